What follows belongs to an exercise in optimizing a design on an open flow for small area; a production flow would make more cautious choices. Function was checked by simulation only, so behaviour that the tests miss may differ from the original. The runs stand in the order in which they began. Some may have run side by side, so a run need not build on the results above it, and the first need not be the original design. The series may have gaps, and a smaller design here may also do less where the tests do not look. Power figures rest on the tool's default switching activity, not on a simulated workload.

File: flow/config.mk
export PLATFORM = sky130hd
export DESIGN_NAME = dram_address_mapper_core
export DESIGN_NICKNAME = dram_address_mapper_core
export VERILOG_FILES = /design/flow/design.v
export SDC_FILE = /design/flow/constraint.sdc
export NUM_CORES = 4
export LEC_CHECK = 0
export CAP_MARGIN = 20
export CORE_MARGIN = 2
export CORE_UTILIZATION = 40
export SLEW_MARGIN = 20
File: flow/constraint.sdc
create_clock -name core_clock -period 7.5 [get_ports {clk}]
set_input_delay 1.5000 -clock core_clock [delete_from_list [all_inputs] [get_ports {clk}]]
set_output_delay 1.5000 -clock core_clock [all_outputs]
set_load 0.01 [all_outputs]
File: flow/design.v
package dam_pkg;
	localparam int CFG_IDX_W  = 3;
	localparam int CFG_DATA_W = 5;
	localparam int POS_W = 7;
	typedef enum logic [CFG_IDX_W-1:0] {
		REG_MAPPING_MODE   = 3'd0,
		REG_MOP_LOG2       = 3'd1,
		REG_PERMUTE_ENABLE = 3'd2,
		REG_CHANNEL_BITS   = 3'd3,
		REG_BANKGROUP_BITS = 3'd4,
		REG_BANK_BITS      = 3'd5,
		REG_COLUMN_BITS    = 3'd6,
		REG_CACHE_SET_BITS = 3'd7
	} reg_idx_t;
	localparam logic MAP_MOP = 1'b0;
	localparam logic MAP_ZEN = 1'b1;
	localparam logic REQ_DECODE  = 1'b0;
	localparam logic REQ_REWRITE = 1'b1;
	typedef struct packed {
		logic       mapping_mode;
		logic [3:0] mop_log2;
		logic       permute_enable;
		logic [2:0] channel_bits;
		logic [2:0] bankgroup_bits;
		logic [2:0] bank_bits;
		logic [3:0] column_bits;
		logic [4:0] cache_set_bits;
	} cfg_t;
	typedef struct packed {
		logic        req_type;
		logic [63:0] address;
		logic [7:0]  new_bank_index;
	} req_t;
	typedef struct packed {
		logic [3:0]  channel;
		logic [3:0]  bankgroup;
		logic [3:0]  bank;
		logic [15:0] row;
		logic [7:0]  flat_bank;
		logic [63:0] rewritten_address;
	} rsp_t;
	function automatic logic [7:0] low_mask8(input logic [2:0] w);
		logic [8:0] one;
		logic [8:0] msk;
		one = 9'd1 << w;
		msk = one - 9'd1;
		low_mask8 = msk[7:0];
	endfunction
	function automatic logic [15:0] low_mask16(input logic [3:0] w);
		logic [16:0] one;
		logic [16:0] msk;
		one = 17'd1 << w;
		msk = one - 17'd1;
		low_mask16 = msk[15:0];
	endfunction
endpackage
module dam_cfg_regs (
	input  logic                         clk,
	input  logic                         arst_n,
	input  logic                         cfg_we,
	input  logic [dam_pkg::CFG_IDX_W-1:0]  cfg_index,
	input  logic [dam_pkg::CFG_DATA_W-1:0] cfg_wdata,
	output dam_pkg::cfg_t                cfg
);
	dam_pkg::cfg_t cfg_q;
	always_ff @(posedge clk or negedge arst_n) begin
		if (!arst_n) begin
			cfg_q.mapping_mode   <= dam_pkg::MAP_MOP;
			cfg_q.mop_log2       <= 4'd2;
			cfg_q.permute_enable <= 1'b0;
			cfg_q.channel_bits   <= 3'd1;
			cfg_q.bankgroup_bits <= 3'd2;
			cfg_q.bank_bits      <= 3'd2;
			cfg_q.column_bits    <= 4'd7;
			cfg_q.cache_set_bits <= 5'd11;
		end else if (cfg_we) begin
			case (cfg_index)
				dam_pkg::REG_MAPPING_MODE:   cfg_q.mapping_mode   <= cfg_wdata[0];
				dam_pkg::REG_MOP_LOG2:       cfg_q.mop_log2       <= cfg_wdata[3:0];
				dam_pkg::REG_PERMUTE_ENABLE: cfg_q.permute_enable <= cfg_wdata[0];
				dam_pkg::REG_CHANNEL_BITS:   cfg_q.channel_bits   <= cfg_wdata[2:0];
				dam_pkg::REG_BANKGROUP_BITS: cfg_q.bankgroup_bits <= cfg_wdata[2:0];
				dam_pkg::REG_BANK_BITS:      cfg_q.bank_bits      <= cfg_wdata[2:0];
				dam_pkg::REG_COLUMN_BITS:    cfg_q.column_bits    <= cfg_wdata[3:0];
				dam_pkg::REG_CACHE_SET_BITS: cfg_q.cache_set_bits <= cfg_wdata[4:0];
				default: ;
			endcase
		end
	end
	assign cfg = cfg_q;
endmodule
module dam_map_logic #(
	parameter int BLOCK_OFFSET_BITS = 6,
	parameter int ROW_BITS          = 16
) (
	input  dam_pkg::cfg_t cfg,
	input  dam_pkg::req_t req,
	output dam_pkg::rsp_t rsp
);
	localparam logic [dam_pkg::POS_W-1:0] BLK = dam_pkg::POS_W'(BLOCK_OFFSET_BITS);
	localparam logic [63:0] ROW_MASK = (64'd1 << ROW_BITS) - 64'd1;
	logic [dam_pkg::POS_W-1:0] ch_pos, bg_pos, ba_pos, row_pos, perm_pos, permb_pos;
	logic [63:0] ch_sh, bg_sh, ba_sh, row_sh, pbg_sh, pba_sh;
	logic [7:0]  ch_v, bg_v, ba_v, flat_sh;
	logic [63:0] row_v;
	logic [3:0]  n_bits;
	logic [15:0] n_mask;
	logic [63:0] clr_mask, ins_bits;
	always_comb begin
		case (cfg.mapping_mode)
			dam_pkg::MAP_MOP: begin
				ch_pos = dam_pkg::POS_W'(cfg.mop_log2);
				bg_pos = dam_pkg::POS_W'(cfg.mop_log2) + dam_pkg::POS_W'(cfg.channel_bits);
			end
			dam_pkg::MAP_ZEN: begin
				ch_pos = '0;
				bg_pos = dam_pkg::POS_W'(cfg.channel_bits) + dam_pkg::POS_W'(1);
			end
			default: begin
				ch_pos = '0;
				bg_pos = '0;
			end
		endcase
		ba_pos  = bg_pos + dam_pkg::POS_W'(cfg.bankgroup_bits);
		row_pos = dam_pkg::POS_W'(cfg.channel_bits) + dam_pkg::POS_W'(cfg.bankgroup_bits)
			+ dam_pkg::POS_W'(cfg.bank_bits) + dam_pkg::POS_W'(cfg.column_bits);
		perm_pos  = dam_pkg::POS_W'(cfg.cache_set_bits) + BLK;
		permb_pos = perm_pos + dam_pkg::POS_W'(cfg.bankgroup_bits);
	end
	assign ch_sh  = req.address >> (ch_pos + BLK);
	assign bg_sh  = req.address >> (bg_pos + BLK);
	assign ba_sh  = req.address >> (ba_pos + BLK);
	assign row_sh = req.address >> (row_pos + BLK);
	assign pbg_sh = req.address >> perm_pos;
	assign pba_sh = req.address >> permb_pos;
	always_comb begin
		ch_v = ch_sh[7:0] & dam_pkg::low_mask8(cfg.channel_bits);
		bg_v = bg_sh[7:0] & dam_pkg::low_mask8(cfg.bankgroup_bits);
		ba_v = ba_sh[7:0] & dam_pkg::low_mask8(cfg.bank_bits);
		if (cfg.permute_enable) begin
			bg_v = bg_v ^ (pbg_sh[7:0] & dam_pkg::low_mask8(cfg.bankgroup_bits));
			ba_v = ba_v ^ (pba_sh[7:0] & dam_pkg::low_mask8(cfg.bank_bits));
		end
		row_v   = row_sh & ROW_MASK;
		flat_sh = bg_v << cfg.bank_bits;
	end
	assign n_bits   = 4'(cfg.bankgroup_bits) + 4'(cfg.bank_bits);
	assign n_mask   = dam_pkg::low_mask16(n_bits);
	assign clr_mask = {48'd0, n_mask} << (bg_pos + BLK);
	assign ins_bits = {56'd0, req.new_bank_index & n_mask[7:0]} << (bg_pos + BLK);
	always_comb begin
		rsp.channel   = ch_v[3:0];
		rsp.bankgroup = bg_v[3:0];
		rsp.bank      = ba_v[3:0];
		rsp.row       = row_v[15:0];
		rsp.flat_bank = flat_sh + ba_v;
		if (req.req_type == dam_pkg::REQ_REWRITE) begin
			rsp.rewritten_address = (req.address & ~clr_mask) | ins_bits;
		end else begin
			rsp.rewritten_address = '0;
		end
	end
endmodule
module dram_address_mapper_core #(
	parameter int BLOCK_OFFSET_BITS = 6,
	parameter int ROW_BITS          = 16
) (
	input  logic                           clk,
	input  logic                           arst_n,
	input  logic                           req_valid,
	output logic                           req_ready,
	input  logic                           req_type,
	input  logic [63:0]                    req_address,
	input  logic [7:0]                     req_new_bank_index,
	output logic                           rsp_valid,
	input  logic                           rsp_ready,
	output logic [3:0]                     rsp_channel,
	output logic [3:0]                     rsp_bankgroup,
	output logic [3:0]                     rsp_bank,
	output logic [15:0]                    rsp_row,
	output logic [7:0]                     rsp_flat_bank,
	output logic [63:0]                    rsp_rewritten_address,
	input  logic                           cfg_we,
	input  logic [dam_pkg::CFG_IDX_W-1:0]  cfg_index,
	input  logic [dam_pkg::CFG_DATA_W-1:0] cfg_wdata
);
	dam_pkg::cfg_t cfg;
	dam_pkg::req_t req_s1;
	dam_pkg::rsp_t map_rsp;
	dam_pkg::rsp_t rsp_s2;
	logic          valid_s1;
	logic          valid_s2;
	logic          advance;
	dam_cfg_regs u_cfg (
		.clk       (clk),
		.arst_n    (arst_n),
		.cfg_we    (cfg_we),
		.cfg_index (cfg_index),
		.cfg_wdata (cfg_wdata),
		.cfg       (cfg)
	);
	assign advance   = !valid_s2 || rsp_ready;
	assign req_ready = !valid_s1 || advance;
	always_ff @(posedge clk or negedge arst_n) begin
		if (!arst_n) begin
			valid_s1 <= 1'b0;
		end else if (req_ready) begin
			valid_s1 <= req_valid;
		end
	end
	always_ff @(posedge clk) begin
		if (req_valid && req_ready) begin
			req_s1.req_type       <= req_type;
			req_s1.address        <= req_address;
			req_s1.new_bank_index <= req_new_bank_index;
		end
	end
	dam_map_logic #(
		.BLOCK_OFFSET_BITS (BLOCK_OFFSET_BITS),
		.ROW_BITS          (ROW_BITS)
	) u_map (
		.cfg (cfg),
		.req (req_s1),
		.rsp (map_rsp)
	);
	always_ff @(posedge clk or negedge arst_n) begin
		if (!arst_n) begin
			valid_s2 <= 1'b0;
		end else if (advance) begin
			valid_s2 <= valid_s1;
		end
	end
	always_ff @(posedge clk) begin
		if (advance && valid_s1) begin
			rsp_s2 <= map_rsp;
		end
	end
	assign rsp_valid             = valid_s2;
	assign rsp_channel           = rsp_s2.channel;
	assign rsp_bankgroup         = rsp_s2.bankgroup;
	assign rsp_bank              = rsp_s2.bank;
	assign rsp_row               = rsp_s2.row;
	assign rsp_flat_bank         = rsp_s2.flat_bank;
	assign rsp_rewritten_address = rsp_s2.rewritten_address;
endmodule
File: flow/run.sh
#!/bin/bash
# synth_recipe.tcl (not shown) runs the flow's synth.tcl, then flattens the netlist and writes it again
# the make line also repeats each setting of config.mk as NAME=value (left out here)
make -C /OpenROAD-flow-scripts/flow DESIGN_CONFIG=/design/flow/config.mk WORK_HOME=/design/flow/orfs CLKGATE_MAP_FILE= SYNTH_SCRIPT=/design/flow/synth_recipe.tcl finish
==> results of run 1 <==
==> Yosys cell counts (11+ instances only) <==
master,count
edfxtp_1,173
xnor2_1,16
a22oi_1,19
o21a_1,15
mux2_2,78
nor2_1,170
nor3_1,28
inv_1,40
a21oi_1,149
fa_1,11
mux2i_1,233
nand2b_1,16
a21boi_0,22
dfrtp_1,16
o22ai_1,16
a21o_1,17
buf_1,32
and2_1,27
a31oi_1,33
buf_2,41
nor2b_1,32
ha_1,41
and3_1,22
a211oi_1,63
mux4_2,205
xor2_1,15
nand3_1,44
clkbuf_1,194
o21ai_0,168
nand2_1,259
o211ai_1,42
==> worst max-delay path, stage by stage (launching register included) <==
cell	delay (ns)
dfstp_2	0.63
ha_1	0.21
fa_1	0.46
mux2_4	0.32
inv_2	0.08
ha_1	0.22
inv_1	0.09
ha_4	0.13
inv_1	0.05
fa_1	0.52
xnor2_4	0.23
xnor2_4	0.57
o21ai_0	0.28
mux4_2	0.50
mux2i_1	0.35
xor2_2	0.35
nor2_1	0.17
ha_1	0.33
a21o_1	0.18
a21oi_1	0.22
o21bai_1	0.09
a21oi_1	0.26
o21bai_1	0.13
a21oi_1	0.21
nor2_1	0.06
mux2i_1	0.13
o311ai_1	0.11
==> through the flow <==
step	hold slack, ns	cells	cell area, µm²
2_1_floorplan	0.449	2428	23300
3_3_place_gp	0.472	3226	26000
3_5_place_dp	0.492	3226	26000
4_1_cts	0.506	3258	26700
5_1_grt	0.532	3258	26700
6_report	0.503	3259	26700
==> worst paths after layout <==
| check | start | endpoint | slack [ns] | cells after the start |
|---|---|---|---|---|
| hold reg to reg | valid_s1 | valid_s2 | 0.50 | 1 |
| hold / removal | valid_s1 | valid_s2 | 0.50 | 1 |
| setup reg to reg | u_cfg.cfg_q[15] | rsp_s2[71] | 0.37 | 26 |
| min in group asynchronous | arst_n | u_cfg.cfg_q[12] | 1.35 | 2 |
| setup / recovery | u_cfg.cfg_q[15] | rsp_s2[71] | 0.37 | 26 |
| max in group asynchronous | arst_n | u_cfg.cfg_q[3] | 5.84 | 2 |
==> state kept, by name (all words and copies together) (netlist names) <==
register	cells
rsp_s2	100
valid_s1	1
u_cfg.cfg_q	24
valid_s2	1
req_s1	73
==> logic make-up (layout without fill, tap and decap cells) <==
group | after synthesis | in the layout | synth area share (%)
AOI/OAI and AO/OA | 659 | 659 | 18.5
xor gates and xnor gates | 35 | 35 | 1.49
adders and majority gates | 53 | 53 | 3.19
buffers and inverters | 327 | 392 | 5.73
DFF | 199 | 199 | 25.1
muxes | 517 | 517 | 33.7
other | 0 | 1 | 0
and+or+nand+nor | 638 | 638 | 12.3
==> layer usage <==
layer,track usage [%],vias to the layer above,wire [µm]
met5,0,-,28
met4,19.6,4,6770
met3,10.7,404,12100
met2,48.5,1507,43000
met1,44.5,10900,40500
li1,-,9433,-
==> cell type report <==
class                      instances  area share, %
timing repair buffer             310           10.5
multi-input combinational       1902           60.9
antenna                            1        0.00937
sequential                       199           21.9
clock inverter                    15          0.791
tap                              765           3.58
inverter                          50          0.702
clock buffer                      17           1.59
==> flow_summary.toml, run 1 <==
[setup_path]
crit_fanout = 24
crit_type = "flip-flop to flip-flop"
startpoint_type = "flip-flop"
cp.required_ns = 7.76
end_kind = "flip-flop"
arrival_ns = 7.39

[yosys]
synth_area_leaders = "edfxtp_1 (22%), mux4_2 (20%), mux2i_1 (10%)"
synth_top_area_cell = "edfxtp_1"
syn_avg_cell_area_um2 = 9.60
synth.distinct_cells = 95
ys.flop_type = "edfxtp_1"
synthArstFlopShare_pct = 13.1
ys_seq_area_share_pct = 25.1
synth_edf_count = 173
syn-num-nets = 2566
ys_ff_latch = 199
synth.cell_area_mm2 = 0.0233
yosysWarningCount = 3
netlist.area_leader.share_pct = 22.3
netlist_instances = 2428

[cells_and_area]
fin_util_pct = 46.3
final_common_cell = "nand2_1"
syn_to_final_growth_pct = 14.7
drive_gt1_share_pct = 20.3
seqCellArea_mm2 = 0.00586
fin_nets = 2618
final_cell_mix = "nand2_1 (259), mux2i_1 (233), mux4_2 (205)"
nFillCells = 5557
multi_input_area_mm2 = 0.0163

[floorplan]
die_w_um = 245
core_area_mm2 = 0.0577
die_height_um = 245
dieArea_mm2 = 0.0602
num_rows = 88
pin_count = 188
start_util_pct = 40.4

[clocking]
clkTransAtPathRegs_ns = 0.09
tritoncts = "done"
ctsResizeCount = 0
htree_levels = 4
cts_inserted_buffers = 17
cts_buffer_depth = 2
clk_latency_ns = 0.52
postCtsSetupRepairBufs = 0
cts_hold_buf = 0
root_buffer = "clkbuf_16"
clock-sinks = 199

[placement]
portBuffers = 187
gp_congestion = 1.01
hpwl_mm = 70.5
dpl_worst_slack_ns = 0.0993

[routing]
drt_pass1_iterations = 8
drt-initial-drc-count = 3130
drt-wirelength-per-cell_um = 31.4
drt.antenna.violating_nets = 0
finalWirelength_mm = 102
via_per_inst = 6.84
drcViolationCount = 0
via_count = 22300

[global_routing]
grt_pass1_wl_mm = 148
grt_max_degree = 77
antenna_found_initial = 8
overflow = 0
grt_pass1_vias = 21600
grt_usage_pct = 33.7

[sta]
rsz0062_at_grt = "false"
period_needed_ns = 7.13
skew_ns = 0.0179
setup_slack_ns = 0.370
timing.fmax_mhz = 140
finalHoldViolCount = 0
finalCritPeriodShare_pct = 95.1
setup_viol = 0
drv_slew = 0
setup_tns_ns = 0
relSlewSlack_pct = 20.6
tightest_slew_ns = 1.19

[job]
cap_violations = 0

[outcome]
outcome = "no timing/DRC/antenna violations"

[hold_path]
min_path_type = "flip-flop to flip-flop"
Power of run 1 is not shown: the default activity estimate is doubtful for this run.
==> run 2: changes to the inputs <==
==> flow/design.v (replaced) <==
package dam_pkg;
	localparam int CFG_IDX_W  = 3;
	localparam int CFG_DATA_W = 5;
	localparam logic [CFG_IDX_W-1:0] REG_MAPPING_MODE   = 3'd0;
	localparam logic [CFG_IDX_W-1:0] REG_MOP_LOG2       = 3'd1;
	localparam logic [CFG_IDX_W-1:0] REG_PERMUTE_ENABLE = 3'd2;
	localparam logic [CFG_IDX_W-1:0] REG_CHANNEL_BITS   = 3'd3;
	localparam logic [CFG_IDX_W-1:0] REG_BANKGROUP_BITS = 3'd4;
	localparam logic [CFG_IDX_W-1:0] REG_BANK_BITS      = 3'd5;
	localparam logic [CFG_IDX_W-1:0] REG_COLUMN_BITS    = 3'd6;
	localparam logic [CFG_IDX_W-1:0] REG_CACHE_SET_BITS = 3'd7;
	typedef struct packed {
		logic       mapping_mode;
		logic [3:0] mop_log2;
		logic       permute_enable;
		logic [2:0] channel_bits;
		logic [2:0] bankgroup_bits;
		logic [2:0] bank_bits;
		logic [3:0] column_bits;
		logic [4:0] cache_set_bits;
	} cfg_t;
	typedef struct packed {
		logic        req_type;
		logic [63:0] address;
		logic [7:0]  new_bank_index;
	} req_t;
endpackage
module dam_cfg_regs (
	input  logic                           clk,
	input  logic                           arst_n,
	input  logic                           cfg_we,
	input  logic [dam_pkg::CFG_IDX_W-1:0]  cfg_index,
	input  logic [dam_pkg::CFG_DATA_W-1:0] cfg_wdata,
	output dam_pkg::cfg_t                  cfg
);
	dam_pkg::cfg_t cfg_q;
	always_ff @(posedge clk or negedge arst_n) begin
		if (!arst_n) begin
			cfg_q.mapping_mode   <= 1'b0;
			cfg_q.mop_log2       <= 4'd2;
			cfg_q.permute_enable <= 1'b0;
			cfg_q.channel_bits   <= 3'd1;
			cfg_q.bankgroup_bits <= 3'd2;
			cfg_q.bank_bits      <= 3'd2;
			cfg_q.column_bits    <= 4'd7;
			cfg_q.cache_set_bits <= 5'd11;
		end else if (cfg_we) begin
			case (cfg_index)
				dam_pkg::REG_MAPPING_MODE:   cfg_q.mapping_mode   <= cfg_wdata[0];
				dam_pkg::REG_MOP_LOG2:       cfg_q.mop_log2       <= cfg_wdata[3:0];
				dam_pkg::REG_PERMUTE_ENABLE: cfg_q.permute_enable <= cfg_wdata[0];
				dam_pkg::REG_CHANNEL_BITS:   cfg_q.channel_bits   <= cfg_wdata[2:0];
				dam_pkg::REG_BANKGROUP_BITS: cfg_q.bankgroup_bits <= cfg_wdata[2:0];
				dam_pkg::REG_BANK_BITS:      cfg_q.bank_bits      <= cfg_wdata[2:0];
				dam_pkg::REG_COLUMN_BITS:    cfg_q.column_bits    <= cfg_wdata[3:0];
				default:                     cfg_q.cache_set_bits <= cfg_wdata[4:0];
			endcase
		end
	end
	assign cfg = cfg_q;
endmodule
module dam_map_logic (
	input  dam_pkg::cfg_t cfg,
	input  dam_pkg::req_t req,
	output logic [3:0]    channel,
	output logic [3:0]    bankgroup,
	output logic [3:0]    bank,
	output logic [15:0]   row,
	output logic [7:0]    flat_bank,
	output logic [63:0]   rewritten_address
);
	logic [57:0] a6;
	logic [3:0]  ch_pos;
	logic [4:0]  bg_pos;
	logic [3:0]  n_bits;
	logic [5:0]  row_pos;
	logic [5:0]  end_pos;
	logic [3:0]  ch_win;
	logic [13:0] bg_win, perm_win, x_win;
	logic [6:0]  ba_win;
	logic [6:0]  bg_v, ba_v;
	logic [7:0]  bg_sh;
	logic [35:0] ins;
	assign a6 = req.address[63:6];
	assign ch_pos  = cfg.mapping_mode ? 4'd0 : cfg.mop_log2;
	assign bg_pos  = 5'(ch_pos) + 5'(cfg.channel_bits) + 5'(cfg.mapping_mode);
	assign n_bits  = 4'(cfg.bankgroup_bits) + 4'(cfg.bank_bits);
	assign row_pos = 6'(cfg.channel_bits) + 6'(n_bits) + 6'(cfg.column_bits);
	assign end_pos = 6'(bg_pos) + 6'(n_bits);
	logic [13:0] cs_win;
	dam_rsh #(.IW(19), .OW(4),  .SW(4)) u_ch (.d(a6[18:0]), .s(ch_pos),  .q(ch_win));
	dam_rsh #(.IW(36), .OW(14), .SW(5)) u_bg (.d(a6[35:0]), .s(bg_pos),  .q(bg_win));
	dam_rsh #(.IW(45), .OW(14), .SW(5)) u_cs (.d(a6[44:0]), .s(cfg.cache_set_bits), .q(cs_win));
	dam_rsh #(.IW(14), .OW(7),  .SW(3)) u_ba (.d(x_win),    .s(cfg.bankgroup_bits), .q(ba_win));
	dam_rsh #(.IW(52), .OW(16), .SW(6)) u_row (.d(a6[51:0]), .s(row_pos), .q(row));
	assign perm_win = cfg.permute_enable ? cs_win : 14'd0;
	assign x_win    = bg_win ^ perm_win;
	always_comb begin
		for (int i = 0; i < 4; i++)
			channel[i] = ch_win[i] & (3'(i) < cfg.channel_bits);
		for (int i = 0; i < 7; i++) begin
			bg_v[i] = x_win[i] & (3'(i) < cfg.bankgroup_bits);
			ba_v[i] = ba_win[i] & (3'(i) < cfg.bank_bits);
		end
	end
	assign bankgroup = bg_v[3:0];
	assign bank      = ba_v[3:0];
	assign bg_sh     = 8'({1'b0, bg_v} << cfg.bank_bits);
	assign flat_bank = bg_sh | {1'b0, ba_v};
	logic [7:0]  nbi_m;
	logic [35:0] keep;
	logic [35:0] st [6];
	logic [4:0]  p_gt_h, p_eq_h, e_le_h, e_eq_h;
	logic [7:0]  p_gt_l, e_le_l;
	always_comb begin
		for (int i = 0; i < 8; i++)
			nbi_m[i] = req.new_bank_index[i] & req.req_type & (4'(i) < n_bits);
		st[0] = {28'd0, nbi_m};
		for (int j = 0; j < 5; j++)
			st[j+1] = bg_pos[j] ? (st[j] << (1 << j)) : st[j];
		for (int h = 0; h < 5; h++) begin
			p_gt_h[h] = req.req_type & ({1'b0, bg_pos[4:3]} > 3'(h));
			p_eq_h[h] = req.req_type & ({1'b0, bg_pos[4:3]} == 3'(h));
			e_le_h[h] = req.req_type & (end_pos[5:3] < 3'(h));
			e_eq_h[h] = req.req_type & (end_pos[5:3] == 3'(h));
		end
		for (int l = 0; l < 8; l++) begin
			p_gt_l[l] = bg_pos[2:0] > 3'(l);
			e_le_l[l] = end_pos[2:0] <= 3'(l);
		end
		for (int k = 0; k < 36; k++)
			keep[k] = p_gt_h[k/8] | e_le_h[k/8] | (p_eq_h[k/8] & p_gt_l[k%8])
				| (e_eq_h[k/8] & e_le_l[k%8]);
	end
	assign ins = st[5];
	always_comb begin
		rewritten_address = req.address & {64{req.req_type}};
		for (int k = 0; k < 36; k++)
			rewritten_address[k+6] = (req.address[k+6] & keep[k]) | ins[k];
	end
endmodule
module dam_rsh #(
	parameter int IW = 16,
	parameter int OW = 8,
	parameter int SW = 3
) (
	input  logic [IW-1:0] d,
	input  logic [SW-1:0] s,
	output logic [OW-1:0] q
);
	logic [IW-1:0] st [SW+1];
	always_comb begin
		st[SW] = d;
		for (int j = SW-1; j >= 0; j--)
			st[j] = s[j] ? (st[j+1] >> (1 << j)) : st[j+1];
	end
	assign q = st[0][OW-1:0];
endmodule
module dram_address_mapper_core #(
	parameter int BLOCK_OFFSET_BITS = 6,
	parameter int ROW_BITS          = 16
) (
	input  logic                           clk,
	input  logic                           arst_n,
	input  logic                           req_valid,
	output logic                           req_ready,
	input  logic                           req_type,
	input  logic [63:0]                    req_address,
	input  logic [7:0]                     req_new_bank_index,
	output logic                           rsp_valid,
	input  logic                           rsp_ready,
	output logic [3:0]                     rsp_channel,
	output logic [3:0]                     rsp_bankgroup,
	output logic [3:0]                     rsp_bank,
	output logic [15:0]                    rsp_row,
	output logic [7:0]                     rsp_flat_bank,
	output logic [63:0]                    rsp_rewritten_address,
	input  logic                           cfg_we,
	input  logic [dam_pkg::CFG_IDX_W-1:0]  cfg_index,
	input  logic [dam_pkg::CFG_DATA_W-1:0] cfg_wdata
);
	dam_pkg::cfg_t cfg;
	dam_pkg::cfg_t cfg_s2;
	dam_pkg::req_t req_s1;
	dam_pkg::req_t req_s2;
	logic          valid_s1;
	logic          valid_s2;
	logic          advance;
	dam_cfg_regs u_cfg (
		.clk       (clk),
		.arst_n    (arst_n),
		.cfg_we    (cfg_we),
		.cfg_index (cfg_index),
		.cfg_wdata (cfg_wdata),
		.cfg       (cfg)
	);
	assign advance   = !valid_s2 || rsp_ready;
	assign req_ready = !valid_s1 || advance;
	always_ff @(posedge clk or negedge arst_n) begin
		if (!arst_n) begin
			valid_s1 <= 1'b0;
		end else if (req_ready) begin
			valid_s1 <= req_valid;
		end
	end
	always_ff @(posedge clk) begin
		if (req_ready) begin
			req_s1.req_type       <= req_type;
			req_s1.address        <= req_address;
			req_s1.new_bank_index <= req_new_bank_index;
		end
	end
	always_ff @(posedge clk or negedge arst_n) begin
		if (!arst_n) begin
			valid_s2 <= 1'b0;
		end else if (advance) begin
			valid_s2 <= valid_s1;
		end
	end
	always_ff @(posedge clk) begin
		if (advance) begin
			req_s2 <= req_s1;
			cfg_s2 <= cfg;
		end
	end
	dam_map_logic u_map (
		.cfg               (cfg_s2),
		.req               (req_s2),
		.channel           (rsp_channel),
		.bankgroup         (rsp_bankgroup),
		.bank              (rsp_bank),
		.row               (rsp_row),
		.flat_bank         (rsp_flat_bank),
		.rewritten_address (rsp_rewritten_address)
	);
	assign rsp_valid = valid_s2;
endmodule
==> flow/flow/run.sh (new file) <==
#!/bin/bash
# Standard layout with two changes: the synthesis maps the logic with an
# area-oriented ABC script (flow/abc_small.script) in place of ORFS's, and the
# port buffers are made from the smallest buffer cell. Everything else,
# registers included, is the standard synthesis and layout.
set -euo pipefail
here=$(pwd)
export FLOW_ABC_SCRIPT="$here/flow/abc_small.script"
{
	head -n 1 synth_recipe.tcl
	cat <<'TCL'
proc abc {args} {
  set i [lsearch -exact $args -script]
  if {$i >= 0} { lset args [expr {$i + 1}] $::env(FLOW_ABC_SCRIPT) }
  yosys abc {*}$args
}
TCL
	tail -n +2 synth_recipe.tcl
} > flow_synth.tcl
export BUFFER_PORTS_ARGS="-buffer_cell sky130_fd_sc_hd__buf_1"
bash standard.sh "SYNTH_SCRIPT=$here/flow_synth.tcl" "BUFFER_PORTS_ARGS=$BUFFER_PORTS_ARGS" synth > synth.log 2>&1
bash standard.sh "SYNTH_SCRIPT=$here/flow_synth.tcl" "BUFFER_PORTS_ARGS=$BUFFER_PORTS_ARGS" finish > layout.log 2>&1
==> flow/flow/abc_small.script (new file) <==
strash
dc2
dch -f
amap
topo
dnsize -c
==> flow/standard.sh (new file) <==
#!/bin/bash
# synth_recipe.tcl (not shown) runs the flow's synth.tcl, then flattens the netlist and writes it again
# the make line also repeats each setting of config.mk as NAME=value (left out here)
make -C /OpenROAD-flow-scripts/flow DESIGN_CONFIG=/design/flow/config.mk WORK_HOME=/design/flow/orfs CLKGATE_MAP_FILE= SYNTH_SCRIPT=/design/flow/synth_recipe.tcl "${@:-finish}"
--- a/flow/config.mk
+++ b/flow/config.mk
@@ -8,4 +8,5 @@
 export CAP_MARGIN = 20
 export CORE_MARGIN = 2
-export CORE_UTILIZATION = 40
+export CORE_UTILIZATION = 45
+export GPL_TIMING_DRIVEN = 0
 export SLEW_MARGIN = 20
removed: flow/run.sh
==> run 2 against run 1 <==
Cell count decreased by 45%. Non-clock buffer count is 109 lower. First-iteration DRC count fell by 56%. Critical path depth fell by 1. Hold slack worse by 0.097 ns. Area after synthesis shrank 51%. Clock-buffer cell count is the same. Core utilization is 7.9 points higher. Still clean on timing, DRC and antenna. Setup slack lost 0.13 ns. Global-route usage fell by 3.9 points.
==> flow_summary.toml, run 2 <==
[sta]
setup_slack_ns = 0.235
setup_viol = 0
setup_tns_ns = 0
drv_slew = 0
relSlewSlack_pct = 32.4
finalHoldViolCount = 0
period_needed_ns = 7.26
timing.fmax_mhz = 138
skew_ns = 0.0189
tightest_slew_ns = 1.01
finalCritPeriodShare_pct = 96.9

[yosys]
synth_edf_count = 170
synth.distinct_cells = 44
synthMostInstantiatedCell = "nor2_1"
synth_area_leaders = "edfxtp_1 (44%), nor2_1 (7.9%), o22ai_1 (7.7%)"
synthTopCellsByCount = "nor2_1 (242), edfxtp_1 (170), o22ai_1 (142), clkinv_1 (125), a21oi_1 (101)"
syn_avg_cell_area_um2 = 9.38
synthArstFlopShare_pct = 13.3
ys_seq_area_share_pct = 50.1
ys_ff_latch = 196
synth_top_area_cell = "edfxtp_1"
synth.cell_area_mm2 = 0.0115
syn-num-nets = 1335
netlist.area_leader.share_pct = 44.3
yosysWarningCount = 14
netlist_instances = 1228
ys.flop_type = "edfxtp_1"

[outcome]
outcome = "no timing/DRC/antenna violations"

[power]
powerDensity_mw_per_mm2 = 500
power.leakage_nw = 4.54
p_total_mw = 6.82
max-vdd-ir-drop_uv = 330

[clocking]
htree_levels = 4
cts_inserted_buffers = 17
cts_hold_buf = 0
root_buffer = "clkbuf_16"
tritoncts = "done"
clock-sinks = 196
clk_latency_ns = 0.45
clkTransAtPathRegs_ns = 0.10
cts_buffer_depth = 2

[setup_path]
r2r_slack_ns = 5.68
cp.required_ns = 6.00
crit_family = "compound AO/OA/AOI/OAI gates"
path_depth = 25
cp_num_buf_inv = 7
startpoint = "cfg_s2[23]"
end_kind = "output pin"
crit_fanout = 30
r2r_cells = 3
r2r-end = "req_s2[31]"
timing.rr.start = "valid_s2"
crit_type = "flip-flop to output pin"
slowest_delay_ns = 0.50
startpoint_type = "flip-flop"
arrival_ns = 5.76
cpMaxStageDelayCell = "edfxtp_1"
critPathMostFrequentCell = "o22ai_1"

[cells_and_area]
drive_gt1_share_pct = 6.56
fin_util_pct = 54.2
nFillCells = 2328
syn_to_final_growth_pct = 18.5
design_area_mm2 = 0.0137
top_regs = "req_s1 (73), req_s2 (73)"
final_cell_mix = "nor2_1 (233), buf_1 (186), edfxtp_1 (170)"
fin_nets = 1557
antenna_cells = 0
final_common_cell = "nor2_1"

[floorplan]
die_w_um = 164
pin_count = 188
die_height_um = 164
start_util_pct = 45.8
dieArea_mm2 = 0.0269
num_rows = 58
core_area_mm2 = 0.0252

[hold_path]
min_path_type = "flip-flop to flip-flop"
min_from = "req_s1[18]"
worstHoldEndpoint = "req_s2[18]"
hold_depth = 0

[routing]
drt.antenna.violating_nets = 0
drcViolationCount = 0
drt-initial-drc-count = 1391
via_count = 11200
drt-wirelength-per-cell_um = 22.5
via_per_inst = 6.27
drt_pass1_iterations = 6
finalWirelength_mm = 40.3

[global_routing]
grt_pass1_vias = 10300
grt_pass1_wl_mm = 60.5
antenna_found_initial = 0
overflow = 0
grt_usage_pct = 29.8
grt_max_degree = 73

[placement]
hpwl_mm = 29.1
dpl_worst_slack_ns = -1.89
gp_congestion = 0.962
placement.cell_area_mm2 = 0.0128
portBuffers = 187

[job]
cap_violations = 0
## run 2: cell types whose count changed after synthesis, sizes merged, moves of 60 or more
cell	before	now
nor2	174	242
a211oi	64	3
mux2i	233	0
o22a	6	66
o22ai	16	142
mux4	205	0
buf	83	0
mux2	79	0
clkinv	6	125
clkbuf	194	0
o21ai	172	74
nand2	261	66
## run 2: where the power goes
part	internal [mW]	total [mW]	switching, mW
sequential	1.34	1.47	0.130
clock	0.463	0.990	0.526
combinational	1.53	4.36	2.84
total	3.33	6.82	3.49
## run 2: layer usage
layer	up-vias	part of all wire [%]	global-route usage (%)
met5	-	0	0
met4	0	3.0	10.6
met3	85	9.2	5.08
met2	598	44	45.2
met1	5301	44	43.2
li1	5252	-	-
## run 2: final cells by class
cell class              count  area [µm²]  area share, %
multi-input cells         909        5450           39.9
clock inverters            15         193           1.41
inverters                 125         507           3.71
well taps                 330         413           3.02
clock buffers              17         425           3.12
flip-flops and latches    196        5770           42.2
repair buffers            201         900           6.59
## run 2: how the worst max path moves through the flow
stage | end | slack [ns]
2_1_floorplan | rsp_row[14] | 0.04
3_3_place_gp | rsp_row[15] | -2.38
5_1_grt | rsp_flat_bank[4] | -0.05
6_report | rsp_flat_bank[4] | 0.24
4_1_cts | rsp_flat_bank[4] | -0.01
3_5_place_dp | rsp_flat_bank[4] | -1.89
## run 2: kinds of logic (layout without fill, tap and decap cells)
logic type                 after synthesis  after routing  share of synthesized area (%)
DFF                                    196            196                           50.1
and+or+nand+nor                        371            371                           13.2
buffers and inverters                  125            358                           4.07
AOI/OAI and AO/OA                      515            517                           30.2
adders and majority gates               21             21                           2.54
## run 2: per-stage QoR
stage	hold WS (ns)	std cells
floorplan	0.400	1228
global placement	0.401	1745
detailed placement	0.405	1752
CTS	0.414	1790
global route	0.421	1793
finish	0.406	1793
## run 2: worst reg2reg max path: stages, from the launching register on
cell and delay (ns):
dfrtp_1 0.36, nor2b_1 0.40, clkinv_4 0.35, buf_16 0.32
## run 2: repair_timing
action / in CTS / in global routing
setup endpoints to repair: 68 / 53
cloned: 2 / 0
pin swaps: 2 / 2
setup buffers: 4 / 3
gates resized for setup: 21 / 19
hold endpoints to repair: 0 / 0
==> run 3: changes to the inputs <==
==> flow/flow/run.sh (replaced) <==
#!/bin/bash
# Standard layout with three changes: the synthesis maps the logic with an
# area-oriented ABC script (flow/abc_small.script) in place of ORFS's, the
# port buffers are made from the smallest buffer cell, and clock tree
# synthesis inserts no dummy loads. Everything else, registers included, is
# the standard synthesis and layout.
set -euo pipefail
here=$(pwd)
export FLOW_ABC_SCRIPT="$here/flow/abc_small.script"
{
	head -n 1 synth_recipe.tcl
	cat <<'TCL'
proc abc {args} {
  set i [lsearch -exact $args -script]
  if {$i >= 0} { lset args [expr {$i + 1}] $::env(FLOW_ABC_SCRIPT) }
  yosys abc {*}$args
}
TCL
	tail -n +2 synth_recipe.tcl
} > flow_synth.tcl
export BUFFER_PORTS_ARGS="-buffer_cell sky130_fd_sc_hd__buf_1"
export CTS_ARGS="-sink_clustering_enable -repair_clock_nets -buf_list sky130_fd_sc_hd__clkbuf_16 -dont_use_dummy_load"
vars=("SYNTH_SCRIPT=$here/flow_synth.tcl" "BUFFER_PORTS_ARGS=$BUFFER_PORTS_ARGS" "CTS_ARGS=$CTS_ARGS")
bash standard.sh "${vars[@]}" synth > synth.log 2>&1
bash standard.sh "${vars[@]}" finish > layout.log 2>&1
--- a/flow/config.mk
+++ b/flow/config.mk
@@ -8,5 +8,5 @@
 export CAP_MARGIN = 20
 export CORE_MARGIN = 2
-export CORE_UTILIZATION = 45
+export CORE_UTILIZATION = 50
 export GPL_TIMING_DRIVEN = 0
 export SLEW_MARGIN = 20
==> run 3 against run 2 <==
Clock skew grew 0.014 ns. Still clean on timing, DRC and antenna. First-iteration DRC count decreased by 24%. Clock power fell by 21%. Critical endpoint is now rsp_flat_bank[2]. Die area shrank 9.8%. Wire length decreased by 2.4%. Flip-flop and latch count unchanged. Critical path depth fell by 1. Sequential power barely moved. Register-to-register slack worse by 0.03 ns.
==> flow_summary.toml, run 3 <==
[outcome]
outcome = "no timing/DRC/antenna violations"

[yosys]
synthMostInstantiatedCell = "nor2_1"
ys_seq_area_share_pct = 50.1
netlist_instances = 1228
ys.flop_type = "edfxtp_1"
synthArstFlopShare_pct = 13.3
netlist.area_leader.share_pct = 44.3
synth.cell_area_mm2 = 0.0115
synth_top_area_cell = "edfxtp_1"
yosysWarningCount = 14
syn_avg_cell_area_um2 = 9.38
synth_edf_count = 170
synth_area_leaders = "edfxtp_1 (44%), nor2_1 (7.9%), o22ai_1 (7.7%)"
synthTopCellsByCount = "nor2_1 (242), edfxtp_1 (170), o22ai_1 (142), clkinv_1 (125), a21oi_1 (101)"
ys_ff_latch = 196
syn-num-nets = 1335
synth.distinct_cells = 44

[cells_and_area]
final_cell_mix = "nor2_1 (232), buf_1 (186), edfxtp_1 (170)"
nFillCells = 2044
top_regs = "req_s1 (73), req_s2 (73)"
instances_no_fill = 1741
antenna_cells = 0
drive_gt1_share_pct = 6.18
seqCellArea_mm2 = 0.00577
multi_input_area_mm2 = 0.00548
fin_util_pct = 59.5
syn_to_final_growth_pct = 16.9
fin_nets = 1565
final_common_cell = "nor2_1"

[setup_path]
crit_fanout = 30
r2r_cells = 3
end_kind = "output pin"
arrival_ns = 5.79
cp.required_ns = 6.00
startpoint_type = "flip-flop"
crit_type = "flip-flop to output pin"

[clocking]
root_buffer = "clkbuf_16"
clock-sinks = 196
clk_latency_ns = 0.44
cts_buffer_depth = 2
clkTransAtPathRegs_ns = 0.08
tritoncts = "done"
htree_levels = 4
cts_hold_buf = 0
cts_inserted_buffers = 17

[global_routing]
antenna_found_initial = 0
grt_pass1_wl_mm = 59.4
overflow = 0
grt_max_degree = 73
grt_usage_pct = 32.3
grt_pass1_vias = 10300

[routing]
drt-wirelength-per-cell_um = 22.6
via_per_inst = 6.48
via_count = 11300
drt-initial-drc-count = 1060
drt.antenna.violating_nets = 0
drcViolationCount = 0
finalWirelength_mm = 39.4
drt_pass1_iterations = 9

[power]
power.leakage_nw = 4.48
powerDensity_mw_per_mm2 = 490
max-vdd-ir-drop_uv = 300
p_total_mw = 6.60

[sta]
timing.fmax_mhz = 137
relSlewSlack_pct = 35.0
setup_slack_ns = 0.206
finalCritPeriodShare_pct = 97.3
finalHoldViolCount = 0
drv_slew = 0
skew_ns = 0.0330
period_needed_ns = 7.29
setup_viol = 0
tightest_slew_ns = 0.975

[placement]
gp_congestion = 0.986
portBuffers = 187
hpwl_mm = 28.2
dpl_worst_slack_ns = -1.77
dp_cells = 1706

[job]
cap_violations = 0

[floorplan]
pin_count = 188
core_area_mm2 = 0.0226
start_util_pct = 50.9
die_height_um = 156
num_rows = 55
die_w_um = 156
dieArea_mm2 = 0.0243

[hold_path]
hold_depth = 0
min_path_type = "flip-flop to flip-flop"
==> run 3: cell counts after synthesis <==
Identical to the previous run, type by type.
==> run 3: cell type report <==
type                       instances  share of cell area, %
inverter                         125                   3.83
multi-input combinational        910                   40.7
timing repair buffer             208                   6.87
clock buffer                      17                   3.16
sequential                       196                   42.8
tap                              285                   2.65
==> run 3: timing repair <==
| action | in CTS | in global routing |
|---|---|---|
| resized for setup | 24 | 19 |
| pin swaps | 3 | 3 |
| setup endpoints to repair | 67 | 54 |
| cloned | 3 | 0 |
| setup buffers | 6 | 9 |
==> run 3: per-stage QoR <==
step                cell area (µm²)  TNS, ns  hold WS (ns)
floorplan                     11500        0         0.400
global placement              12600   -97.20         0.401
detailed placement            12700   -48.67         0.405
CTS                           13300  -0.0172         0.402
global route                  13500  -0.0149         0.399
finish                        13500        0         0.400
==> run 3: layer usage <==
metal / routed length [µm] / global-route usage, % / vias up
li1: - / - / 5256
met1: 16500 / 45.0 / 5330
met2: 17300 / 49.0 / 582
met3: 3950 / 8.25 / 122
met4: 1610 / 12.2 / 0
met5: 0 / 0 / -
==> run 3: final timing paths <==
path	end	slack, ns	from
worst min register to register	req_s2[70]	0.40	req_s1[70]
max in group asynchronous	u_cfg.cfg_q[6]	6.05	arst_n
worst min-delay path	req_s2[70]	0.40	req_s1[70]
min in group asynchronous	valid_s2	1.04	arst_n
worst max register to register	req_s1[65]	5.65	valid_s2
worst max-delay path	rsp_flat_bank[2]	0.21	cfg_s2[23]
==> run 3: cell families after synthesis <==
| family | Yosys count | share of synthesized area (%) |
|---|---|---|
| adders and majority gates | 21 | 2.54 |
| DFF | 196 | 50.1 |
| AOI/OAI and AO/OA | 515 | 30.2 |
| buffers and inverters | 125 | 4.07 |
| and+or+nand+nor | 371 | 13.2 |
==> run 3: critical path: stages, from the launching register on <==
cell and delay, ns:
edfxtp_1 0.48, clkinv_1 0.15, nand2_1 0.18, clkinvlp_4 0.23, ha_1 0.37, clkinvlp_4 0.23, nor3_2 0.30, nor2_4 0.09
buf_4 0.16, o22ai_4 0.27, clkinv_8 0.21, a222oi_1 0.55, buf_4 0.19, o22a_1 0.14, o22a_1 0.17, o22ai_1 0.09
nand2_1 0.10, o21ai_0 0.10, or2_0 0.24, a21boi_0 0.16, o22ai_1 0.24, nor2_1 0.07, nor3_1 0.28, o21bai_1 0.15
buf_1 0.17
==> run 3: power by group <==
group          total (mW)  switching (mW)  leakage, nW  internal (mW)
clock               0.778           0.382        0.209          0.396
combinational        4.35            2.81         2.28           1.54
sequential           1.47           0.130         1.99           1.34
total                6.60            3.32         4.48           3.28
==> run 4: changes to the inputs <==
--- a/flow/design.v
+++ b/flow/design.v
@@ -181,10 +181,12 @@
 );
 	dam_pkg::cfg_t cfg;
-	dam_pkg::cfg_t cfg_s2;
 	dam_pkg::req_t req_s1;
-	dam_pkg::req_t req_s2;
 	logic          valid_s1;
 	logic          valid_s2;
 	logic          advance;
+	logic [3:0]    map_channel, map_bankgroup, map_bank;
+	logic [15:0]   map_row;
+	logic [7:0]    map_flat_bank;
+	logic [63:0]   map_rewritten_address;
 	dam_cfg_regs u_cfg (
 		.clk       (clk),
@@ -211,4 +213,14 @@
 		end
 	end
+	dam_map_logic u_map (
+		.cfg               (cfg),
+		.req               (req_s1),
+		.channel           (map_channel),
+		.bankgroup         (map_bankgroup),
+		.bank              (map_bank),
+		.row               (map_row),
+		.flat_bank         (map_flat_bank),
+		.rewritten_address (map_rewritten_address)
+	);
 	always_ff @(posedge clk or negedge arst_n) begin
 		if (!arst_n) begin
@@ -220,18 +232,12 @@
 	always_ff @(posedge clk) begin
 		if (advance) begin
-			req_s2 <= req_s1;
-			cfg_s2 <= cfg;
-		end
-	end
-	dam_map_logic u_map (
-		.cfg               (cfg_s2),
-		.req               (req_s2),
-		.channel           (rsp_channel),
-		.bankgroup         (rsp_bankgroup),
-		.bank              (rsp_bank),
-		.row               (rsp_row),
-		.flat_bank         (rsp_flat_bank),
-		.rewritten_address (rsp_rewritten_address)
-	);
+			rsp_channel           <= map_channel;
+			rsp_bankgroup         <= map_bankgroup;
+			rsp_bank              <= map_bank;
+			rsp_row               <= map_row;
+			rsp_flat_bank         <= map_flat_bank;
+			rsp_rewritten_address <= map_rewritten_address;
+		end
+	end
 	assign rsp_valid = valid_s2;
 endmodule
==> run 4 against run 3 <==
Still clean. Clock skew shrank 0.010 ns. Critical path depth shrank 2. Design area decreased by 0.92%. Largest cell class unchanged.
==> flow_summary.toml, run 4 <==
[routing]
drcViolationCount = 0
drt-wirelength-per-cell_um = 22.3
via_per_inst = 6.51
drt-initial-drc-count = 1233
via_count = 11100
drt.antenna.violating_nets = 0
finalWirelength_mm = 38.1
drt_pass1_iterations = 6

[setup_path]
arrival_ns = 7.17
critPathMostFrequentCell = "nor2_1"
crit_fanout = 30
cpMaxStageDelayCell = "o22ai_4"
slowest_delay_ns = 0.73
end_kind = "flip-flop"
crit_family = "compound AO/OA/AOI/OAI gates"
timing.rr.start = "u_cfg.cfg_q[23]"
r2r_cells = 22
cp_num_buf_inv = 4
r2r-end = "rsp_flat_bank[4]"
r2r_slack_ns = 0.64
startpoint_type = "flip-flop"
cp.required_ns = 7.81
crit_type = "flip-flop to flip-flop"
path_cells = "nor2_1 -> ha_1 -> clkinv_1 -> nor3_1 -> nor2_1 -> clkinv_1 -> o22ai_4 -> clkinvlp_4 -> nor2_2 -> clkinv_1 -> o21ai_0 -> a21oi_1 -> nor2_1 -> a21oi_1 -> o21ai_0 -> o21ai_0 -> a21oi_1 -> o22ai_1 -> nor2_1 -> nor2_1 -> a221oi_1 -> a31o_1"

[sta]
skew_ns = 0.0226
finalCritPeriodShare_pct = 91.5
relSlewSlack_pct = 26.6
setup_viol = 0
holdWs_ns = 0.489
drv_slew = 0
rsz0062_at_grt = "false"
tightest_slew_ns = 1.10
timing.fmax_mhz = 146
finalHoldViolCount = 0
setup_slack_ns = 0.635
setup_tns_ns = 0
period_needed_ns = 6.86

[floorplan]
num_rows = 55
pin_count = 188
dieArea_mm2 = 0.0244
start_util_pct = 51.1
die_w_um = 156
core_area_mm2 = 0.0227
die_height_um = 156

[clocking]
cts_inserted_buffers = 17
clkTransAtPathRegs_ns = 0.07
clk_latency_ns = 0.44
ctsResizeCount = 0
postCtsSetupRepairBufs = 0
clock-sinks = 199
tritoncts = "done"
cts_hold_buf = 0
htree_levels = 4
root_buffer = "clkbuf_16"
cts_buffer_depth = 2

[placement]
dp_cells = 1689
portBuffers = 187
gp_congestion = 1.00
dpl_worst_slack_ns = 0.0345
hpwl_mm = 28.0

[yosys]
syn-num-nets = 1316
ys_seq_area_share_pct = 50.5
synth_area_leaders = "edfxtp_1 (45%), o22ai_1 (8.3%), nor2_1 (6.0%)"
synth_xor_area_share_pct = 0
synth.distinct_cells = 45
synth_compound_area_share_pct = 30.6
synth_edf_count = 173
synthTopCellsByCount = "nor2_1 (186), edfxtp_1 (173), o22ai_1 (154), clkinv_1 (123), nand2_1 (85)"
synthAdderAreaFrac_pct = 2.52
synth-simple-area-share_pct = 12.4
synthArstFlopShare_pct = 13.1
synth.cell_area_mm2 = 0.0116
ys_ff_latch = 199
synth.area.mux_share_pct = 0
syn_avg_cell_area_um2 = 9.59
yosysWarningCount = 14
synthMostInstantiatedCell = "nor2_1"
synth_top_area_cell = "edfxtp_1"
synth_comb_area_leader = "compound AO/OA/AOI/OAI gates"
netlist.area_leader.share_pct = 44.8
ys.flop_type = "edfxtp_1"
netlist_instances = 1209

[power]
seq_power_share_pct = 26.3
p_clk_share_pct = 11.2
power.share.switching_pct = 48.3
power.leakage_nw = 4.47
internal_power_mw = 3.47
p_total_mw = 6.71
p_switching_mw = 3.24
powerDensity_mw_per_mm2 = 503
p_comb_share_pct = 62.6
max-vdd-ir-drop_uv = 232

[global_routing]
overflow = 0
grt_max_degree = 65
grt_pass1_wl_mm = 56.9
grt_pass1_vias = 10000
antenna_found_initial = 0
grt_usage_pct = 30.7

[cells_and_area]
syn_to_final_growth_pct = 15.1
antenna_cells = 0
fin_nets = 1531
final_cell_mix = "buf_1 (186), nor2_1 (183), edfxtp_1 (173)"
top_regs = "req_s1 (73), rsp_rewritten_address (64), u_cfg.cfg_q (24)"
instances_no_fill = 1707
final_common_cell = "buf_1"
regMostFlops = "req_s1"
largest_reg_flops = 73
drive_gt1_share_pct = 3.66

[hold_path]
min_path_type = "flip-flop to flip-flop"
worstHoldEndpoint = "u_cfg.cfg_q[20]"
min_from = "u_cfg.cfg_q[20]"
hold_depth = 2

[outcome]
outcome = "no timing/DRC/antenna violations"

[job]
cap_violations = 0
[run 4: kinds of logic after synthesis]
group,count (synthesis)
simple gates,345
flops,199
fa+ha+maj,21
compound gates,521
buf+inv,123
[run 4: stage by stage]
step,util (%),area (µm²)
after floorplan,-,11600
after global placement,55.7,12700
after detailed placement,56.8,12900
after CTS,58.7,13300
after global routing,58.7,13300
final,58.7,13300
[run 4: how the worst max path moves through the flow]
stage                             endpoint  depth (start not counted)       startpoint  slack [ns]
final                     rsp_flat_bank[4]                         22  u_cfg.cfg_q[23]        0.64
after global placement    rsp_flat_bank[6]                         26  u_cfg.cfg_q[20]       -3.36
after detailed placement  rsp_flat_bank[2]                         20  u_cfg.cfg_q[22]        0.03
after global routing      rsp_flat_bank[4]                         22  u_cfg.cfg_q[23]        0.11
after CTS                 rsp_flat_bank[2]                         18  u_cfg.cfg_q[23]        0.02
after floorplan           rsp_flat_bank[2]                         25  u_cfg.cfg_q[20]        0.06
[run 4: cell type report]
cell class	count	area [µm²]
Fill cell	2019	9370
Sequential cell	199	5860
Multi-Input combinational cell	887	5360
Timing Repair Buffer	195	866
Inverter	123	472
Clock buffer	17	425
Tap cell	285	357
Timing Repair inverter	1	5.00
[run 4: power groups by stage]
stage / sequential, mW / clock [mW] / combinational (mW)
3_5_place_dp: 1.78 / 0 / 4.05
6_report: 1.76 / 0.751 / 4.20
2_1_floorplan: 1.85 / 0 / 2.74
3_3_place_gp: 1.79 / 0 / 3.93
4_1_cts: 1.76 / 0.766 / 4.08
5_1_grt: 1.79 / 0.801 / 4.53
[run 4: worst min-delay path, stage by stage, from the launching register on]
cell and delay [ns]:
dfstp_2 0.36, clkinv_1 0.05, o22ai_1 0.07
[run 4: routing by layer]
layer,vias up,GRT usage [%],wire (µm),share of wire [%]
li1,5193,-,-,-
met1,5196,43.5,16400,43
met2,621,46.4,16600,44
met3,104,6.48,3650,9.6
met4,0,11.8,1420,3.7
met5,-,0,0,0
==> run 5: changes to the inputs <==
--- a/flow/flow/run.sh
+++ b/flow/flow/run.sh
@@ -20,5 +20,5 @@
 } > flow_synth.tcl
 export BUFFER_PORTS_ARGS="-buffer_cell sky130_fd_sc_hd__buf_1"
-export CTS_ARGS="-sink_clustering_enable -repair_clock_nets -buf_list sky130_fd_sc_hd__clkbuf_16 -dont_use_dummy_load"
+export CTS_ARGS="-sink_clustering_enable -repair_clock_nets -buf_list sky130_fd_sc_hd__clkbuf_16 -dont_use_dummy_load -sink_clustering_size 30 -sink_clustering_max_diameter 100"
 vars=("SYNTH_SCRIPT=$here/flow_synth.tcl" "BUFFER_PORTS_ARGS=$BUFFER_PORTS_ARGS" "CTS_ARGS=$CTS_ARGS")
 bash standard.sh "${vars[@]}" synth > synth.log 2>&1
--- a/flow/config.mk
+++ b/flow/config.mk
@@ -6,7 +6,7 @@
 export NUM_CORES = 4
 export LEC_CHECK = 0
-export CAP_MARGIN = 20
+export CAP_MARGIN = 5
 export CORE_MARGIN = 2
 export CORE_UTILIZATION = 50
 export GPL_TIMING_DRIVEN = 0
-export SLEW_MARGIN = 20
+export SLEW_MARGIN = 5
==> run 5 against run 4 <==
Still clean on timing, DRC and antenna. Setup slack worse by 0.27 ns. Via count about the same. Total power fell by 0.75%.
==> flow_summary.toml, run 5 <==
[placement]
gp_congestion = 1.00
hpwl_mm = 28.0
portBuffers = 187

[sta]
timing.fmax_mhz = 140
holdWs_ns = 0.486
rsz0062_at_grt = "true"
finalHoldViolCount = 0
relSlewSlack_pct = 17.8
setup_viol = 0
drv_slew = 0
skew_ns = 0.0219
finalCritPeriodShare_pct = 95.1
setup_tns_ns = 0
period_needed_ns = 7.14
tightest_slew_ns = 1.22

[cells_and_area]
fin_nets = 1529
largest_reg_flops = 73
antenna_cells = 0
top_regs = "req_s1 (73), rsp_rewritten_address (64), u_cfg.cfg_q (24)"
final_cell_mix = "buf_1 (186), nor2_1 (183), edfxtp_1 (173)"
syn_to_final_growth_pct = 14.6
final_common_cell = "buf_1"
regMostFlops = "req_s1"
drive_gt1_share_pct = 3.38

[clocking]
clk_latency_ns = 0.44
clkTransAtPathRegs_ns = 0.07
cts_inserted_buffers = 17
cts_buffer_depth = 2
clock-sinks = 199
root_buffer = "clkbuf_16"
tritoncts = "done"
htree_levels = 4
postCtsSetupRepairBufs = 0

[global_routing]
grt_pass1_wl_mm = 57.2
grt_pass1_vias = 10100
overflow = 0
grt_max_degree = 65
antenna_found_initial = 0
grt_usage_pct = 30.9

[floorplan]
core_area_mm2 = 0.0227
die_height_um = 156
die_w_um = 156
start_util_pct = 51.1
dieArea_mm2 = 0.0244
pin_count = 188
num_rows = 55

[yosys]
netlist.area_leader.share_pct = 44.8
synthTopCellsByCount = "nor2_1 (186), edfxtp_1 (173), o22ai_1 (154), clkinv_1 (123), nand2_1 (85)"
synth_top_area_cell = "edfxtp_1"
synthMostInstantiatedCell = "nor2_1"
synth.distinct_cells = 45
syn-num-nets = 1316
synth_area_leaders = "edfxtp_1 (45%), o22ai_1 (8.3%), nor2_1 (6.0%)"
synthArstFlopShare_pct = 13.1
ys.flop_type = "edfxtp_1"
ys_ff_latch = 199
yosysWarningCount = 14
synth.cell_area_mm2 = 0.0116
netlist_instances = 1209
ys_seq_area_share_pct = 50.5
syn_avg_cell_area_um2 = 9.59
synth_edf_count = 173

[routing]
via_per_inst = 6.51
drt.antenna.violating_nets = 0
finalWirelength_mm = 38.1
drt_pass1_iterations = 6
via_count = 11100
drt-initial-drc-count = 1406
drcViolationCount = 0
drt-wirelength-per-cell_um = 22.3

[setup_path]
startpoint_type = "flip-flop"
cp.required_ns = 7.68
crit_family = "simple AND/OR/NAND/NOR gates"
cp_num_buf_inv = 5
timing.rr.start = "u_cfg.cfg_q[23]"
r2r_cells = 24
crit_type = "flip-flop to flip-flop"
path_cells = "nor2_1 -> ha_1 -> clkinv_1 -> nor3_1 -> nor2_1 -> clkinv_1 -> o22ai_2 -> buf_8 -> clkinv_1 -> nor2_2 -> clkinv_1 -> nor2_1 -> a221oi_1 -> o22a_1 -> o22a_1 -> o22ai_1 -> nand2_1 -> o21ai_0 -> or2_0 -> a21boi_0 -> o22ai_1 -> nor2_1 -> nor3_1 -> o21bai_1"
cpMaxStageDelayCell = "nor2_2"
end_kind = "flip-flop"
path_depth = 24
slowest_delay_ns = 0.82
startpoint = "u_cfg.cfg_q[23]"
crit_fanout = 27
arrival_ns = 7.32

[power]
powerDensity_mw_per_mm2 = 501
power.leakage_nw = 4.46
max-vdd-ir-drop_uv = 259
p_total_mw = 6.66

[hold_path]
min_from = "u_cfg.cfg_q[20]"
hold_depth = 2
min_path_type = "flip-flop to flip-flop"

[job]
cap_violations = 0

[outcome]
outcome = "no timing/DRC/antenna violations"
## run 5: path summary, 6_finish.rpt
| path | endpoint | slack (ns) |
|---|---|---|
| worst min register to register | u_cfg.cfg_q[20] | 0.49 |
| worst min-delay path | u_cfg.cfg_q[20] | 0.49 |
| max in group asynchronous | u_cfg.cfg_q[20] | 6.07 |
| worst max-delay path | rsp_flat_bank[2] | 0.36 |
| min in group asynchronous | u_cfg.cfg_q[11] | 1.04 |
| worst max register to register | rsp_flat_bank[2] | 0.36 |
## run 5: worst register-to-register path, cell delays in order (launching register included)
cell      delay (ns)
dfrtp_1         0.49
nor2_1          0.67
ha_1            0.38
clkinv_1        0.10
nor3_1          0.07
nor2_1          0.23
clkinv_1        0.22
o22ai_2         0.55
buf_8           0.25
clkinv_1        0.69
nor2_2          0.82
clkinv_1        0.20
nor2_1          0.13
a221oi_1        0.08
o22a_1          0.23
o22a_1          0.24
o22ai_1         0.25
nand2_1         0.08
o21ai_0         0.12
or2_0           0.17
a21boi_0        0.31
o22ai_1         0.17
nor2_1          0.14
nor3_1          0.08
o21bai_1        0.18
## run 5: per-stage QoR
| step | cells | setup WS, ns | utilization, % | instance area, µm² |
|---|---|---|---|---|
| 2_1_floorplan | 1209 | 0.0592 | - | 11600 |
| 3_3_place_gp | 1681 | -3.36 | 55.7 | 12700 |
| 3_5_place_dp | 1688 | 0.313 | 56.6 | 12900 |
| 4_1_cts | 1705 | 0.282 | 58.5 | 13300 |
| 5_1_grt | 1705 | -0.134 | 58.5 | 13300 |
| 6_report | 1705 | 0.364 | 58.5 | 13300 |
## run 5: layout make-up
class	count	area (µm²)
Timing Repair Buffer	194	842
Multi-Input combinational cell	887	5340
Clock buffer	17	425
Inverter	123	467
Sequential cell	199	5860
Fill cell	2068	9420
Tap cell	285	357
## run 5: cell families (layout without fill, tap and decap cells)
group / Yosys count / after routing / share of synthesized area (%)
AOI/OAI and AO/OA: 521 / 521 / 30.6
and+or+nand+nor: 345 / 345 / 12.4
DFF: 199 / 199 / 50.5
buffers and inverters: 123 / 334 / 3.98
adders and majority gates: 21 / 21 / 2.52
## run 5: layer usage
layer  GRT usage, %  vias up  part of all wire (%)
met5              0        -                     0
met4           10.8        0                   3.2
met3           6.04       93                   9.4
met2           47.5      610                    45
met1           43.9     5214                    43
li1               -     5191                     -
## run 5: power breakdown
part	internal, mW	switching [mW]
Clock	0.395	0.364
Combinational	1.44	2.70
Sequential	1.60	0.163
## run 5: timing repair
item / in CTS / in global routing
gates resized for setup: 0 / 3
hold buffers: 0 / 0
setup endpoints to repair: 0 / 12
==> run 6: changes to the inputs <==
--- a/flow/flow/run.sh
+++ b/flow/flow/run.sh
@@ -20,5 +20,5 @@
 } > flow_synth.tcl
 export BUFFER_PORTS_ARGS="-buffer_cell sky130_fd_sc_hd__buf_1"
-export CTS_ARGS="-sink_clustering_enable -repair_clock_nets -buf_list sky130_fd_sc_hd__clkbuf_16 -dont_use_dummy_load -sink_clustering_size 30 -sink_clustering_max_diameter 100"
+export CTS_ARGS="-sink_clustering_enable -repair_clock_nets -buf_list sky130_fd_sc_hd__clkbuf_8 -dont_use_dummy_load"
 vars=("SYNTH_SCRIPT=$here/flow_synth.tcl" "BUFFER_PORTS_ARGS=$BUFFER_PORTS_ARGS" "CTS_ARGS=$CTS_ARGS")
 bash standard.sh "${vars[@]}" synth > synth.log 2>&1
==> run 6 against run 5 <==
Core utilization down 0.79 points. Die area stayed put. Register-to-register slack improved by 0.08 ns. Sequential share of layout area rose by 0.60 points. Synthesized cell count did not move. Clock power fell by 28%. Global-route usage shrank 0.076 points. Non-clock buffer count unchanged. Highest routed layer unchanged.
==> flow_summary.toml, run 6 <==
[yosys]
synth_edf_count = 173
synthArstFlopShare_pct = 13.1
yosysWarningCount = 14
synth.distinct_cells = 45
ys.flop_type = "edfxtp_1"
syn-num-nets = 1316
ys_ff_latch = 199
synth_top_area_cell = "edfxtp_1"
synthMostInstantiatedCell = "nor2_1"
synth_area_leaders = "edfxtp_1 (45%), o22ai_1 (8.3%), nor2_1 (6.0%)"
ys_seq_area_share_pct = 50.5
netlist_instances = 1209
netlist.area_leader.share_pct = 44.8
synth.cell_area_mm2 = 0.0116
synthTopCellsByCount = "nor2_1 (186), edfxtp_1 (173), o22ai_1 (154), clkinv_1 (123), nand2_1 (85)"
syn_avg_cell_area_um2 = 9.59

[routing]
drt-initial-drc-count = 1272
via_count = 11100
finalWirelength_mm = 38.0
via_per_inst = 6.50
drcViolationCount = 0
drt-wirelength-per-cell_um = 22.3
drt.antenna.violating_nets = 0
drt_pass1_iterations = 6

[setup_path]
arrival_ns = 7.30
startpoint_type = "flip-flop"
timing.rr.start = "u_cfg.cfg_q[23]"
startpoint = "u_cfg.cfg_q[23]"
crit_type = "flip-flop to flip-flop"
endpoint = "rsp_flat_bank[2]"
end_kind = "flip-flop"
cp.required_ns = 7.74
r2r-end = "rsp_flat_bank[2]"
r2r_slack_ns = 0.44
crit_fanout = 27
r2r_cells = 24

[cells_and_area]
nFillCells = 2090
drive_gt1_share_pct = 3.45
regMostFlops = "req_s1"
largest_reg_flops = 73
final_common_cell = "buf_1"
antenna_cells = 0
final_cell_mix = "buf_1 (186), nor2_1 (183), edfxtp_1 (173)"
fin_nets = 1529
syn_to_final_growth_pct = 13.0
top_regs = "req_s1 (73), rsp_rewritten_address (64), u_cfg.cfg_q (24)"
design_area_mm2 = 0.0131

[clocking]
clock-sinks = 199
cts_hold_buf = 0
htree_levels = 4
ctsResizeCount = 0
root_buffer = "clkbuf_8"
clkTransAtPathRegs_ns = 0.10
clk_latency_ns = 0.49
postCtsSetupRepairBufs = 0
tritoncts = "done"
cts_buffer_depth = 2
cts_inserted_buffers = 17

[placement]
gp_congestion = 1.00
dpl_worst_slack_ns = 0.313
placement.cell_area_mm2 = 0.0129
hpwl_mm = 28.0
portBuffers = 187

[floorplan]
dieArea_mm2 = 0.0244
die_w_um = 156
start_util_pct = 51.1
pin_count = 188
die_height_um = 156
num_rows = 55
core_area_mm2 = 0.0227

[hold_path]
min_path_type = "flip-flop to flip-flop"
hold_depth = 2

[sta]
timing.fmax_mhz = 142
finalCritPeriodShare_pct = 94.1
drv_slew = 0
skew_ns = 0.0343
relSlewSlack_pct = 19.3
setup_viol = 0
rsz0062_at_grt = "false"
period_needed_ns = 7.06
setup_tns_ns = 0
finalHoldViolCount = 0
setup_slack_ns = 0.439
tightest_slew_ns = 1.20

[global_routing]
grt_max_degree = 65
grt_pass1_vias = 10000
grt_usage_pct = 30.8
grt_pass1_wl_mm = 57.0
overflow = 0
antenna_found_initial = 0

[power]
p_total_mw = 6.44
powerDensity_mw_per_mm2 = 491
max-vdd-ir-drop_uv = 259
power.leakage_nw = 4.37

[outcome]
outcome = "no timing/DRC/antenna violations"

[job]
cap_violations = 0
==> run 6: worst min-delay path by stage <==
stage | endpoint | from
2_1_floorplan | valid_s2 | valid_s1
3_3_place_gp | valid_s2 | valid_s1
3_5_place_dp | u_cfg.cfg_q[20] | u_cfg.cfg_q[20]
4_1_cts | u_cfg.cfg_q[20] | u_cfg.cfg_q[20]
5_1_grt | u_cfg.cfg_q[20] | u_cfg.cfg_q[20]
6_report | u_cfg.cfg_q[20] | u_cfg.cfg_q[20]
==> run 6: worst max-delay path, cell delays in order (launching register included) <==
cell and delay (ns):
dfrtp_1 0.51, nor2_1 0.65, ha_1 0.37, clkinv_1 0.10, nor3_1 0.07, nor2_1 0.24
clkinv_1 0.23, o22ai_2 0.56, buf_8 0.25, clkinv_1 0.79, nor2_4 0.66, clkinv_1 0.16
nor2_1 0.13, a221oi_1 0.08, o22a_1 0.24, o22a_1 0.25, o22ai_1 0.25, nand2_1 0.08
o21ai_0 0.13, or2_0 0.18, a21boi_0 0.31, o22ai_1 0.18, nor2_1 0.14, nor3_1 0.08
o21bai_1 0.18
==> run 6: final cells by class <==
| class | count | area, µm² | area share [%] |
|---|---|---|---|
| sequential | 199 | 5860 | 44.7 |
| timing repair buffer | 194 | 842 | 6.42 |
| clock buffer | 17 | 234 | 1.78 |
| multi-input combinational | 887 | 5350 | 40.8 |
| inverter | 123 | 467 | 3.56 |
| tap | 285 | 357 | 2.72 |
==> run 6: cell families after synthesis <==
| logic type | count (synthesis) | share of synthesized area (%) |
|---|---|---|
| flops | 199 | 50.5 |
| compound gates | 521 | 30.6 |
| buf+inv | 123 | 3.98 |
| simple gates | 345 | 12.4 |
| fa+ha+maj | 21 | 2.52 |
==> run 6: power breakdown <==
part           internal [mW]  switching (mW)
clock                  0.201           0.341
sequential              1.60           0.163
combinational           1.44            2.70
total                   3.24            3.20
==> run 6: routing by layer <==
layer  part of all wire [%]  vias to the layer above  global-route usage, %
met5                      0                        -                      0
met2                     45                      583                   47.5
met1                     42                     5237                   43.9
met3                    9.7                       77                   5.70
li1                       -                     5189                      -
met4                    2.8                        0                   10.6
==> run 6: metrics by stage <==
| step | hold slack [ns] | utilization [%] | std cells |
|---|---|---|---|
| final | 0.488 | 57.7 | 1705 |
| after global routing | 0.495 | 57.7 | 1705 |
| after CTS | 0.490 | 57.6 | 1705 |
| after detailed placement | 0.479 | 56.6 | 1688 |
| after global placement | 0.448 | 55.7 | 1681 |
| after floorplan | 0.443 | - | 1209 |
==> run 7: changes to the inputs <==
--- a/flow/flow/run.sh
+++ b/flow/flow/run.sh
@@ -20,5 +20,5 @@
 } > flow_synth.tcl
 export BUFFER_PORTS_ARGS="-buffer_cell sky130_fd_sc_hd__buf_1"
-export CTS_ARGS="-sink_clustering_enable -repair_clock_nets -buf_list sky130_fd_sc_hd__clkbuf_8 -dont_use_dummy_load"
+export CTS_ARGS="-sink_clustering_enable -repair_clock_nets -buf_list sky130_fd_sc_hd__clkbuf_16 -dont_use_dummy_load"
 vars=("SYNTH_SCRIPT=$here/flow_synth.tcl" "BUFFER_PORTS_ARGS=$BUFFER_PORTS_ARGS" "CTS_ARGS=$CTS_ARGS")
 bash standard.sh "${vars[@]}" synth > synth.log 2>&1
==> flow/flow/abc_small.script (replaced) <==
strash
dc2
dch -f
amap
strash
dch -f
amap
strash
dch -f
amap
topo
dnsize -c
==> run 7 against run 6 <==
Sequential share of layout area decreased by 0.30 points. Clock power up 39%. Die area shrank 0.47%. Non-clock buffer count fell by 1. Clock skew down 0.0090 ns. Largest power group unchanged.
==> flow_summary.toml, run 7 <==
[yosys]
yosysWarningCount = 14
netlist.area_leader.share_pct = 45.0
netlist_instances = 1192
ys_seq_area_share_pct = 50.8
synthMostInstantiatedCell = "o22ai_1"
synth_top_area_cell = "edfxtp_1"
synth_xor_area_share_pct = 0
syn-num-nets = 1299
ys.flop_type = "edfxtp_1"
synth.cell_area_mm2 = 0.0115
synthTopCellsByCount = "o22ai_1 (177), edfxtp_1 (173), nor2_1 (171), clkinv_1 (125), o21ai_0 (86)"
synth.area.mux_share_pct = 0
ys_ff_latch = 199
syn_avg_cell_area_um2 = 9.68
synth_edf_count = 173
synthAdderAreaFrac_pct = 2.54
synth_comb_area_leader = "compound AO/OA/AOI/OAI gates"
synth-simple-area-share_pct = 11.5
synthArstFlopShare_pct = 13.1
synth_compound_area_share_pct = 31.1
synth.distinct_cells = 45
synth_area_leaders = "edfxtp_1 (45%), o22ai_1 (9.6%), o22a_1 (5.7%)"

[global_routing]
met1_usage_pct = 43.6
grt_usage_pct = 30.9
grt_pass1_wl_mm = 56.9
grt_pass1_vias = 10000
met2_usage_pct = 47.7
busiest_layer = "met2"
grt_max_degree = 64
grt_use_met3_pct = 6.03
antenna_found_initial = 0
overflow = 0

[clocking]
cts_buffer_depth = 2
cts_hold_buf = 0
root_buffer = "clkbuf_16"
cts_inserted_buffers = 17
clkTransAtPathRegs_ns = 0.08
clock-sinks = 199
clk_latency_ns = 0.45
htree_levels = 4
postCtsSetupRepairBufs = 0
tritoncts = "done"
ctsResizeCount = 0

[cells_and_area]
design_area_mm2 = 0.0132
multi_input_area_mm2 = 0.00526
nFillCells = 2063
seqCellArea_mm2 = 0.00586
largest_reg_flops = 73
fin_nets = 1511
drive_gt1_share_pct = 3.35
top_regs = "req_s1 (73), rsp_rewritten_address (64), u_cfg.cfg_q (24)"
final_cell_mix = "buf_1 (186), o22ai_1 (176), edfxtp_1 (173)"
final_common_cell = "buf_1"
antenna_cells = 0
regMostFlops = "req_s1"
syn_to_final_growth_pct = 14.4

[power]
max-vdd-ir-drop_uv = 234
powerDensity_mw_per_mm2 = 490
power.leakage_nw = 4.39

[floorplan]
pin_count = 188
dieArea_mm2 = 0.0243
start_util_pct = 51.0
core_area_mm2 = 0.0226
num_rows = 55
die_height_um = 156
die_w_um = 156

[hold_path]
hold_depth = 2
min_from = "u_cfg.cfg_q[7]"
worstHoldEndpoint = "u_cfg.cfg_q[7]"
min_path_type = "flip-flop to flip-flop"

[setup_path]
r2r_cells = 24
critPathMostFrequentCell = "nor2_1"
end_kind = "flip-flop"
cp.required_ns = 7.65
path_depth = 24
slowest_delay_ns = 0.86
startpoint_type = "flip-flop"
crit_type = "flip-flop to flip-flop"
path_cells = "ha_1 -> fa_1 -> a21oi_1 -> ha_1 -> clkinv_1 -> nor2_1 -> a21oi_1 -> ha_1 -> clkinv_1 -> nor2_1 -> nor2_1 -> o21ai_0 -> nor2_1 -> a21oi_2 -> clkinv_1 -> nand2_1 -> nor2_1 -> a21oi_1 -> nor2_1 -> a21oi_1 -> nor2_1 -> a21oi_1 -> o22a_1 -> o22ai_1"
cpMaxStageDelayCell = "clkinv_1"
arrival_ns = 7.06
crit_fanout = 25
timing.rr.start = "u_cfg.cfg_q[9]"
r2r-end = "rsp_row[5]"
r2r_slack_ns = 0.59
cp_num_buf_inv = 3
crit_family = "compound AO/OA/AOI/OAI gates"

[sta]
finalCritPeriodShare_pct = 92.1
tightest_slew_ns = 1.23
relSlewSlack_pct = 17.4
timing.fmax_mhz = 145
skew_ns = 0.0253
holdWs_ns = 0.481
period_needed_ns = 6.91
finalHoldViolCount = 0
setup_tns_ns = 0
drv_slew = 0
rsz0062_at_grt = "false"
setup_viol = 0

[routing]
drt_pass1_iterations = 5
drt-wirelength-per-cell_um = 22.4
via_count = 11000
drt-initial-drc-count = 1186
drt.antenna.violating_nets = 0
finalWirelength_mm = 37.8
drcViolationCount = 0
via_per_inst = 6.54

[job]
cap_violations = 0

[outcome]
outcome = "no timing/DRC/antenna violations"

[placement]
hpwl_mm = 28.1
portBuffers = 187
placement.cell_area_mm2 = 0.0128
gp_congestion = 0.967
## run 7: changes by cell type after synthesis, sizes merged, moves of 5 or more
| cell | previous run | this run |
|---|---|---|
| o21ai | 81 | 86 |
| or2 | 8 | 14 |
| nor2 | 186 | 171 |
| a21oi | 78 | 72 |
| o22ai | 154 | 177 |
| o221ai | 31 | 24 |
| nand2 | 85 | 71 |
| nand3 | 12 | 6 |
## run 7: cells by family (layout without fill, tap and decap cells)
group,count (synthesis),in the layout
AO/OA/AOI/OAI,532,532
adder cells (fa/ha/maj),21,21
buffers and inverters,125,335
flip-flops,199,199
AND/OR/NAND/NOR,315,315
## run 7: final cells by class
cell class / count / share of cell area [%]
sequential: 199 / 44.4
timing repair buffer: 193 / 6.17
inverter: 125 / 3.65
clock buffer: 17 / 3.22
tap: 285 / 2.70
multi-input combinational: 868 / 39.9
## run 7: worst min-delay path, stage by stage (launching register included)
cell,delay (ns)
dfstp_2,0.37
nand2_1,0.04
o21ai_0,0.06
## run 7: worst max path at each step
stage / startpoint / to / slack, ns
2_1_floorplan: u_cfg.cfg_q[20] / rsp_flat_bank[6] / 0.46
3_3_place_gp: u_cfg.cfg_q[20] / rsp_flat_bank[6] / -2.56
3_5_place_dp: u_cfg.cfg_q[9] / rsp_row[5] / 0.22
4_1_cts: u_cfg.cfg_q[9] / rsp_row[5] / 0.15
5_1_grt: u_cfg.cfg_q[9] / rsp_row[2] / 0.09
6_report: u_cfg.cfg_q[9] / rsp_row[5] / 0.59
## run 7: routing by layer
| layer | up-vias | share of wire (%) |
|---|---|---|
| li1 | 5132 | - |
| met1 | 5222 | 43 |
| met2 | 595 | 44 |
| met3 | 87 | 9.2 |
| met4 | 0 | 3.4 |
| met5 | - | 0 |
## run 7: where the power goes
group	switching (mW)	internal, mW
clock network	0.361	0.395
registers	0.163	1.59
logic	2.58	1.38
## run 7: per-stage QoR
| step | std cells | power, mW | worst slack [ns] | utilization [%] |
|---|---|---|---|---|
| after global routing | 1687 | 6.90 | 0.0885 | 58.3 |
| after CTS | 1687 | 6.39 | 0.148 | 58.2 |
| after floorplan | 1192 | 4.51 | 0.459 | - |
| after global placement | 1664 | 5.57 | -2.56 | 55.6 |
| after detailed placement | 1670 | 5.61 | 0.222 | 56.4 |
| final | 1687 | 6.47 | 0.591 | 58.3 |
==> run 8: changes to the inputs <==
--- a/flow/flow/run.sh
+++ b/flow/flow/run.sh
@@ -20,5 +20,5 @@
 } > flow_synth.tcl
 export BUFFER_PORTS_ARGS="-buffer_cell sky130_fd_sc_hd__buf_1"
-export CTS_ARGS="-sink_clustering_enable -repair_clock_nets -buf_list sky130_fd_sc_hd__clkbuf_16 -dont_use_dummy_load"
+export CTS_ARGS="-sink_clustering_enable -repair_clock_nets -buf_list sky130_fd_sc_hd__clkbuf_8 -dont_use_dummy_load"
 vars=("SYNTH_SCRIPT=$here/flow_synth.tcl" "BUFFER_PORTS_ARGS=$BUFFER_PORTS_ARGS" "CTS_ARGS=$CTS_ARGS")
 bash standard.sh "${vars[@]}" synth > synth.log 2>&1
==> run 8 against run 7 <==
Design area fell by 1.5%. Setup slack improved by 0.016 ns. Clock power down 29%. Synthesized cell count stayed put. Critical path depth did not move. Core utilization is 0.85 points lower. Critical path type unchanged. Largest cell class unchanged. Highest routed layer unchanged.
==> flow_summary.toml, run 8 <==
[yosys]
ys_seq_area_share_pct = 50.8
synthArstFlopShare_pct = 13.1
synth_edf_count = 173
syn-num-nets = 1299
synth_area_leaders = "edfxtp_1 (45%), o22ai_1 (9.6%), o22a_1 (5.7%)"
synthMostInstantiatedCell = "o22ai_1"
synth.cell_area_mm2 = 0.0115
ys.flop_type = "edfxtp_1"
netlist.area_leader.share_pct = 45.0
yosysWarningCount = 14
synth.distinct_cells = 45
synth_top_area_cell = "edfxtp_1"
synthTopCellsByCount = "o22ai_1 (177), edfxtp_1 (173), nor2_1 (171), clkinv_1 (125), o21ai_0 (86)"
netlist_instances = 1192
ys_ff_latch = 199
syn_avg_cell_area_um2 = 9.68

[setup_path]
crit_fanout = 25
cp.required_ns = 7.70
cp_num_buf_inv = 3
cpMaxStageDelayCell = "clkinv_1"
path_cells = "ha_1 -> fa_1 -> a21oi_1 -> ha_1 -> clkinv_1 -> nor2_1 -> a21oi_1 -> ha_1 -> clkinv_1 -> nor2_1 -> nor2_1 -> o21ai_0 -> nor2_1 -> a21oi_2 -> clkinv_1 -> nand2_1 -> nor2_1 -> a21oi_1 -> nor2_1 -> a21oi_1 -> nor2_1 -> a21oi_1 -> o22a_1 -> o22ai_1"
crit_family = "compound AO/OA/AOI/OAI gates"
arrival_ns = 7.09
startpoint_type = "flip-flop"
end_kind = "flip-flop"
crit_type = "flip-flop to flip-flop"
slowest_delay_ns = 0.84
critPathMostFrequentCell = "nor2_1"

[floorplan]
core_area_mm2 = 0.0226
die_height_um = 156
pin_count = 188
die_w_um = 156
num_rows = 55
dieArea_mm2 = 0.0243
start_util_pct = 51.0

[outcome]
outcome = "no timing/DRC/antenna violations"

[sta]
drv_slew = 0
period_needed_ns = 6.89
setup_tns_ns = 0
tightest_slew_ns = 1.14
finalHoldViolCount = 0
relSlewSlack_pct = 23.3
timing.fmax_mhz = 145
rsz0062_at_grt = "false"
setup_slack_ns = 0.607
finalCritPeriodShare_pct = 91.9
skew_ns = 0.0392
setup_viol = 0

[routing]
drt.antenna.violating_nets = 0
finalWirelength_mm = 37.9
drt-wirelength-per-cell_um = 22.5
via_count = 11100
drt-initial-drc-count = 1199
drt_pass1_iterations = 7
drcViolationCount = 0
via_per_inst = 6.55

[clocking]
root_buffer = "clkbuf_8"
clk_latency_ns = 0.49
htree_levels = 4
postCtsSetupRepairBufs = 0
clock-sinks = 199
cts_buffer_depth = 2
clkTransAtPathRegs_ns = 0.11
tritoncts = "done"
cts_inserted_buffers = 17

[power]
power.leakage_nw = 4.30
powerDensity_mw_per_mm2 = 481
max-vdd-ir-drop_uv = 235

[global_routing]
grt_max_degree = 64
grt_pass1_vias = 10100
grt_usage_pct = 30.8
antenna_found_initial = 0
overflow = 0
grt_pass1_wl_mm = 56.8

[placement]
dpl_worst_slack_ns = 0.222
hpwl_mm = 28.1
placement.cell_area_mm2 = 0.0128
portBuffers = 187
gp_congestion = 0.967
dp_cells = 1670

[hold_path]
min_path_type = "flip-flop to flip-flop"

[cells_and_area]
nFillCells = 2084
instances_no_fill = 1687
top_regs = "req_s1 (73), rsp_rewritten_address (64), u_cfg.cfg_q (24)"
regMostFlops = "req_s1"
design_area_mm2 = 0.0130
fin_nets = 1511
largest_reg_flops = 73
drive_gt1_share_pct = 3.35
syn_to_final_growth_pct = 12.7
final_cell_mix = "buf_1 (186), o22ai_1 (176), edfxtp_1 (173)"
final_common_cell = "buf_1"
antenna_cells = 0

[job]
cap_violations = 0
==> run 8: cell counts after synthesis <==
No cell type changed its count.
==> run 8: cell type report <==
type	count	area, µm²	share of cell area (%)
repair buffers	193	815	6.26
clock buffers	17	234	1.80
flip-flops and latches	199	5860	45.0
multi-input cells	868	5260	40.4
inverters	125	482	3.70
well taps	285	357	2.74
==> run 8: cells by family after synthesis <==
family | Yosys count | synth area share [%]
flip-flops | 199 | 50.8
AO/OA/AOI/OAI | 532 | 31.1
buffers and inverters | 125 | 4.07
adder cells (fa/ha/maj) | 21 | 2.54
AND/OR/NAND/NOR | 315 | 11.5
==> run 8: final timing paths <==
check                          startpoint               to  slack, ns  cells past startpoint
min in group asynchronous          arst_n  u_cfg.cfg_q[11]       1.00                      1
min reg2reg                u_cfg.cfg_q[7]   u_cfg.cfg_q[7]       0.48                      2
max                        u_cfg.cfg_q[9]       rsp_row[5]       0.61                     24
min                        u_cfg.cfg_q[7]   u_cfg.cfg_q[7]       0.48                      2
max reg2reg                u_cfg.cfg_q[9]       rsp_row[5]       0.61                     24
max in group asynchronous          arst_n   u_cfg.cfg_q[1]       6.07                      1
==> run 8: through the flow <==
step	utilization, %	hold slack [ns]	power (mW)
floorplan	-	0.443	4.51
finish	57.4	0.484	6.25
CTS	57.4	0.487	6.16
global route	57.4	0.509	6.68
global placement	55.6	0.448	5.57
detailed placement	56.4	0.476	5.61
==> run 8: metal layers <==
| metal | part of all wire (%) | up-vias | global-route usage, % |
|---|---|---|---|
| li1 | - | 5142 | - |
| met1 | 43 | 5213 | 43.5 |
| met2 | 43 | 594 | 46.9 |
| met3 | 9.0 | 104 | 6.39 |
| met4 | 4.2 | 0 | 12.0 |
| met5 | 0 | - | 0 |
==> run 8: what timing repair did <==
action / in CTS / in global routing
hold buffers: 0 / 0
gates resized for setup: 0 / 2
setup endpoints to repair: 0 / 17
==> run 8: worst register-to-register path, stage by stage, from the launching register on <==
cell	delay (ns)
dfrtp_1	0.51
ha_1	0.29
fa_1	0.38
a21oi_1	0.53
ha_1	0.22
clkinv_1	0.09
nor2_1	0.14
a21oi_1	0.06
ha_1	0.28
clkinv_1	0.10
nor2_1	0.18
nor2_1	0.05
o21ai_0	0.25
nor2_1	0.09
a21oi_2	0.65
clkinv_1	0.85
nand2_1	0.78
nor2_1	0.09
a21oi_1	0.24
nor2_1	0.07
a21oi_1	0.20
nor2_1	0.06
a21oi_1	0.23
o22a_1	0.20
o22ai_1	0.08
==> run 8: power by group <==
group          internal (mW)  switching [mW]  total (mW)  leakage [nW]
clock network          0.201           0.336       0.537         0.122
logic                   1.38            2.58        3.96          2.10
registers               1.59           0.163        1.75          2.08
==> run 9: changes to the inputs <==
--- a/flow/config.mk
+++ b/flow/config.mk
@@ -6,7 +6,7 @@
 export NUM_CORES = 4
 export LEC_CHECK = 0
-export CAP_MARGIN = 5
+export CAP_MARGIN = 0
 export CORE_MARGIN = 2
 export CORE_UTILIZATION = 50
 export GPL_TIMING_DRIVEN = 0
-export SLEW_MARGIN = 5
+export SLEW_MARGIN = 0
==> run 9 against run 8 <==
Clock-buffer cell count stayed put. Largest power group unchanged. Wire length hardly changed. Still clean. Combinational power hardly changed. Critical endpoint is now rsp_row[7]. First-iteration DRC count is 2.8% lower. Sequential power hardly changed.
==> flow_summary.toml, run 9 <==
[clocking]
cts_hold_buf = 0
htree_levels = 4
clk_latency_ns = 0.48
clkTransAtPathRegs_ns = 0.11
clock-sinks = 199
root_buffer = "clkbuf_8"
cts_buffer_depth = 2
cts_inserted_buffers = 17
tritoncts = "done"

[setup_path]
end_kind = "flip-flop"
crit_fanout = 25
startpoint_type = "flip-flop"
timing.rr.start = "u_cfg.cfg_q[9]"
arrival_ns = 7.18
crit_type = "flip-flop to flip-flop"
cp.required_ns = 7.68
r2r_slack_ns = 0.50
r2r-end = "rsp_row[7]"
r2r_cells = 24

[global_routing]
grt_max_degree = 101
overflow = 0
antenna_found_initial = 0
grt_pass1_vias = 10000
grt_pass1_wl_mm = 57.1
grt_usage_pct = 30.9

[cells_and_area]
final_common_cell = "buf_1"
fin_util_pct = 57.6
design_area_mm2 = 0.0130
top_regs = "req_s1 (73), rsp_rewritten_address (64), u_cfg.cfg_q (24)"
final_cell_mix = "buf_1 (186), o22ai_1 (176), edfxtp_1 (173)"
syn_to_final_growth_pct = 12.9
regMostFlops = "req_s1"
largest_reg_flops = 73
antenna_cells = 0
drive_gt1_share_pct = 3.28
fin_nets = 1511

[yosys]
synthMostInstantiatedCell = "o22ai_1"
netlist.area_leader.share_pct = 45.0
synth.cell_area_mm2 = 0.0115
synth_comb_area_leader = "compound AO/OA/AOI/OAI gates"
synth_xor_area_share_pct = 0
synthAdderAreaFrac_pct = 2.54
synth_compound_area_share_pct = 31.1
syn_avg_cell_area_um2 = 9.68
synth_top_area_cell = "edfxtp_1"
synth-simple-area-share_pct = 11.5
synth.distinct_cells = 45
yosysWarningCount = 14
synthArstFlopShare_pct = 13.1
synthTopCellsByCount = "o22ai_1 (177), edfxtp_1 (173), nor2_1 (171), clkinv_1 (125), o21ai_0 (86)"
ys.flop_type = "edfxtp_1"
ys_ff_latch = 199
ys_seq_area_share_pct = 50.8
syn-num-nets = 1299
synth.area.mux_share_pct = 0
synth_edf_count = 173
netlist_instances = 1192
synth_area_leaders = "edfxtp_1 (45%), o22ai_1 (9.6%), o22a_1 (5.7%)"

[floorplan]
core_area_mm2 = 0.0226
die_height_um = 156
start_util_pct = 51.0
die_w_um = 156
pin_count = 188
num_rows = 55
dieArea_mm2 = 0.0243

[routing]
drt-initial-drc-count = 1165
via_count = 11000
drt_pass1_iterations = 7
finalWirelength_mm = 38.0
drt-wirelength-per-cell_um = 22.5
drcViolationCount = 0
drt.antenna.violating_nets = 0
via_per_inst = 6.52

[placement]
placement.cell_area_mm2 = 0.0128
hpwl_mm = 27.9
gp_congestion = 0.967
portBuffers = 187

[job]
cap_violations = 0

[sta]
timing.fmax_mhz = 143
rsz0062_at_grt = "false"
finalCritPeriodShare_pct = 93.3
relSlewSlack_pct = 35.2
finalHoldViolCount = 0
holdWs_ns = 0.488
period_needed_ns = 7.00
tightest_slew_ns = 0.971
drv_slew = 0
skew_ns = 0.0372
setup_viol = 0

[power]
max-vdd-ir-drop_uv = 220
powerDensity_mw_per_mm2 = 481
power.leakage_nw = 4.31
p_total_mw = 6.26

[hold_path]
hold_depth = 2
min_path_type = "flip-flop to flip-flop"
worstHoldEndpoint = "u_cfg.cfg_q[7]"
min_from = "u_cfg.cfg_q[7]"

[outcome]
outcome = "no timing/DRC/antenna violations"
-- run 9: cell counts after synthesis --
Identical to the previous run, type by type.
-- run 9: power breakdown --
| group | total [mW] | switching, mW | internal, mW | leakage (nW) |
|---|---|---|---|---|
| Sequential | 1.75 | 0.162 | 1.59 | 2.08 |
| Clock | 0.534 | 0.333 | 0.201 | 0.122 |
| Combinational | 3.98 | 2.59 | 1.39 | 2.11 |
-- run 9: logic make-up (layout without fill, tap and decap cells) --
group                      count (synthesis)  in the layout
adders and majority gates                 21             21
buffers and inverters                    125            335
DFF                                      199            199
and+or+nand+nor                          315            315
AOI/OAI and AO/OA                        532            532
-- run 9: through the flow --
step	cells	setup WS [ns]	TNS [ns]
2_1_floorplan	1192	0.459	0
3_3_place_gp	1664	-2.56	-66.33
3_5_place_dp	1669	0.162	0
4_1_cts	1686	0.120	0
5_1_grt	1687	0.109	0
6_report	1687	0.505	0
-- run 9: cell type report --
cell class                 instances  area, µm²
inverter                         125        482
fill                            2094       9610
clock buffer                      17        234
tap                              285        357
timing repair buffer             193        840
multi-input combinational        868       5260
sequential                       199       5860
-- run 9: worst max-delay path by stage --
stage | startpoint | endpoint | slack [ns]
2_1_floorplan | u_cfg.cfg_q[20] | rsp_flat_bank[6] | 0.46
3_3_place_gp | u_cfg.cfg_q[20] | rsp_flat_bank[6] | -2.56
3_5_place_dp | u_cfg.cfg_q[9] | rsp_row[5] | 0.16
4_1_cts | u_cfg.cfg_q[9] | rsp_row[7] | 0.12
5_1_grt | u_cfg.cfg_q[9] | rsp_row[14] | 0.11
6_report | u_cfg.cfg_q[9] | rsp_row[7] | 0.50
-- run 9: metal layers --
metal	track usage, %	up-vias	part of all wire, %
met3	5.47	77	8.3
li1	-	5153	-
met4	10.2	0	3.2
met5	0	-	0
met2	47.7	568	44
met1	44.4	5194	44
-- run 9: timing repair --
item	CTS	global route
endpoints found under the setup margin	0	18
gates resized for setup	0	3
setup buffers	0	0
-- run 9: critical path, cell delays in order, from the launching register on --
cell,delay [ns]
dfrtp_1,0.52
ha_1,0.29
fa_1,0.38
a21oi_1,0.57
ha_1,0.22
clkinv_1,0.09
nor2_1,0.14
a21oi_1,0.06
ha_1,0.28
clkinv_1,0.10
nor2_1,0.19
nor2_1,0.06
o21ai_0,0.26
nor2_1,0.09
a21oi_2,0.67
clkinv_1,0.86
nand2_1,0.78
nor2_1,0.09
a21oi_1,0.24
nor2_1,0.06
a21oi_1,0.20
nor2_1,0.06
a21oi_1,0.22
o22a_1,0.19
o22ai_1,0.09
==> run 10: changes to the inputs <==
--- a/flow/config.mk
+++ b/flow/config.mk
@@ -6,7 +6,7 @@
 export NUM_CORES = 4
 export LEC_CHECK = 0
-export CAP_MARGIN = 0
+export CAP_MARGIN = 5
 export CORE_MARGIN = 2
-export CORE_UTILIZATION = 50
+export CORE_UTILIZATION = 57
 export GPL_TIMING_DRIVEN = 0
-export SLEW_MARGIN = 0
+export SLEW_MARGIN = 5
==> run 10 against run 9 <==
Hold slack gained 0.0097 ns. Sequential power is essentially flat. Non-clock buffer count did not move. Setup slack gained 0.048 ns. Total power hardly changed. Still clean. Clock-buffer cell count unchanged. Synthesized cell count unchanged. Sequential share of layout area is 0.13 points higher. Core utilization increased by 7.3 points. Area after synthesis is the same. Register-to-register slack gained 0.05 ns. Critical path depth fell by 1.
==> flow_summary.toml, run 10 <==
[outcome]
outcome = "no timing/DRC/antenna violations"

[sta]
timing.fmax_mhz = 144
tightest_slew_ns = 0.986
setup_viol = 0
period_needed_ns = 6.95
skew_ns = 0.0423
finalCritPeriodShare_pct = 92.6
relSlewSlack_pct = 34.2
drv_slew = 0
finalHoldViolCount = 0
rsz0062_at_grt = "false"

[yosys]
synthArstFlopShare_pct = 13.1
synth.distinct_cells = 45
synthMostInstantiatedCell = "o22ai_1"
synth.cell_area_mm2 = 0.0115
yosysWarningCount = 14
ys_seq_area_share_pct = 50.8
ys_ff_latch = 199
synth_edf_count = 173
netlist.area_leader.share_pct = 45.0
synth_top_area_cell = "edfxtp_1"
syn-num-nets = 1299
synth_area_leaders = "edfxtp_1 (45%), o22ai_1 (9.6%), o22a_1 (5.7%)"
ys.flop_type = "edfxtp_1"
netlist_instances = 1192
synthTopCellsByCount = "o22ai_1 (177), edfxtp_1 (173), nor2_1 (171), clkinv_1 (125), o21ai_0 (86)"
syn_avg_cell_area_um2 = 9.68

[placement]
gp_congestion = 0.992
portBuffers = 187
dp_cells = 1654
hpwl_mm = 27.5
placement.cell_area_mm2 = 0.0127

[floorplan]
die_height_um = 146
start_util_pct = 57.6
num_rows = 52
dieArea_mm2 = 0.0214
die_w_um = 146
core_area_mm2 = 0.0200
pin_count = 188

[clocking]
clkTransAtPathRegs_ns = 0.08
cts_hold_buf = 0
tritoncts = "done"
clk_latency_ns = 0.50
root_buffer = "clkbuf_8"
cts_buffer_depth = 2
htree_levels = 4
cts_inserted_buffers = 17
clock-sinks = 199

[setup_path]
crit_fanout = 25
cp.required_ns = 7.70
arrival_ns = 7.15
r2r_slack_ns = 0.55
end_kind = "flip-flop"
r2r-end = "rsp_row[2]"
startpoint_type = "flip-flop"
timing.rr.start = "u_cfg.cfg_q[9]"
startpoint = "u_cfg.cfg_q[9]"
crit_type = "flip-flop to flip-flop"
endpoint = "rsp_row[2]"
r2r_cells = 23

[cells_and_area]
final_common_cell = "buf_1"
antenna_cells = 0
nFillCells = 1727
instances_no_fill = 1672
design_area_mm2 = 0.0130
drive_gt1_share_pct = 3.35
seqCellArea_mm2 = 0.00586
fin_nets = 1511
regMostFlops = "req_s1"
top_regs = "req_s1 (73), rsp_rewritten_address (64), u_cfg.cfg_q (24)"
multi_input_area_mm2 = 0.00526
final_cell_mix = "buf_1 (186), o22ai_1 (176), edfxtp_1 (173)"
largest_reg_flops = 73
syn_to_final_growth_pct = 12.6

[global_routing]
grt_usage_pct = 34.3
grt_max_degree = 101
overflow = 0
grt_pass1_vias = 9989
antenna_found_initial = 0
grt_pass1_wl_mm = 56.3

[routing]
finalWirelength_mm = 37.3
via_per_inst = 6.67
via_count = 11100
drcViolationCount = 0
drt_pass1_iterations = 8
drt.antenna.violating_nets = 0
drt-initial-drc-count = 1439
drt-wirelength-per-cell_um = 22.3

[power]
power.leakage_nw = 4.30
powerDensity_mw_per_mm2 = 482
p_switching_mw = 3.09
max-vdd-ir-drop_uv = 233
p_clk_share_pct = 8.5
power.share.switching_pct = 49.4
internal_power_mw = 3.17
seq_power_share_pct = 27.9
p_comb_share_pct = 63.6

[hold_path]
min_path_type = "flip-flop to flip-flop"

[job]
cap_violations = 0
## run 10: cell types whose count changed in the layout (fill, tap and decap cells not counted)
cell	previous run	this run
nor2_1	171	170
buf_8	1	4
buf_16	4	2
nor2_2	0	1
buf_6	1	0
## run 10: timing repair
item,in CTS,in global routing
endpoints found under the setup margin,0,25
gates resized for setup,0,4
setup buffers,0,0
## run 10: routing by layer
| layer | vias up | wire, µm | GRT usage, % |
|---|---|---|---|
| li1 | 5141 | - | - |
| met1 | 5231 | 15500 | 49.4 |
| met2 | 671 | 16400 | 52.3 |
| met4 | 0 | 1510 | 13.3 |
| met5 | - | 0 | 0 |
| met3 | 105 | 3930 | 5.97 |
## run 10: cell type report
class | instances | area share [%]
Multi-Input combinational cell | 868 | 40.5
Tap cell | 270 | 2.60
Inverter | 125 | 3.71
Timing Repair Buffer | 193 | 6.30
Sequential cell | 199 | 45.1
Clock buffer | 17 | 1.80
## run 10: critical path, cell delays in order, from the launching register on
cell	delay, ns
dfrtp_1	0.51
ha_1	0.29
fa_1	0.39
a21oi_1	0.51
ha_1	0.21
clkinv_1	0.09
nor2_1	0.15
a21oi_1	0.06
ha_1	0.28
clkinv_1	0.11
nor2_1	0.20
nor2_1	0.06
o21ai_0	0.25
nor2_1	0.09
a21oi_2	0.65
clkinv_1	0.85
nand2_1	0.79
o22ai_1	0.21
o22ai_1	0.33
nor2_1	0.07
a21oi_1	0.20
nor2_1	0.07
a21oi_1	0.17
o22ai_1	0.10
## run 10: per-stage QoR
step                      setup TNS [ns]  power (mW)  setup WS, ns  utilization, %  hold slack (ns)
after floorplan                        0        4.51         0.459               -            0.443
after global placement            -59.58        5.54         -2.36            62.8            0.451
after global routing                   0        6.67         0.141            64.8            0.513
final                                  0        6.27         0.553            64.8            0.498
after CTS                              0        6.14         0.211            64.6            0.497
after detailed placement               0        5.59         0.274            63.5            0.485
## run 10: how the worst min path moves through the flow
stage	start	to	slack (ns)	cells past startpoint
after floorplan	valid_s1	valid_s2	0.44	1
after global placement	valid_s1	valid_s2	0.45	1
final	u_cfg.cfg_q[20]	u_cfg.cfg_q[20]	0.50	2
after CTS	u_cfg.cfg_q[20]	u_cfg.cfg_q[20]	0.50	2
after detailed placement	u_cfg.cfg_q[20]	u_cfg.cfg_q[20]	0.48	2
after global routing	u_cfg.cfg_q[20]	u_cfg.cfg_q[20]	0.51	2
## run 10: cell families after synthesis
kind of cell	synth area share, %
flip-flops	50.8
AO/OA/AOI/OAI	31.1
adder cells (fa/ha/maj)	2.54
AND/OR/NAND/NOR	11.5
buffers and inverters	4.07
## run 10: power by group through the flow
stage | Clock (mW) | Sequential, mW | Combinational, mW
2_1_floorplan | 0 | 1.83 | 2.68
4_1_cts | 0.538 | 1.74 | 3.86
5_1_grt | 0.573 | 1.77 | 4.32
6_report | 0.535 | 1.75 | 3.98
3_5_place_dp | 0 | 1.77 | 3.82
3_3_place_gp | 0 | 1.77 | 3.77
==> run 11: changes to the inputs <==
==> flow/flow/abc_small.script (replaced) <==
strash
dc2
dch -f
amap -F 10
strash
dch -f
amap -F 10
strash
dch -f
amap -F 10
topo
dnsize -c
--- a/flow/config.mk
+++ b/flow/config.mk
@@ -8,5 +8,5 @@
 export CAP_MARGIN = 5
 export CORE_MARGIN = 2
-export CORE_UTILIZATION = 57
+export CORE_UTILIZATION = 50
 export GPL_TIMING_DRIVEN = 0
 export SLEW_MARGIN = 5
==> run 11 against run 10 <==
Fmax fell by 0.30%. Wire length rose by 1.3%. Non-clock buffer count rose by 2.
==> flow_summary.toml, run 11 <==
[outcome]
outcome = "no timing/DRC/antenna violations"

[global_routing]
busiest_layer = "met2"
overflow = 0
grt_pass1_vias = 9902
grt_use_met3_pct = 5.88
grt_pass1_wl_mm = 56.6
met1_usage_pct = 42.7
antenna_found_initial = 0
met2_usage_pct = 47.6
grt_max_degree = 58
grt_usage_pct = 30.8

[clocking]
clkTransAtPathRegs_ns = 0.09
cts_buffer_depth = 2
clock-sinks = 199
clk_latency_ns = 0.49
tritoncts = "done"
postCtsSetupRepairBufs = 0
cts_inserted_buffers = 17
root_buffer = "clkbuf_8"
htree_levels = 4

[setup_path]
crit_family = "compound AO/OA/AOI/OAI gates"
end_kind = "flip-flop"
cp_num_buf_inv = 4
cpMaxStageDelayCell = "o21ai_2"
slowest_delay_ns = 0.66
crit_fanout = 16
critPathMostFrequentCell = "nor2_1"
crit_type = "flip-flop to flip-flop"
startpoint_type = "flip-flop"
arrival_ns = 7.16
cp.required_ns = 7.69

[sta]
finalHoldViolCount = 0
period_needed_ns = 6.97
tightest_slew_ns = 1.13
timing.fmax_mhz = 144
relSlewSlack_pct = 24.2
drv_slew = 0
finalCritPeriodShare_pct = 92.9
setup_viol = 0
rsz0062_at_grt = "false"
skew_ns = 0.0453

[cells_and_area]
fin_util_pct = 57.3
nFillCells = 2063
syn_to_final_growth_pct = 13.1
largest_reg_flops = 73
regMostFlops = "req_s1"
final_common_cell = "o22ai_1"
top_regs = "req_s1 (73), rsp_rewritten_address (64), u_cfg.cfg_q (24)"
multi_input_area_mm2 = 0.00513
antenna_cells = 0
drive_gt1_share_pct = 3.95
seqCellArea_mm2 = 0.00586
fin_nets = 1475
final_cell_mix = "o22ai_1 (205), buf_1 (186), edfxtp_1 (173)"

[floorplan]
dieArea_mm2 = 0.0241
core_area_mm2 = 0.0226
die_height_um = 155
num_rows = 55
die_w_um = 155
pin_count = 188
start_util_pct = 50.7

[yosys]
synth.distinct_cells = 39
synthTopCellsByCount = "o22ai_1 (206), edfxtp_1 (173), nor2_1 (141), clkinv_1 (132), o22a_1 (94)"
netlist.area_leader.share_pct = 45.4
synthArstFlopShare_pct = 13.1
synth_top_area_cell = "edfxtp_1"
ys_ff_latch = 199
syn_avg_cell_area_um2 = 9.92
ys.flop_type = "edfxtp_1"
synth.cell_area_mm2 = 0.0114
netlist_instances = 1153
synthMostInstantiatedCell = "o22ai_1"
ys_seq_area_share_pct = 51.2
yosysWarningCount = 14
synth_edf_count = 173
synth_area_leaders = "edfxtp_1 (45%), o22ai_1 (11%), o22a_1 (7.2%)"
syn-num-nets = 1260

[placement]
portBuffers = 187
hpwl_mm = 28.0
gp_congestion = 0.933

[hold_path]
min_path_type = "flip-flop to flip-flop"

[routing]
drt.antenna.violating_nets = 0
drt_pass1_iterations = 10
via_count = 10900
drt-initial-drc-count = 1341
drcViolationCount = 0
via_per_inst = 6.57
finalWirelength_mm = 37.8
drt-wirelength-per-cell_um = 22.9

[job]
cap_violations = 0
## run 11: layer usage
layer,vias up,routed length [µm]
met5,-,0
met2,584,16800
li1,5046,-
met1,5112,16200
met4,0,1600
met3,113,3200
## run 11: worst min-delay path, delay by kind of cell, from the launching register on
| kind | cells | cell delay, ns |
|---|---|---|
| AOI/OAI and AO/OA | 1 | 0.06 |
| DFF | 1 | 0.39 |
| and+or+nand+nor | 1 | 0.04 |
## run 11: path summary, 6_finish.rpt
path	from	endpoint	slack [ns]	cells past startpoint
worst max-delay path	u_cfg.cfg_q[20]	rsp_flat_bank[6]	0.53	27
worst min-delay path	u_cfg.cfg_q[5]	u_cfg.cfg_q[5]	0.49	2
worst min register to register	u_cfg.cfg_q[5]	u_cfg.cfg_q[5]	0.49	2
min in group asynchronous	arst_n	u_cfg.cfg_q[22]	1.04	1
worst max register to register	u_cfg.cfg_q[20]	rsp_flat_bank[6]	0.53	27
max in group asynchronous	arst_n	u_cfg.cfg_q[23]	6.03	1
## run 11: timing repair
action                     in CTS  in global routing
gates resized for setup         4                  4
setup endpoints to repair      12                 12
pin swaps                       0                  0
hold buffers                    0                  0
cloned                          0                  1
## run 11: kinds of logic after synthesis
| group | Yosys count | share of synthesized area (%) |
|---|---|---|
| AO/OA/AOI/OAI | 556 | 32.9 |
| AND/OR/NAND/NOR | 245 | 9.00 |
| flip-flops | 199 | 51.2 |
| buffers and inverters | 132 | 4.33 |
| adder cells (fa/ha/maj) | 21 | 2.56 |
## run 11: final cells by class
class                           count  share of cell area, %
Sequential cell                   199                   45.3
Tap cell                          285                   2.76
Timing Repair inverter              1                 0.0387
Inverter                          132                   3.94
Multi-Input combinational cell    822                   39.7
Clock buffer                       17                   1.81
Timing Repair Buffer              195                   6.47
## run 11: metrics by stage
stage	std cells	hold slack [ns]	setup WS [ns]	cell area [µm²]	setup TNS [ns]
final	1651	0.491	0.532	12900	0
after CTS	1650	0.494	0.191	12900	0
after global routing	1651	0.524	0.0503	12900	0
after global placement	1625	0.447	-3.19	12500	-76.06
after floorplan	1153	0.443	0.644	11400	0
after detailed placement	1633	0.481	-0.603	12700	-4.41
Power of run 11 is not shown: the default activity estimate is doubtful for this run.

-- separate check: timing with driven ports --
No port has a modelled driver above. Below, the same layouts with a new extraction and two added sets of constraints.
Step 1: set_driving_cell puts a clkbuf_16 on clk and a buf_2 on each other input, an assumption about the parent block.
Step 2 moves the port delays by t, midway between the first and last clock arrival at a register: inputs arrive t later, outputs are due t later. That takes back most of the time a late clock gives input paths.
a / b / c = ideal / step 1 / step 2; a / b = the first two.
run	t (ns)	slack for setup (ns)	hold slack, ns	cell pins on the clock port's net
run 1	0.579	0.369 / 0.369 / 0.369	0.503 / 0.503 / 0.503	1
run 2	0.493	0.235 / 0.188 / 0.681	0.406 / 0.406 / 0.406	1
run 3	0.478	0.206 / 0.156 / 0.634	0.400 / 0.400 / 0.400	1
run 4	0.480	0.635 / 0.635 / 0.635	0.489 / 0.489 / 0.489	1
run 5	0.479	0.364 / 0.364 / 0.364	0.486 / 0.486 / 0.486	1
run 6	0.513	0.439 / 0.439 / 0.439	0.488 / 0.488 / 0.488	1
run 7	0.480	0.591 / 0.591 / 0.591	0.481 / 0.481 / 0.481	1
run 8	0.520	0.607 / 0.607 / 0.607	0.484 / 0.484 / 0.484	1
run 9	0.510	0.505 / 0.505 / 0.505	0.488 / 0.488 / 0.488	1
run 10	0.526	0.553 / 0.553 / 0.553	0.498 / 0.498 / 0.498	1
run 11	0.510	0.532 / 0.532 / 0.532	0.491 / 0.491 / 0.491	1
After both steps every run listed still meets setup and hold.
